This design comes from an exercise in tuning for small area, a short achievable clock period and few clock cycles on the open sky130 flow, not from production work.
Function was checked by simulation only, so behaviour that the tests miss may differ from the original.
Runs are listed by start time; runs that overlapped did not see each other's results, and the first one shown may already differ from the original design.
Some runs may be left out. An edit can pass the tests and still lose a function that they never use.
Power figures rest on the tool's default switching activity, not on a simulated workload.

==> flow/design.v <==
package ppu_pkg;
	localparam int PALETTE_DEPTH_DEF = 256;
	localparam int MAX_WIDTH_DEF     = 4096;
	localparam int MAX_HEIGHT_DEF    = 4096;
	localparam int CFG_W   = 13;
	localparam int COORD_W = 12;
	localparam logic [1:0] OP_PALETTE = 2'd0;
	localparam logic [1:0] OP_DATA    = 2'd1;
	localparam logic [1:0] OP_RESTART = 2'd2;
	localparam logic [1:0] REG_DEPTH  = 2'd0;
	localparam logic [1:0] REG_WIDTH  = 2'd1;
	localparam logic [1:0] REG_HEIGHT = 2'd2;
	localparam logic [1:0] REG_STRIDE = 2'd3;
	localparam logic [1:0] BPP_1 = 2'd0;
	localparam logic [1:0] BPP_2 = 2'd1;
	localparam logic [1:0] BPP_4 = 2'd2;
	localparam logic [1:0] BPP_8 = 2'd3;
endpackage
import ppu_pkg::*;
module ppu_palette_ram #(
	parameter int NB = 6
) (
	input  logic         clk,
	input  logic         arst_n,
	input  logic         we,
	input  logic [7:0]   waddr,
	input  logic [31:0]  wdata,
	output logic         w_ok,
	input  logic [7:0]   raddr,
	output logic [511:0] p1,
	output logic [3:0]   sel,
	output logic         fwd_hit,
	output logic [31:0]  fwd_data
);
	logic [2:0]  t;
	logic [31:0] e [32][8];
	logic          b_valid [NB];
	logic [7:0]    b_slot  [NB];
	logic [31:0]   b_data  [NB];
	logic [NB-1:0] b_match;
	logic [NB-1:0] b_free;
	logic [NB-1:0] b_elig;
	logic [NB-1:0] b_drain;
	logic [NB-1:0] b_alloc;
	logic          any_match;
	logic          dr_en;
	logic [4:0]    dr_ring;
	logic [31:0]   dr_data;
	always_comb begin
		for (int j = 0; j < NB; j++) begin
			b_match[j] = b_valid[j] && (b_slot[j] == waddr);
			b_free[j]  = !b_valid[j];
			b_elig[j]  = b_valid[j] && (b_slot[j][2:0] == t);
		end
	end
	assign any_match = |b_match;
	assign w_ok      = |b_free;
	always_comb begin
		b_drain = '0;
		b_alloc = '0;
		for (int j = NB - 1; j >= 0; j--) begin
			if (b_elig[j]) begin
				b_drain = '0;
				b_drain[j] = 1'b1;
			end
			if (b_free[j]) begin
				b_alloc = '0;
				b_alloc[j] = 1'b1;
			end
		end
		if (!we || any_match) begin
			b_alloc = '0;
		end
	end
	always_comb begin
		dr_en   = |b_elig;
		dr_ring = '0;
		dr_data = '0;
		for (int j = 0; j < NB; j++) begin
			dr_ring = dr_ring | ({5{b_drain[j]}} & b_slot[j][7:3]);
			dr_data = dr_data | ({32{b_drain[j]}} & b_data[j]);
		end
	end
	always_ff @(posedge clk or negedge arst_n) begin
		if (!arst_n) begin
			t <= '0;
			for (int j = 0; j < NB; j++) begin
				b_valid[j] <= 1'b0;
			end
		end else begin
			t <= t + 3'd1;
			for (int j = 0; j < NB; j++) begin
				if ((we && b_match[j]) || b_alloc[j]) begin
					b_valid[j] <= 1'b1;
				end else if (b_drain[j]) begin
					b_valid[j] <= 1'b0;
				end
			end
		end
	end
	always_ff @(posedge clk) begin
		for (int j = 0; j < NB; j++) begin
			if ((we && b_match[j]) || b_alloc[j]) begin
				b_slot[j] <= waddr;
				b_data[j] <= wdata;
			end
		end
	end
	for (genvar r = 0; r < 32; r++) begin : g_ring
		always_ff @(posedge clk) begin
			for (int k = 0; k < 7; k++) begin
				e[r][k] <= e[r][k + 1];
			end
			e[r][7] <= (dr_en && dr_ring == 5'(r)) ? dr_data : e[r][0];
		end
	end
	always_comb begin
		for (int h = 0; h < 2; h++) begin
			for (int k = 0; k < 8; k++) begin
				p1[(h * 8 + k) * 32 +: 32] = e[{h[0], raddr[6:3]}][k];
			end
		end
	end
	assign sel = {raddr[7], 3'(raddr[2:0] - t)};
	always_comb begin
		fwd_hit  = 1'b0;
		fwd_data = '0;
		for (int j = 0; j < NB; j++) begin
			if (b_valid[j] && b_slot[j] == raddr) begin
				fwd_hit  = 1'b1;
				fwd_data = fwd_data | b_data[j];
			end
		end
	end
endmodule
import ppu_pkg::*;
module ppu_pixel_seq (
	input  logic               clk,
	input  logic               arst_n,
	input  logic               load_en,
	input  logic [7:0]         load_data,
	input  logic [1:0]         load_code,
	input  logic [COORD_W-1:0] load_x,
	input  logic [COORD_W-1:0] load_y,
	input  logic [2:0]         load_last_idx,
	input  logic               load_img_end,
	output logic               load_ok,
	output logic [7:0]         raddr,
	input  logic [511:0]       p1,
	input  logic [3:0]         rsel,
	input  logic               fwd_hit,
	input  logic [31:0]        fwd_data,
	output logic               out_valid,
	input  logic               out_stall,
	output logic [COORD_W-1:0] pixel_x,
	output logic [COORD_W-1:0] pixel_y,
	output logic [31:0]        pixel_color,
	output logic               last_of_byte,
	output logic               last_of_image
);
	logic               s_valid;
	logic [7:0]         s_idx;
	logic [7:0]         s_data;
	logic [1:0]         s_code;
	logic [COORD_W-1:0] s_x;
	logic [COORD_W-1:0] s_y;
	logic [2:0]         s_cnt;
	logic               s_ie;
	logic               r1_valid;
	logic [511:0]       r1_p;
	logic [3:0]         r1_sel;
	logic               r1_fh;
	logic [31:0]        r1_fd;
	logic [COORD_W-1:0] r1_x;
	logic [COORD_W-1:0] r1_y;
	logic               r1_lob;
	logic               r1_loi;
	logic               k_valid;
	logic [COORD_W-1:0] k_x;
	logic [COORD_W-1:0] k_y;
	logic [31:0]        k_color;
	logic               k_lob;
	logic               k_loi;
	logic       adv;
	logic       issue;
	logic       s_last;
	logic       consume;
	logic       push;
	logic [7:0] ld_idx;
	logic [7:0] ld_rest;
	logic [7:0] nx_idx;
	logic [7:0] nx_rest;
	logic [31:0] color_new;
	always_comb begin
		unique case (load_code)
			BPP_1: begin
				ld_idx  = {7'd0, load_data[7]};
				ld_rest = {load_data[6:0], 1'b0};
			end
			BPP_2: begin
				ld_idx  = {6'd0, load_data[7:6]};
				ld_rest = {load_data[5:0], 2'b0};
			end
			BPP_4: begin
				ld_idx  = {4'd0, load_data[7:4]};
				ld_rest = {load_data[3:0], 4'b0};
			end
			default: begin
				ld_idx  = load_data;
				ld_rest = 8'd0;
			end
		endcase
	end
	always_comb begin
		unique case (s_code)
			BPP_1: begin
				nx_idx  = {7'd0, s_data[7]};
				nx_rest = {s_data[6:0], 1'b0};
			end
			BPP_2: begin
				nx_idx  = {6'd0, s_data[7:6]};
				nx_rest = {s_data[5:0], 2'b0};
			end
			BPP_4: begin
				nx_idx  = {4'd0, s_data[7:4]};
				nx_rest = {s_data[3:0], 4'b0};
			end
			default: begin
				nx_idx  = s_data;
				nx_rest = 8'd0;
			end
		endcase
	end
	assign adv     = !k_valid;
	assign issue   = s_valid && adv;
	assign s_last  = (s_cnt == 3'd0);
	assign load_ok = !s_valid || (s_last && adv);
	assign raddr   = s_idx;
	always_ff @(posedge clk or negedge arst_n) begin
		if (!arst_n) begin
			s_valid <= 1'b0;
		end else if (load_en) begin
			s_valid <= 1'b1;
		end else if (issue && s_last) begin
			s_valid <= 1'b0;
		end
	end
	always_ff @(posedge clk) begin
		if (load_en) begin
			s_idx  <= ld_idx;
			s_data <= ld_rest;
			s_code <= load_code;
			s_x    <= load_x;
			s_y    <= load_y;
			s_cnt  <= load_last_idx;
			s_ie   <= load_img_end;
		end else if (issue) begin
			s_idx  <= nx_idx;
			s_data <= nx_rest;
			s_x    <= s_x + COORD_W'(1);
			s_cnt  <= s_cnt - 3'd1;
		end
	end
	always_ff @(posedge clk or negedge arst_n) begin
		if (!arst_n) begin
			r1_valid <= 1'b0;
		end else if (adv) begin
			r1_valid <= s_valid;
		end
	end
	always_ff @(posedge clk) begin
		if (adv) begin
			r1_p   <= p1;
			r1_sel <= rsel;
			r1_fh  <= fwd_hit;
			r1_fd  <= fwd_data;
			r1_x   <= s_x;
			r1_y   <= s_y;
			r1_lob <= s_last;
			r1_loi <= s_last && s_ie;
		end
	end
	assign color_new = r1_fh ? r1_fd : r1_p[r1_sel*32 +: 32];
	assign consume   = out_valid && !out_stall;
	assign push      = adv && r1_valid;
	always_ff @(posedge clk or negedge arst_n) begin
		if (!arst_n) begin
			out_valid <= 1'b0;
			k_valid   <= 1'b0;
		end else if (k_valid) begin
			if (consume) begin
				k_valid <= 1'b0;
			end
		end else if (push) begin
			if (out_valid && !consume) begin
				k_valid <= 1'b1;
			end else begin
				out_valid <= 1'b1;
			end
		end else if (consume) begin
			out_valid <= 1'b0;
		end
	end
	always_ff @(posedge clk) begin
		if (!k_valid) begin
			k_x     <= r1_x;
			k_y     <= r1_y;
			k_color <= color_new;
			k_lob   <= r1_lob;
			k_loi   <= r1_loi;
		end
		if (k_valid) begin
			if (consume) begin
				pixel_x       <= k_x;
				pixel_y       <= k_y;
				pixel_color   <= k_color;
				last_of_byte  <= k_lob;
				last_of_image <= k_loi;
			end
		end else if (push && !(out_valid && !consume)) begin
			pixel_x       <= r1_x;
			pixel_y       <= r1_y;
			pixel_color   <= color_new;
			last_of_byte  <= r1_lob;
			last_of_image <= r1_loi;
		end
	end
endmodule
import ppu_pkg::*;
module palettized_pixel_unpacker_unit
#(
	parameter int PALETTE_DEPTH = PALETTE_DEPTH_DEF,
	parameter int MAX_WIDTH     = MAX_WIDTH_DEF,
	parameter int MAX_HEIGHT    = MAX_HEIGHT_DEF
) (
	input  logic               clk,
	input  logic               arst_n,
	input  logic               cfg_valid,
	output logic               cfg_ready,
	input  logic [1:0]         cfg_index,
	input  logic [CFG_W-1:0]   cfg_data,
	input  logic               in_valid,
	output logic               in_stall,
	input  logic [1:0]         operation,
	input  logic [7:0]         palette_slot,
	input  logic [31:0]        palette_color,
	input  logic [7:0]         data_byte,
	output logic               out_valid,
	input  logic               out_stall,
	output logic [COORD_W-1:0] pixel_x,
	output logic [COORD_W-1:0] pixel_y,
	output logic [31:0]        pixel_color,
	output logic               last_of_byte,
	output logic               last_of_image
);
	logic [1:0]  depth_q;
	logic [12:0] widthc_q;   
	logic [11:0] hm1_q;      
	logic [12:0] sm1_q;      
	logic [12:0] cfg_clamp;
	assign cfg_clamp = (cfg_data == 13'd0) ? 13'd1
		: (cfg_data > 13'd4096) ? 13'd4096 : cfg_data;
	assign cfg_ready = 1'b1;
	always_ff @(posedge clk or negedge arst_n) begin
		if (!arst_n) begin
			depth_q  <= BPP_8;
			widthc_q <= 13'd1;
			hm1_q    <= 12'd0;
			sm1_q    <= 13'd3;
		end else if (cfg_valid) begin
			unique case (cfg_index)
				REG_DEPTH:  depth_q  <= cfg_data[1:0];
				REG_WIDTH:  widthc_q <= cfg_clamp;
				REG_HEIGHT: hm1_q    <= 12'(cfg_clamp - 13'd1);
				REG_STRIDE: sm1_q    <= (cfg_data == 13'd0) ? 13'd0 : cfg_data - 13'd1;
				default: ;
			endcase
		end
	end
	logic [1:0]  f_op    [2];
	logic [7:0]  f_slot  [2];
	logic [31:0] f_color [2];
	logic [7:0]  f_byte  [2];
	logic        wp;
	logic        rp;
	logic [1:0]  cnt;
	logic        full_q;
	logic        accept;
	logic        pop;
	logic [1:0]  cnt_next;
	assign in_stall = full_q;
	assign accept   = in_valid && !full_q;
	assign cnt_next = cnt + {1'b0, accept} - {1'b0, pop};
	for (genvar k = 0; k < 2; k++) begin : g_q
		always_ff @(posedge clk) begin
			if (!full_q && wp == 1'(k)) begin
				f_op[k]    <= operation;
				f_slot[k]  <= palette_slot;
				f_color[k] <= palette_color;
				f_byte[k]  <= data_byte;
			end
		end
	end
	always_ff @(posedge clk or negedge arst_n) begin
		if (!arst_n) begin
			wp     <= 1'b0;
			rp     <= 1'b0;
			cnt    <= 2'd0;
			full_q <= 1'b0;
		end else begin
			wp     <= wp ^ accept;
			rp     <= rp ^ pop;
			cnt    <= cnt_next;
			full_q <= (cnt_next == 2'd2);
		end
	end
	logic        hv;
	logic [1:0]  h_op;
	logic [7:0]  h_slot;
	logic [31:0] h_color;
	logic [7:0]  h_byte;
	assign hv      = (cnt != 2'd0);
	assign h_op    = f_op[rp];
	assign h_slot  = f_slot[rp];
	assign h_color = f_color[rp];
	assign h_byte  = f_byte[rp];
	logic [12:0] col_q;
	logic [12:0] rem_q;
	logic [11:0] row_q;
	logic [13:0] bir_q;
	logic [3:0]  pb;
	logic        pad;
	logic        le;
	logic [3:0]  n;
	logic        last_row;
	logic        hit;
	logic        row_end;
	logic        img_end;
	logic        seq_ok;
	logic        load_en;
	logic        pal_we;
	assign pb       = 4'd8 >> depth_q;
	assign pad      = (rem_q == 13'd0);
	assign le       = (rem_q <= {9'd0, pb});
	assign n        = le ? rem_q[3:0] : pb;
	assign last_row = (row_q >= hm1_q);
	assign hit      = (bir_q >= {1'b0, sm1_q});
	assign row_end  = (pad || le) && hit;
	assign img_end  = last_row && le;
	always_comb begin
		pop     = 1'b0;
		load_en = 1'b0;
		pal_we  = 1'b0;
		if (hv) begin
			unique case (h_op)
				OP_PALETTE: begin
					pop    = seq_ok && w_ok;
					pal_we = seq_ok && w_ok;
				end
				OP_DATA: begin
					pop     = pad || seq_ok;
					load_en = !pad && seq_ok;
				end
				default: pop = 1'b1;
			endcase
		end
	end
	always_ff @(posedge clk or negedge arst_n) begin
		if (!arst_n) begin
			col_q <= '0;
			rem_q <= 13'd1;
			row_q <= '0;
			bir_q <= '0;
		end else if (pop && h_op == OP_RESTART) begin
			col_q <= '0;
			rem_q <= widthc_q;
			row_q <= '0;
			bir_q <= '0;
		end else if (pop && h_op == OP_DATA) begin
			if (row_end) begin
				col_q <= '0;
				rem_q <= widthc_q;
				bir_q <= '0;
				row_q <= last_row ? 12'd0 : row_q + 12'd1;
			end else begin
				bir_q <= bir_q + 14'd1;
				if (!pad) begin
					col_q <= col_q + {9'd0, n};
					rem_q <= rem_q - {9'd0, n};
				end
			end
		end else begin
			rem_q <= (widthc_q > col_q) ? widthc_q - col_q : 13'd0;
		end
	end
	logic [7:0]   raddr;
	logic [511:0] p1;
	logic [3:0]   rsel;
	logic         fwd_hit;
	logic [31:0]  fwd_data;
	logic         w_ok;
	ppu_palette_ram u_ram (
		.clk      (clk),
		.arst_n   (arst_n),
		.we       (pal_we),
		.waddr    (h_slot),
		.wdata    (h_color),
		.w_ok     (w_ok),
		.raddr    (raddr),
		.p1       (p1),
		.sel      (rsel),
		.fwd_hit  (fwd_hit),
		.fwd_data (fwd_data)
	);
	ppu_pixel_seq u_seq (
		.clk           (clk),
		.arst_n        (arst_n),
		.load_en       (load_en),
		.load_data     (h_byte),
		.load_code     (depth_q),
		.load_x        (col_q[11:0]),
		.load_y        (row_q),
		.load_last_idx (3'(n - 4'd1)),
		.load_img_end  (img_end),
		.load_ok       (seq_ok),
		.raddr         (raddr),
		.p1            (p1),
		.rsel          (rsel),
		.fwd_hit       (fwd_hit),
		.fwd_data      (fwd_data),
		.out_valid     (out_valid),
		.out_stall     (out_stall),
		.pixel_x       (pixel_x),
		.pixel_y       (pixel_y),
		.pixel_color   (pixel_color),
		.last_of_byte  (last_of_byte),
		.last_of_image (last_of_image)
	);
endmodule
==> flow/run.sh <==
#!/bin/bash
# synth_recipe.tcl (not shown) runs the flow's synth.tcl, then flattens the netlist and writes it again
# the make line also repeats each setting of config.mk as NAME=value (left out here)
make -C /OpenROAD-flow-scripts/flow DESIGN_CONFIG=/design/flow/config.mk WORK_HOME=/design/flow/orfs CLKGATE_MAP_FILE= SYNTH_SCRIPT=/design/flow/synth_recipe.tcl finish
==> flow/config.mk <==
export PLATFORM = sky130hd
export DESIGN_NAME = palettized_pixel_unpacker_unit
export DESIGN_NICKNAME = palettized_pixel_unpacker_unit
export VERILOG_FILES = /design/flow/design.v
export SDC_FILE = /design/flow/constraint.sdc
export NUM_CORES = 4
export LEC_CHECK = 0
export ABC_CLOCK_PERIOD_IN_PS = 3000
export CAP_MARGIN = 20
export CORE_MARGIN = 2
export CORE_UTILIZATION = 50
export PLACE_DENSITY = 0.6
export SETUP_SLACK_MARGIN = 5
export SLEW_MARGIN = 20
export SYNTH_MEMORY_MAX_BITS = 16384
==> flow/constraint.sdc <==
create_clock -name core_clock -period 8.5 [get_ports {clk}]
set_input_delay 1.7000 -clock core_clock [delete_from_list [all_inputs] [get_ports {clk}]]
set_output_delay 1.7000 -clock core_clock [all_outputs]
set_load 0.01 [all_outputs]
==> results of run 1 <==
==> through the flow <==
step | utilization | std cells | total power [W] | hold slack (ns)
CTS | 0.588 | 26300 | 0.105 | 0.297
global placement | 0.518 | 24400 | 0.0646 | 0.332
finish | 0.594 | 26500 | 0.105 | 0.298
floorplan | - | 18100 | 0.0571 | 0.331
detailed placement | 0.518 | 24400 | 0.0647 | 0.335
global route | 0.594 | 26500 | 0.108 | 0.302
==> layer usage <==
layer / track usage / share of wire
met4: 0.154 / 0.053
met1: 0.424 / 0.41
met5: 0.00175 / 0.00025
met2: 0.483 / 0.44
met3: 0.0605 / 0.088
==> timing repair <==
action | 4_1_cts | 5_1_grt
endpoints found under the setup margin | 1854 | 1586
gates cloned | 70 | 25
setup buffers | 268 | 79
gates resized for setup | 1068 | 481
pin swaps | 75 | 69
==> critical path: cells and delay by family, from the launching register on <==
family / cells / cell delay, ns
compound gates: 2 / 0.69
xor+xnor: 1 / 0.15
buf+inv: 8 / 1.31
flops: 1 / 0.48
mux: 2 / 0.57
simple gates: 3 / 0.66
==> cell type report <==
cell class                 instances  area share
antenna                          103    0.000808
clock buffer                    1276      0.0813
clock inverter                   331      0.0124
inverter                          80     0.00100
multi-input combinational       7376       0.215
sequential                      9378       0.624
tap                             7181      0.0282
timing repair buffer             822      0.0374
==> state kept, by name, summed over array words and instances (netlist names), 13 cells and up <==
name,flops
u_ram.e,8192
u_seq.r1_p,512
u_ram.b_data,192
f_color,64
u_ram.b_slot,48
u_seq.k_color,32
u_seq.pixel_color,32
u_seq.r1_fd,32
f_byte,16
f_slot,16
bir_q,14
col_q,13
rem_q,13
sm1_q,13
widthc_q,13
==> path summary, 6_finish.rpt <==
path / from / to / slack (ns) / cells past startpoint
min reg2reg: u_ram.e[193][1] / u_ram.e[192][1] / 0.30 / 0
max in group asynchronous: arst_n / rp / 6.35 / 2
min: u_ram.e[193][1] / u_ram.e[192][1] / 0.30 / 0
min in group asynchronous: arst_n / hm1_q[4] / 0.61 / 1
max reg2reg: u_ram.t[1] / u_ram.e[127][29] / 4.48 / 16
max: u_ram.t[1] / u_ram.e[127][29] / 4.48 / 16
==> kinds of logic (layout without fill, tap and decap cells) <==
family | count (synthesis) | count (layout) | synth area share
buf+inv | 1345 | 2509 | 0.0194
xor+xnor | 164 | 164 | 0.00534
compound gates | 4588 | 4589 | 0.145
mux | 1343 | 1343 | 0.0628
flops | 9378 | 9378 | 0.740
fa+ha+maj | 62 | 62 | 0.00293
other cells | 1 | 104 | 0.0000139
simple gates | 1215 | 1217 | 0.0249
==> placed cells by master (no fill, tap or decap), drive strengths merged, types with 10 or more instances in the layout <==
cell | synthesis | final
nand4 | 578 | 578
buf | 220 | 715
or2 | 11 | 11
a21oi | 102 | 102
o211ai | 10 | 10
nand2 | 232 | 232
dfrtp | 104 | 104
clkdlybuf4s50 | 0 | 66
nor4 | 21 | 21
nor3 | 42 | 42
o31ai | 23 | 23
o22a | 30 | 30
mux4 | 160 | 160
or3 | 16 | 16
diode | 0 | 103
inv | 80 | 122
mux2i | 23 | 23
and3 | 32 | 32
nand2b | 21 | 21
nor2b | 22 | 22
edfxtp | 1076 | 1076
and2 | 13 | 14
xor2 | 52 | 52
clkbuf | 1045 | 1302
a221oi | 1952 | 1952
clkinvlp | 0 | 11
a211oi | 20 | 20
mux2 | 1160 | 1160
o21ai | 111 | 112
clkinv | 0 | 217
dfxtp | 8192 | 8192
bufinv | 0 | 61
a22o | 1959 | 1959
nand3 | 87 | 87
xnor2 | 112 | 112
a21o | 10 | 10
a222oi | 32 | 32
ha | 59 | 59
nor2 | 108 | 109
a22oi | 269 | 269
==> power breakdown <==
part | switching (W) | internal [W]
registers | 0.00118 | 0.0480
clock network | 0.0169 | 0.0230
logic | 0.0121 | 0.00421
==> flow_summary_export.csv, run 1 <==
group,metric,value,unit
die,rows,269,
worst_setup_path,worst-path-max-fanout,6,
sta,timing.final.setup_violations,0,
synthesis,synth_top_cell_area_share,0.609,
pwr,power_density,331,nW/um^2
die,initial_core_util,0.502,
synthesis,synth_cells,18100,
drt,antenna_violating_nets_post_route,0,
status,run_status,"no timing/DRC/antenna violations",
global_routing,global_route_wire_length_before_repair,1240000,um
placed_design,final_weighted_congestion_of_routability_driven_global_placement,0.861,
synthesis,synth.distinct_cells,84,
finish,multi_input_area,68500,um^2
worst_setup_path,critical_path_arrival,5.05,ns
worst_setup_path,worst_setup_path_start_kind,"flip-flop",
synthesis,leading_post_synthesis_cells_by_cell_area,"sky130_fd_sc_hd__dfxtp_1 61%, sky130_fd_sc_hd__edfxtp_1 12%, sky130_fd_sc_hd__a22o_1 6.4%",
drt,drcViolationCount,0,
global_routing,globalRoute.totalOverflow,0,
finish,final_nets,18600,
drt,drt_wl_total,900000,um
die,die_area,544000,um^2
sta,relSlewSlack,0.220,
clocking,h_tree_lvl_count,6,
drt,vias,167000,
finish,synthToLayoutAreaGrowth,18.5,%
sta,report.final.slew_viol_count,0,
clocking,tritoncts,"done",
pwr,p_leak,122,nW
worst_hold_path,worstHoldPathType,"flip-flop to flip-flop",
sta,achievable_freq,249,MHz
placed_design,numPortBuffers,129,
worst_setup_path,cp_data_required_time,9.53,ns
clocking,cts-buffers-inserted,859,
clocking,clockRootBuffer,"sky130_fd_sc_hd__clkbuf_16",
sta,final.period_utilization,0.473,
die,core_area,536000,um^2
synthesis,synth-async-reset-ratio,0.0117,
sta,postLayoutSetupSlackWorst,4.48,ns
synthesis,synth_seq_cells,9378,
worst_setup_path,crit_path_max_incr_delay,0.48,ns
sta,fin_worst_skew,0.0668,ns
drt,detail_route.wl_per_cell,33.9,um
sta,timing.setup.tns,0,ns
finish,ff_latch_area,199000,um^2
die,dieWidth,738,um
global_routing,largest_net_degree_at_the_start_of_global_routing,133,
global_routing,globalRouteTotalUtil,0.313,
drt,route.detailed.vias_per_inst,6.30,
job,maxCapViolCount,0,
drt,drt-initial-drc-count,20900,
synthesis,synth.cells.most_frequent,"8192 x sky130_fd_sc_hd__dfxtp_1, 1959 x sky130_fd_sc_hd__a22o_1, 1952 x sky130_fd_sc_hd__a221oi_1",
synthesis,total_nets_after_synthesis,18200,
placed_design,post-place-ws,2.47,ns
clocking,clk_pin_slew_worst_paths,0.07,ns
worst_setup_path,timing.critical_path.mode_cell,"sky130_fd_sc_hd__buf_6",
drt,drt_first_pass_iters,7,
global_routing,number_of_global_route_vias_before_repair,167000,
global_routing,grt_antenna_before_repair,51,
sta,finalHoldViolCount,0,
worst_setup_path,cp_slowest_cell,"sky130_fd_sc_hd__dfrtp_2",
clocking,postCtsHoldBufs,0,
placed_design,dpl-instance-area,278000,um^2
die,io_pins,131,
sta,worst-slew-pin-transition,1.17,ns
sta,post-route-min-period,4.02,ns
sta,grt_setup_unrepaired,"yes",
synthesis,yosysSeqAreaShare,0.740,
synthesis,synth_edf_count,1076,
worst_setup_path,worst_setup_path_end_kind,"flip-flop",
placed_design,hpwlAfterDp,491000,um
synthesis,synth.most_common_cell,"sky130_fd_sc_hd__dfxtp_1",
finish,drive_gt1_frac,0.192,
finish,nFillCells,40700,
synthesis,syn_avg_cell_area,14.9,um^2
synthesis,cell_area_after_technology_mapping,269000,um^2
pwr,power.ir.vdd_worst,0.269,mV
synthesis,netlist.top_cell.by_area,"sky130_fd_sc_hd__dfxtp_1",
synthesis,synthFlopType,"sky130_fd_sc_hd__dfxtp_1",
clocking,cts_buffer_depth,4,
die,die_height,738,um
finish,final_design_area_no_fill,319000,um^2
worst_setup_path,timing.critical_path.cells,"buf_6 -> xnor2_4 -> buf_4 -> nand4_1 -> buf_6 -> mux2_2 -> a221o_1 -> a2111oi_4 -> buf_4 -> or3b_4 -> buf_6 -> nor2_4 -> buf_6 -> buf_16 -> buf_16 -> mux2_4",
clocking,clock_latency,1.16,ns
worst_setup_path,setup.worst_path.class,"flip-flop to flip-flop",
clocking,number_of_sinks_on_the_clock_net,9378,
synthesis,yosys_warnings,11,
Testbench counts, summed over its fixed seeds: cycles 18,534.
==> run 2: changes to the inputs <==
--- a/flow/design.v
+++ b/flow/design.v
@@ -12,4 +12,7 @@
 	localparam logic [1:0] REG_HEIGHT = 2'd2;
 	localparam logic [1:0] REG_STRIDE = 2'd3;
+	localparam int RING_LB = 3;
+	localparam int RING_N  = 1 << RING_LB;
+	localparam int RINGS   = 256 >> RING_LB;
 	localparam logic [1:0] BPP_1 = 2'd0;
 	localparam logic [1:0] BPP_2 = 2'd1;
@@ -24,19 +27,28 @@
 	input  logic         arst_n,
 	input  logic         we,
-	input  logic [7:0]   waddr,
+	input  logic         rd_busy,
+	input  logic [7:0]   waddr_a,   
+	input  logic [7:0]   waddr_b,   
+	input  logic         wsel,      
 	input  logic [31:0]  wdata,
 	output logic         w_ok,
 	input  logic [7:0]   raddr,
-	output logic [511:0] p1,
-	output logic [3:0]   sel,
+	input  logic [RINGS-1:0]   rsel,
+	output logic [RING_LB-1:0] t_nx,
+	output logic [RING_N*32-1:0] p1,
 	output logic         fwd_hit,
 	output logic [31:0]  fwd_data
 );
-	logic [2:0]  t;
-	logic [31:0] e [32][8];
+	logic [RING_LB-1:0] t;
+	logic [31:0]        e [RINGS][RING_N];
 	logic          b_valid [NB];
+	logic          b_young [NB];
 	logic [7:0]    b_slot  [NB];
 	logic [31:0]   b_data  [NB];
+	logic [7:0]    waddr;
 	logic [NB-1:0] b_match;
+	logic [NB-1:0] b_match_a;
+	logic [NB-1:0] b_match_b;
+	logic [NB-1:0] b_match_old;
 	logic [NB-1:0] b_free;
 	logic [NB-1:0] b_elig;
@@ -45,15 +57,24 @@
 	logic          any_match;
 	logic          dr_en;
-	logic [4:0]    dr_ring;
+	logic [7:0]    dr_slot;
 	logic [31:0]   dr_data;
+	logic [RING_LB-1:0] t_next;
+	logic          dq_valid;
+	logic [7:0]    dq_slot;
+	logic [31:0]   dq_data;
+	assign t_next = t + RING_LB'(1);
 	always_comb begin
 		for (int j = 0; j < NB; j++) begin
-			b_match[j] = b_valid[j] && (b_slot[j] == waddr);
-			b_free[j]  = !b_valid[j];
-			b_elig[j]  = b_valid[j] && (b_slot[j][2:0] == t);
+			b_match_a[j]   = b_valid[j] && (b_slot[j] == waddr_a);
+			b_match_b[j]   = b_valid[j] && (b_slot[j] == waddr_b);
+			b_match[j]     = wsel ? b_match_b[j] : b_match_a[j];
+			b_match_old[j] = b_match[j] && !b_young[j];
+			b_free[j]      = !b_valid[j];
+			b_elig[j]      = b_valid[j] && !b_young[j] && (b_slot[j][RING_LB-1:0] == t_next);
 		end
 	end
+	assign waddr     = wsel ? waddr_b : waddr_a;
 	assign any_match = |b_match;
-	assign w_ok      = |b_free;
+	assign w_ok      = any_match ? !(rd_busy && |b_match_old) : |b_free;
 	always_comb begin
 		b_drain = '0;
@@ -75,8 +96,8 @@
 	always_comb begin
 		dr_en   = |b_elig;
-		dr_ring = '0;
+		dr_slot = '0;
 		dr_data = '0;
 		for (int j = 0; j < NB; j++) begin
-			dr_ring = dr_ring | ({5{b_drain[j]}} & b_slot[j][7:3]);
+			dr_slot = dr_slot | ({8{b_drain[j]}} & b_slot[j]);
 			dr_data = dr_data | ({32{b_drain[j]}} & b_data[j]);
 		end
@@ -84,15 +105,24 @@
 	always_ff @(posedge clk or negedge arst_n) begin
 		if (!arst_n) begin
-			t <= '0;
+			t        <= '0;
+			dq_valid <= 1'b0;
 			for (int j = 0; j < NB; j++) begin
 				b_valid[j] <= 1'b0;
+				b_young[j] <= 1'b0;
 			end
 		end else begin
-			t <= t + 3'd1;
+			t        <= t_next;
+			dq_valid <= dr_en;
 			for (int j = 0; j < NB; j++) begin
 				if ((we && b_match[j]) || b_alloc[j]) begin
 					b_valid[j] <= 1'b1;
-				end else if (b_drain[j]) begin
-					b_valid[j] <= 1'b0;
+					b_young[j] <= rd_busy;
+				end else begin
+					if (b_drain[j]) begin
+						b_valid[j] <= 1'b0;   
+					end
+					if (!rd_busy) begin
+						b_young[j] <= 1'b0;
+					end
 				end
 			end
@@ -100,4 +130,6 @@
 	end
 	always_ff @(posedge clk) begin
+		dq_slot <= dr_slot;
+		dq_data <= dr_data;
 		for (int j = 0; j < NB; j++) begin
 			if ((we && b_match[j]) || b_alloc[j]) begin
@@ -107,27 +139,29 @@
 		end
 	end
-	for (genvar r = 0; r < 32; r++) begin : g_ring
+	for (genvar r = 0; r < RINGS; r++) begin : g_ring
 		always_ff @(posedge clk) begin
-			for (int k = 0; k < 7; k++) begin
+			for (int k = 0; k < RING_N - 1; k++) begin
 				e[r][k] <= e[r][k + 1];
 			end
-			e[r][7] <= (dr_en && dr_ring == 5'(r)) ? dr_data : e[r][0];
+			e[r][RING_N-1] <= (dq_valid && dq_slot[7:RING_LB] == (8 - RING_LB)'(r))
+				? dq_data : e[r][0];
 		end
 	end
+	assign t_nx = t_next;
 	always_comb begin
-		for (int h = 0; h < 2; h++) begin
-			for (int k = 0; k < 8; k++) begin
-				p1[(h * 8 + k) * 32 +: 32] = e[{h[0], raddr[6:3]}][k];
+		p1 = '0;
+		for (int k = 0; k < RING_N; k++) begin
+			for (int r = 0; r < RINGS; r++) begin
+				p1[k * 32 +: 32] = p1[k * 32 +: 32] | ({32{rsel[r]}} & e[r][k]);
 			end
 		end
 	end
-	assign sel = {raddr[7], 3'(raddr[2:0] - t)};
 	always_comb begin
-		fwd_hit  = 1'b0;
-		fwd_data = '0;
+		fwd_hit  = dq_valid && dq_slot == raddr;
+		fwd_data = dq_data;
 		for (int j = 0; j < NB; j++) begin
-			if (b_valid[j] && b_slot[j] == raddr) begin
+			if (b_valid[j] && !b_young[j] && b_slot[j] == raddr) begin
 				fwd_hit  = 1'b1;
-				fwd_data = fwd_data | b_data[j];
+				fwd_data = b_data[j];
 			end
 		end
@@ -147,6 +181,7 @@
 	output logic               load_ok,
 	output logic [7:0]         raddr,
-	input  logic [511:0]       p1,
-	input  logic [3:0]         rsel,
+	output logic [RINGS-1:0]   rsel,
+	input  logic [RING_LB-1:0] t_nx,
+	input  logic [RING_N*32-1:0] p1,
 	input  logic               fwd_hit,
 	input  logic [31:0]        fwd_data,
@@ -159,6 +194,9 @@
 	output logic               last_of_image
 );
+	localparam int PW = 2 * COORD_W + 34;   
 	logic               s_valid;
 	logic [7:0]         s_idx;
+	logic [RINGS-1:0]   s_rsel;
+	logic [RING_N-1:0]  s_ksel;
 	logic [7:0]         s_data;
 	logic [1:0]         s_code;
@@ -168,6 +206,7 @@
 	logic               s_ie;
 	logic               r1_valid;
-	logic [511:0]       r1_p;
-	logic [3:0]         r1_sel;
+	logic [RING_N*32-1:0] r1_p;
+	logic [RING_N-1:0]  r1_ksel;
+	logic [31:0]        r1_c;
 	logic               r1_fh;
 	logic [31:0]        r1_fd;
@@ -176,20 +215,24 @@
 	logic               r1_lob;
 	logic               r1_loi;
-	logic               k_valid;
-	logic [COORD_W-1:0] k_x;
-	logic [COORD_W-1:0] k_y;
-	logic [31:0]        k_color;
-	logic               k_lob;
-	logic               k_loi;
-	logic       adv;
+	logic [PW-1:0] ent [3];
+	logic [1:0]    hd;       
+	logic [1:0]    cnt;      
+	logic [1:0]    tl;       
+	logic [1:0]    hd_nx;
+	logic [1:0]    cnt_nx;
+	logic [PW-1:0] port_q;
 	logic       issue;
 	logic       s_last;
 	logic       consume;
-	logic       push;
 	logic [7:0] ld_idx;
 	logic [7:0] ld_rest;
 	logic [7:0] nx_idx;
 	logic [7:0] nx_rest;
+	logic [RINGS-1:0]  ld_rsel;
+	logic [RINGS-1:0]  nx_rsel;
+	logic [RING_N-1:0] ld_ksel;
+	logic [RING_N-1:0] nx_ksel;
 	logic [31:0] color_new;
+	logic [PW-1:0] pix_new;
 	always_comb begin
 		unique case (load_code)
@@ -232,9 +275,13 @@
 		endcase
 	end
-	assign adv     = !k_valid;
-	assign issue   = s_valid && adv;
+	assign ld_rsel = RINGS'(1) << ld_idx[7:RING_LB];
+	assign nx_rsel = RINGS'(1) << nx_idx[7:RING_LB];
+	assign ld_ksel = RING_N'(1) << RING_LB'(ld_idx[RING_LB-1:0] - t_nx);
+	assign nx_ksel = RING_N'(1) << RING_LB'(nx_idx[RING_LB-1:0] - t_nx);
+	assign issue   = s_valid && ({1'b0, r1_valid} + {1'b0, cnt} <= 3'd2);
 	assign s_last  = (s_cnt == 3'd0);
-	assign load_ok = !s_valid || (s_last && adv);
+	assign load_ok = !s_valid || (s_last && issue);
 	assign raddr   = s_idx;
+	assign rsel    = s_rsel;
 	always_ff @(posedge clk or negedge arst_n) begin
 		if (!arst_n) begin
@@ -249,4 +296,6 @@
 		if (load_en) begin
 			s_idx  <= ld_idx;
+			s_rsel <= ld_rsel;
+			s_ksel <= ld_ksel;
 			s_data <= ld_rest;
 			s_code <= load_code;
@@ -257,7 +306,11 @@
 		end else if (issue) begin
 			s_idx  <= nx_idx;
+			s_rsel <= nx_rsel;
+			s_ksel <= nx_ksel;
 			s_data <= nx_rest;
 			s_x    <= s_x + COORD_W'(1);
 			s_cnt  <= s_cnt - 3'd1;
+		end else begin
+			s_ksel <= {s_ksel[0], s_ksel[RING_N-1:1]};
 		end
 	end
@@ -265,63 +318,66 @@
 		if (!arst_n) begin
 			r1_valid <= 1'b0;
-		end else if (adv) begin
-			r1_valid <= s_valid;
+		end else begin
+			r1_valid <= issue;
 		end
 	end
 	always_ff @(posedge clk) begin
-		if (adv) begin
-			r1_p   <= p1;
-			r1_sel <= rsel;
-			r1_fh  <= fwd_hit;
-			r1_fd  <= fwd_data;
-			r1_x   <= s_x;
-			r1_y   <= s_y;
-			r1_lob <= s_last;
-			r1_loi <= s_last && s_ie;
+		r1_p    <= p1;
+		r1_ksel <= s_ksel;
+		r1_fh  <= fwd_hit;
+		r1_fd  <= fwd_data;
+		r1_x   <= s_x;
+		r1_y   <= s_y;
+		r1_lob <= s_last;
+		r1_loi <= s_last && s_ie;
+	end
+	always_comb begin
+		r1_c = '0;
+		for (int k = 0; k < RING_N; k++) begin
+			r1_c = r1_c | ({32{r1_ksel[k]}} & r1_p[k * 32 +: 32]);
 		end
 	end
-	assign color_new = r1_fh ? r1_fd : r1_p[r1_sel*32 +: 32];
+	assign color_new = r1_fh ? r1_fd : r1_c;
+	assign pix_new   = {r1_x, r1_y, color_new, r1_lob, r1_loi};
 	assign consume   = out_valid && !out_stall;
-	assign push      = adv && r1_valid;
+	assign {pixel_x, pixel_y, pixel_color, last_of_byte, last_of_image} = port_q;
+	always_comb begin
+		unique case ({1'b0, hd} + {1'b0, cnt})
+			3'd0, 3'd3: tl = 2'd0;
+			3'd1, 3'd4: tl = 2'd1;
+			default:    tl = 2'd2;
+		endcase
+		if (consume) begin
+			hd_nx = (hd == 2'd2) ? 2'd0 : hd + 2'd1;
+		end else begin
+			hd_nx = hd;
+		end
+		cnt_nx = cnt + {1'b0, r1_valid} - {1'b0, consume};
+	end
 	always_ff @(posedge clk or negedge arst_n) begin
 		if (!arst_n) begin
+			hd        <= 2'd0;
+			cnt       <= 2'd0;
 			out_valid <= 1'b0;
-			k_valid   <= 1'b0;
-		end else if (k_valid) begin
-			if (consume) begin
-				k_valid <= 1'b0;
-			end
-		end else if (push) begin
-			if (out_valid && !consume) begin
-				k_valid <= 1'b1;
-			end else begin
-				out_valid <= 1'b1;
-			end
-		end else if (consume) begin
-			out_valid <= 1'b0;
+		end else begin
+			hd        <= hd_nx;
+			cnt       <= cnt_nx;
+			out_valid <= (cnt_nx != 2'd0);
 		end
 	end
 	always_ff @(posedge clk) begin
-		if (!k_valid) begin
-			k_x     <= r1_x;
-			k_y     <= r1_y;
-			k_color <= color_new;
-			k_lob   <= r1_lob;
-			k_loi   <= r1_loi;
-		end
-		if (k_valid) begin
-			if (consume) begin
-				pixel_x       <= k_x;
-				pixel_y       <= k_y;
-				pixel_color   <= k_color;
-				last_of_byte  <= k_lob;
-				last_of_image <= k_loi;
-			end
-		end else if (push && !(out_valid && !consume)) begin
-			pixel_x       <= r1_x;
-			pixel_y       <= r1_y;
-			pixel_color   <= color_new;
-			last_of_byte  <= r1_lob;
-			last_of_image <= r1_loi;
+		for (int i = 0; i < 3; i++) begin
+			if (r1_valid && tl == 2'(i)) begin
+				ent[i] <= pix_new;
+			end
+		end
+		if (cnt == {1'b0, consume}) begin
+			port_q <= pix_new;
+		end else begin
+			unique case (hd_nx)
+				2'd0:    port_q <= ent[0];
+				2'd1:    port_q <= ent[1];
+				default: port_q <= ent[2];
+			endcase
 		end
 	end
@@ -355,4 +411,5 @@
 );
 	logic [1:0]  depth_q;
+	logic [3:0]  pb_q;       
 	logic [12:0] widthc_q;   
 	logic [11:0] hm1_q;      
@@ -365,4 +422,5 @@
 		if (!arst_n) begin
 			depth_q  <= BPP_8;
+			pb_q     <= 4'd1;
 			widthc_q <= 13'd1;
 			hm1_q    <= 12'd0;
@@ -370,5 +428,8 @@
 		end else if (cfg_valid) begin
 			unique case (cfg_index)
-				REG_DEPTH:  depth_q  <= cfg_data[1:0];
+				REG_DEPTH: begin
+					depth_q <= cfg_data[1:0];
+					pb_q    <= 4'd8 >> cfg_data[1:0];
+				end
 				REG_WIDTH:  widthc_q <= cfg_clamp;
 				REG_HEIGHT: hm1_q    <= 12'(cfg_clamp - 13'd1);
@@ -417,10 +478,8 @@
 	logic        hv;
 	logic [1:0]  h_op;
-	logic [7:0]  h_slot;
 	logic [31:0] h_color;
 	logic [7:0]  h_byte;
 	assign hv      = (cnt != 2'd0);
 	assign h_op    = f_op[rp];
-	assign h_slot  = f_slot[rp];
 	assign h_color = f_color[rp];
 	assign h_byte  = f_byte[rp];
@@ -429,5 +488,4 @@
 	logic [11:0] row_q;
 	logic [13:0] bir_q;
-	logic [3:0]  pb;
 	logic        pad;
 	logic        le;
@@ -440,8 +498,7 @@
 	logic        load_en;
 	logic        pal_we;
-	assign pb       = 4'd8 >> depth_q;
 	assign pad      = (rem_q == 13'd0);
-	assign le       = (rem_q <= {9'd0, pb});
-	assign n        = le ? rem_q[3:0] : pb;
+	assign le       = (rem_q <= {9'd0, pb_q});
+	assign n        = le ? rem_q[3:0] : pb_q;
 	assign last_row = (row_q >= hm1_q);
 	assign hit      = (bir_q >= {1'b0, sm1_q});
@@ -455,6 +512,6 @@
 			unique case (h_op)
 				OP_PALETTE: begin
-					pop    = seq_ok && w_ok;
-					pal_we = seq_ok && w_ok;
+					pop    = w_ok;
+					pal_we = w_ok;
 				end
 				OP_DATA: begin
@@ -486,6 +543,6 @@
 				bir_q <= bir_q + 14'd1;
 				if (!pad) begin
-					col_q <= col_q + {9'd0, n};
-					rem_q <= rem_q - {9'd0, n};
+					col_q <= le ? widthc_q : col_q + {9'd0, pb_q};
+					rem_q <= le ? 13'd0 : rem_q - {9'd0, pb_q};
 				end
 			end
@@ -495,6 +552,7 @@
 	end
 	logic [7:0]   raddr;
-	logic [511:0] p1;
-	logic [3:0]   rsel;
+	logic [RINGS-1:0]   rsel;
+	logic [RING_LB-1:0] t_nx;
+	logic [RING_N*32-1:0] p1;
 	logic         fwd_hit;
 	logic [31:0]  fwd_data;
@@ -504,10 +562,14 @@
 		.arst_n   (arst_n),
 		.we       (pal_we),
-		.waddr    (h_slot),
+		.rd_busy  (!seq_ok),
+		.waddr_a  (f_slot[0]),
+		.waddr_b  (f_slot[1]),
+		.wsel     (rp),
 		.wdata    (h_color),
 		.w_ok     (w_ok),
 		.raddr    (raddr),
+		.rsel     (rsel),
+		.t_nx     (t_nx),
 		.p1       (p1),
-		.sel      (rsel),
 		.fwd_hit  (fwd_hit),
 		.fwd_data (fwd_data)
@@ -525,6 +587,7 @@
 		.load_ok       (seq_ok),
 		.raddr         (raddr),
-		.p1            (p1),
 		.rsel          (rsel),
+		.t_nx          (t_nx),
+		.p1            (p1),
 		.fwd_hit       (fwd_hit),
 		.fwd_data      (fwd_data),
--- a/flow/config.mk
+++ b/flow/config.mk
@@ -9,6 +9,8 @@
 export CAP_MARGIN = 20
 export CORE_MARGIN = 2
-export CORE_UTILIZATION = 50
-export PLACE_DENSITY = 0.6
+export CORE_UTILIZATION = 60
+export CTS_CLUSTER_DIAMETER = 60
+export CTS_CLUSTER_SIZE = 30
+export PLACE_DENSITY = 0.7
 export SETUP_SLACK_MARGIN = 5
 export SLEW_MARGIN = 20
==> run 2 against run 1 <==
Against the previous run:
- count of clock-buffer cells in the layout is 673 lower
- cell area fell by 8.8%
- clock power decreased by 27%
- via count increased by 4.4%
- die area shrank 18%
- sequential power hardly changed
- flip-flop and latch count is 42 lower
- core utilization grew 6.9 points
- cell count shrank 4.8%
- critical path type unchanged
- largest cell class unchanged
- largest power group unchanged
==> flow_summary_export.csv, run 2 <==
group,metric,value,unit
pwr,share_seq_of_total_power,0.499,
drt,drt_wl_total,930000,um
synthesis,total_nets_after_synthesis,19300,
worst_setup_path,worst_setup_path_start_kind,"flip-flop",
clocking,tritoncts,"done",
worst_setup_path,setup.worst_path.start,"u_seq.r1_ksel[1]",
synthesis,synth_edf_count,591,
status,run_status,"no timing/DRC/antenna violations",
drt,antenna_violating_nets_post_route,0,
synthesis,yosysSeqAreaShare,0.732,
global_routing,grt.met1_usage,0.541,
finish,largest_reg_flops,8192,
worst_setup_path,cp_slowest_cell,"sky130_fd_sc_hd__nand4_1",
synthesis,synth.most_common_cell,"sky130_fd_sc_hd__dfxtp_1",
drt,route.detailed.vias_per_inst,6.91,
placed_design,final_weighted_congestion_of_routability_driven_global_placement,0.952,
synthesis,cell_area_after_technology_mapping,264000,um^2
pwr,comb_power_share,0.207,
drt,detail_route.wl_per_cell,36.8,um
die,core_area,438000,um^2
global_routing,number_of_global_route_vias_before_repair,168000,
drt,drt-initial-drc-count,28100,
die,initial_core_util,0.603,
worst_setup_path,worst-path-max-fanout,20,
die,die_height,668,um
global_routing,largest_net_degree_at_the_start_of_global_routing,133,
sta,report.final.slew_viol_count,0,
sta,achievable_freq,276,MHz
synthesis,leading_post_synthesis_cells_by_cell_area,"sky130_fd_sc_hd__dfxtp_1 65%, sky130_fd_sc_hd__a22oi_1 9.3%, sky130_fd_sc_hd__edfxtp_1 6.7%",
clocking,clk_pin_slew_worst_paths,0.10,ns
pwr,pwr-share-clk,0.295,
drt,drcViolationCount,0,
sta,grt_setup_unrepaired,"yes",
worst_setup_path,critical_path_arrival,4.42,ns
pwr,internal-power,0.0644,W
finish,regs_by_ff_count,"u_ram.e x8192, u_seq.r1_p x256, u_ram.b_data x192",
sta,timing.setup.tns,0,ns
worst_setup_path,setup.worst_path.class,"flip-flop to flip-flop",
worst_setup_path,timing.critical_path.cells,"buf_4 -> a22oi_1 -> nand4_1 -> mux2_2",
finish,final_cell_mix,"8580 x sky130_fd_sc_hd__dfxtp_1, 3274 x sky130_fd_sc_hd__a22oi_1, 1099 x sky130_fd_sc_hd__mux2_2, 591 x sky130_fd_sc_hd__edfxtp_1, 570 x sky130_fd_sc_hd__nand4_1",
placed_design,numPortBuffers,129,
global_routing,globalRoute.totalOverflow,0,
pwr,switching_share,0.347,
drt,drt_first_pass_iters,16,
clocking,clock_latency,1.11,ns
synthesis,netlist.top_cell.by_area,"sky130_fd_sc_hd__dfxtp_1",
pwr,p_leak,112,nW
clocking,cts-buffers-inserted,522,
worst_setup_path,r2r-start,"u_seq.r1_ksel[1]",
worst_hold_path,min_from,"u_ram.e[204][2]",
finish,nFillCells,31500,
finish,final_common_cell,"sky130_fd_sc_hd__dfxtp_1",
finish,max_flop_register,"u_ram.e",
clocking,clockRootBuffer,"sky130_fd_sc_hd__clkbuf_16",
sta,final.period_utilization,0.426,
placed_design,place_inst,24200,
finish,synthToLayoutAreaGrowth,10.0,%
synthesis,syn_avg_cell_area,13.8,um^2
synthesis,synth_seq_cells,9336,
pwr,power.ir.vdd_worst,0.517,mV
clocking,number_of_sinks_on_the_clock_net,9336,
synthesis,synth.cells.most_frequent,"8621 x sky130_fd_sc_hd__dfxtp_1, 3274 x sky130_fd_sc_hd__a22oi_1, 1100 x sky130_fd_sc_hd__mux2_2",
sta,post-route-min-period,3.62,ns
job,maxCapViolCount,0,
clocking,cts_buffer_depth,4,
die,dieWidth,668,um
worst_setup_path,cp_data_required_time,9.30,ns
finish,post_layout_nonfiller_instances,25300,
die,die_area,446000,um^2
finish,drive_gt1_frac,0.133,
synthesis,yosys_warnings,17,
placed_design,hpwlAfterDp,579000,um
synthesis,synthFlopType,"sky130_fd_sc_hd__dfxtp_1",
finish,final_util,0.664,
global_routing,most_used_routing_layer,"met2",
synthesis,synth_top_cell_area_share,0.653,
sta,fin_worst_skew,0.0650,ns
worst_setup_path,crit_path_max_incr_delay,0.93,ns
global_routing,globalRouteTotalUtil,0.402,
pwr,power_density,339,nW/um^2
sta,timing.final.setup_violations,0,
global_routing,grtUsageMet3,0.118,
pwr,total_net_switching_power,0.0342,W
drt,vias,175000,
die,io_pins,131,
worst_setup_path,path_buf_inv,1,
sta,finalHoldViolCount,0,
worst_setup_path,critical_path.top_delay_family,"simple AND/OR/NAND/NOR gates",
synthesis,synth-async-reset-ratio,0.0133,
synthesis,synth.distinct_cells,86,
die,rows,243,
worst_setup_path,worst_setup_path_end_kind,"flip-flop",
sta,relSlewSlack,0.105,
global_routing,grt_antenna_before_repair,73,
worst_hold_path,worstHoldPathType,"flip-flop to flip-flop",
synthesis,synth_cells,19200,
clocking,h_tree_lvl_count,6,
global_routing,grt_util_met2,0.586,
sta,worst-slew-pin-transition,1.34,ns
finish,final_nets,19100,
global_routing,global_route_wire_length_before_repair,1270000,um
## run 2: through the flow
stage	instance area, um^2	hold slack [ns]	setup WS [ns]	power (W)
final	291000	0.306	4.88	0.0986
after global routing	291000	0.319	4.82	0.100
after CTS	290000	0.312	5.00	0.0972
after detailed placement	271000	0.327	3.29	0.0690
after global placement	271000	0.328	3.31	0.0689
after floorplan	264000	0.323	4.58	0.0584
## run 2: area by class of cell
type                    count  area, um^2  share of cell area
flip-flops and latches   9336      194000               0.666
clock inverters           334        4090              0.0141
diodes                     31        77.6            0.000267
clock buffers             603       14100              0.0486
multi-input cells        8481       66100               0.227
repair buffers            495        4980              0.0171
inverters                 106         422             0.00145
well taps                5880        7360              0.0253
## run 2: routing by layer
metal | up-vias | share of wire
met1 | 86500 | 0.38
met3 | 3123 | 0.13
met2 | 13800 | 0.42
li1 | 71300 | -
met4 | 46 | 0.062
met5 | - | 0.00039
## run 2: path summary, 6_finish.rpt
| kind | to | slack, ns | cells past startpoint |
|---|---|---|---|
| max in group asynchronous | rp | 6.43 | 2 |
| worst min register to register | u_ram.e[203][2] | 0.31 | 0 |
| min in group asynchronous | bir_q[4] | 0.60 | 1 |
| worst max-delay path | u_seq.ent[0][29] | 4.88 | 4 |
| worst max register to register | u_seq.ent[0][29] | 4.88 | 4 |
| worst min-delay path | u_ram.e[203][2] | 0.31 | 0 |
## run 2: logic make-up after synthesis
family / share of synthesized area
flip-flops: 0.732
AO/OA/AOI/OAI: 0.142
AND/OR/NAND/NOR: 0.0430
buffers and inverters: 0.0199
multiplexers: 0.0531
XOR/XNOR: 0.00604
adder cells (fa/ha/maj): 0.00362
other: 0.0000142
## run 2: power by group through the flow
stage | Sequential (W) | Clock [W] | Combinational, W
6_report | 0.0492 | 0.0290 | 0.0204
3_5_place_dp | 0.0500 | 0 | 0.0190
5_1_grt | 0.0493 | 0.0306 | 0.0203
2_1_floorplan | 0.0489 | 0 | 0.00955
4_1_cts | 0.0490 | 0.0289 | 0.0192
3_3_place_gp | 0.0501 | 0 | 0.0189
## run 2: repair_timing
action	4_1_cts	5_1_grt
hold buffers	0	0
endpoints found under the setup margin	672	454
setup buffers	24	25
gates cloned	6	5
pin swaps	15	18
resized for setup	177	34
Testbench counts for the RTL of run 2, summed over its fixed seeds: cycles 18,382.
==> run 3: changes to the inputs <==
--- a/flow/config.mk
+++ b/flow/config.mk
@@ -9,8 +9,8 @@
 export CAP_MARGIN = 20
 export CORE_MARGIN = 2
-export CORE_UTILIZATION = 60
+export CORE_UTILIZATION = 70
 export CTS_CLUSTER_DIAMETER = 60
 export CTS_CLUSTER_SIZE = 30
-export PLACE_DENSITY = 0.7
+export PLACE_DENSITY = 0.8
 export SETUP_SLACK_MARGIN = 5
 export SLEW_MARGIN = 20
==> run 3 against run 2 <==
Against the previous run:
- critical path type unchanged
- largest power group unchanged
- still clean
- clock skew up 0.0039 ns
- count of clock-buffer cells in the layout is 87 lower
- largest cell class unchanged
- maximum frequency increased by 1.2%
==> flow_summary_export.csv, run 3 <==
group,metric,value,unit
die,core_area,376000,um^2
worst_setup_path,worst_setup_path_end_kind,"flip-flop",
finish,final_cell_mix,"8585 x sky130_fd_sc_hd__dfxtp_1, 3274 x sky130_fd_sc_hd__a22oi_1, 1098 x sky130_fd_sc_hd__mux2_2, 591 x sky130_fd_sc_hd__edfxtp_1, 570 x sky130_fd_sc_hd__nand4_1",
finish,largest_reg_flops,8192,
finish,regs_by_ff_count,"u_ram.e x8192, u_seq.r1_p x256, u_ram.b_data x192",
worst_setup_path,worst-path-max-fanout,15,
finish,synthToLayoutAreaGrowth,9.30,%
worst_setup_path,critical_path_arrival,4.56,ns
synthesis,synth_seq_cells,9336,
clocking,tritoncts,"done",
drt,detail_route.wl_per_cell,37.7,um
synthesis,synthFlopType,"sky130_fd_sc_hd__dfxtp_1",
global_routing,globalRoute.totalOverflow,0,
clocking,cts-buffers-inserted,473,
pwr,switching_share,0.355,
worst_setup_path,cp_data_required_time,9.48,ns
pwr,power.ir.vdd_worst,0.573,mV
sta,finalHoldViolCount,0,
placed_design,numPortBuffers,129,
sta,worst_case_hold_slack,0.320,ns
status,run_status,"no timing/DRC/antenna violations",
pwr,pwr-share-clk,0.285,
die,initial_core_util,0.703,
pwr,total_net_switching_power,0.0346,W
synthesis,syn_avg_cell_area,13.8,um^2
die,rows,225,
worst_setup_path,crit_path_end,"u_seq.port_q[17]",
worst_setup_path,r2r-start,"u_seq.r1_ksel[2]",
sta,worst-slew-pin-transition,1.26,ns
synthesis,synth_top_cell_area_share,0.653,
die,die_height,618,um
drt,drcViolationCount,0,
synthesis,synth.most_common_cell,"sky130_fd_sc_hd__dfxtp_1",
pwr,comb_power_share,0.209,
synthesis,leading_post_synthesis_cells_by_cell_area,"sky130_fd_sc_hd__dfxtp_1 65%, sky130_fd_sc_hd__a22oi_1 9.3%, sky130_fd_sc_hd__edfxtp_1 6.7%",
synthesis,yosysSeqAreaShare,0.732,
worst_setup_path,reg2reg_setup_slack,4.92,ns
sta,achievable_freq,279,MHz
worst_hold_path,worstHoldPathType,"flip-flop to flip-flop",
placed_design,final_weighted_congestion_of_routability_driven_global_placement,0.990,
pwr,internal-power,0.0628,W
sta,final.period_utilization,0.421,
drt,vias,181000,
drt,drt_wl_total,919000,um
synthesis,synth_cells,19200,
die,io_pins,131,
synthesis,synth-async-reset-ratio,0.0133,
clocking,number_of_sinks_on_the_clock_net,9336,
synthesis,synth_edf_count,591,
die,dieWidth,618,um
finish,final_common_cell,"sky130_fd_sc_hd__dfxtp_1",
drt,antenna_violating_nets_post_route,0,
synthesis,netlist.top_cell.by_area,"sky130_fd_sc_hd__dfxtp_1",
global_routing,grt_antenna_before_repair,88,
finish,final_nets,19000,
pwr,share_seq_of_total_power,0.506,
global_routing,global_route_wire_length_before_repair,1260000,um
synthesis,total_nets_after_synthesis,19300,
worst_setup_path,timing.rr.end,"u_seq.port_q[17]",
placed_design,hpwlAfterDp,563000,um
finish,final_design_area_no_fill,289000,um^2
synthesis,cell_area_after_technology_mapping,264000,um^2
worst_setup_path,setup.worst_path.class,"flip-flop to flip-flop",
global_routing,globalRouteTotalUtil,0.463,
clocking,postCtsHoldBufs,0,
die,die_area,382000,um^2
sta,post-route-min-period,3.58,ns
sta,fin_worst_skew,0.0690,ns
clocking,clock_latency,1.11,ns
finish,drive_gt1_frac,0.131,
drt,route.detailed.vias_per_inst,7.41,
synthesis,synth.cells.most_frequent,"8621 x sky130_fd_sc_hd__dfxtp_1, 3274 x sky130_fd_sc_hd__a22oi_1, 1100 x sky130_fd_sc_hd__mux2_2",
worst_setup_path,setup.worst_path.start,"u_seq.r1_ksel[2]",
sta,relSlewSlack,0.159,
global_routing,number_of_global_route_vias_before_repair,173000,
synthesis,yosys_warnings,17,
synthesis,synth.distinct_cells,86,
finish,final_util,0.769,
drt,drt_first_pass_iters,12,
placed_design,dpl-instance-area,270000,um^2
clocking,h_tree_lvl_count,5,
worst_setup_path,worst-r2r-cell-count,6,
placed_design,place_inst,23300,
clocking,clockRootBuffer,"sky130_fd_sc_hd__clkbuf_16",
pwr,p_leak,112,nW
pwr,power_density,337,nW/um^2
global_routing,largest_net_degree_at_the_start_of_global_routing,103,
sta,timing.final.setup_violations,0,
finish,max_flop_register,"u_ram.e",
sta,report.final.slew_viol_count,0,
sta,grt_setup_unrepaired,"yes",
job,maxCapViolCount,0,
clocking,clk_pin_slew_worst_paths,0.10,ns
drt,drt-initial-drc-count,31000,
worst_setup_path,worst_setup_path_start_kind,"flip-flop",
clocking,cts_buffer_depth,4,
sta,timing.setup.tns,0,ns
finish,post_layout_nonfiller_instances,24400,
[run 3: cell types whose count changed in the layout (fill, tap and decap cells not counted), sizes merged]
cell	previous run	this run
clkbuf	607	524
diode	31	75
inv	264	293
bufinv	31	17
clkinv	112	125
clkdlybuf4s15	21	13
and2	18	25
dlygate4sd2	41	48
clkinvlp	33	27
dlymetal6s2s	2	3
nor2	251	250
[run 3: cell families after synthesis]
family | Yosys count | share of synthesized area
AOI/OAI and AO/OA | 4908 | 0.142
xor gates and xnor gates | 180 | 0.00604
adders and majority gates | 73 | 0.00362
buffers and inverters | 1382 | 0.0199
DFF | 9336 | 0.732
muxes | 1253 | 0.0531
other | 1 | 0.0000142
and+or+nand+nor | 2058 | 0.0430
[run 3: worst min path at each step]
stage	slack [ns]	startpoint	to	cells past startpoint
detailed placement	0.33	u_seq.s_y[1]	u_seq.r1_y[1]	0
global placement	0.32	u_seq.s_y[1]	u_seq.r1_y[1]	0
CTS	0.33	u_ram.e[142][26]	u_ram.e[141][26]	0
floorplan	0.32	u_seq.s_y[0]	u_seq.r1_y[0]	0
finish	0.32	u_ram.e[250][1]	u_ram.e[249][1]	0
global route	0.32	u_ram.e[250][1]	u_ram.e[249][1]	0
[run 3: metrics by stage]
| stage | setup WS (ns) | total power [W] |
|---|---|---|
| finish | 4.92 | 0.0974 |
| global route | 4.82 | 0.0984 |
| CTS | 4.96 | 0.0953 |
| detailed placement | 3.25 | 0.0686 |
| global placement | 3.25 | 0.0683 |
| floorplan | 4.58 | 0.0584 |
[run 3: power by group through the flow]
| stage | sequential [W] | clock [W] | combinational (W) |
|---|---|---|---|
| final | 0.0492 | 0.0278 | 0.0204 |
| after global placement | 0.0500 | 0 | 0.0183 |
| after CTS | 0.0491 | 0.0275 | 0.0187 |
| after global routing | 0.0493 | 0.0291 | 0.0200 |
| after floorplan | 0.0489 | 0 | 0.00955 |
| after detailed placement | 0.0501 | 0 | 0.0185 |
[run 3: repair_timing]
item                       CTS  global route
setup buffers               34            30
resized for setup          144            81
setup endpoints to repair  672           448
cloned                       8            17
pin swaps                   15            31
[run 3: worst max-delay path, cell delays in order, from the launching register on]
cell and delay (ns):
sky130_fd_sc_hd__dfxtp_4 0.46, sky130_fd_sc_hd__buf_4 0.35, sky130_fd_sc_hd__buf_6 0.29, sky130_fd_sc_hd__a22oi_1 0.32, sky130_fd_sc_hd__nand4_1 0.95, sky130_fd_sc_hd__mux2_4 0.73
sky130_fd_sc_hd__a21o_1 0.18
[run 3: area by class of cell]
class / count / area [um^2]
multi-input cells: 8487 / 66300
repair inverters: 2 / 25.0
diodes: 75 / 188
fillers: 22700 / 86800
inverters: 106 / 432
clock buffers: 516 / 12400
repair buffers: 499 / 4960
flip-flops and latches: 9336 / 194000
well taps: 4994 / 6250
clock inverters: 354 / 4710
[run 3: metal layers]
metal  global-route usage  vias up  share of wire  wire length, um
met4                0.288       62          0.075            69200
li1                     -    71200              -                -
met5                    0        -        0.00047              431
met2                0.659    17000           0.41           380000
met1                0.592    87800           0.35           324000
met3                0.182     4422           0.16           145000
==> run 4: changes to the inputs <==
--- a/flow/design.v
+++ b/flow/design.v
@@ -440,7 +440,6 @@
 	end
 	logic [1:0]  f_op    [2];
-	logic [7:0]  f_slot  [2];
+	logic [7:0]  f_arg   [2];   
 	logic [31:0] f_color [2];
-	logic [7:0]  f_byte  [2];
 	logic        wp;
 	logic        rp;
@@ -457,7 +456,6 @@
 			if (!full_q && wp == 1'(k)) begin
 				f_op[k]    <= operation;
-				f_slot[k]  <= palette_slot;
+				f_arg[k]   <= (operation == OP_PALETTE) ? palette_slot : data_byte;
 				f_color[k] <= palette_color;
-				f_byte[k]  <= data_byte;
 			end
 		end
@@ -483,5 +481,5 @@
 	assign h_op    = f_op[rp];
 	assign h_color = f_color[rp];
-	assign h_byte  = f_byte[rp];
+	assign h_byte  = f_arg[rp];
 	logic [12:0] col_q;
 	logic [12:0] rem_q;
@@ -563,6 +561,6 @@
 		.we       (pal_we),
 		.rd_busy  (!seq_ok),
-		.waddr_a  (f_slot[0]),
-		.waddr_b  (f_slot[1]),
+		.waddr_a  (f_arg[0]),
+		.waddr_b  (f_arg[1]),
 		.wsel     (rp),
 		.wdata    (h_color),
--- a/flow/config.mk
+++ b/flow/config.mk
@@ -9,9 +9,10 @@
 export CAP_MARGIN = 20
 export CORE_MARGIN = 2
-export CORE_UTILIZATION = 70
+export CORE_UTILIZATION = 60
 export CTS_CLUSTER_DIAMETER = 60
 export CTS_CLUSTER_SIZE = 30
-export PLACE_DENSITY = 0.8
+export PLACE_DENSITY = 0.7
 export SETUP_SLACK_MARGIN = 5
 export SLEW_MARGIN = 20
 export SYNTH_MEMORY_MAX_BITS = 16384
+export TNS_END_PERCENT = 10
==> run 4 against run 3 <==
Against the previous run:
- routed wire length rose by 1.4%
- cell count rose by 3.1%
- clock skew fell by 0.017 ns
- clock power rose by 6%
- worst setup slack got worse by 0.30 ns
- largest cell class unchanged
- core utilization fell by 11 points
- count of clock-buffer cells in the layout rose by 89
==> flow_summary_export.csv, run 4 <==
group,metric,value,unit
sta,finalHoldViolCount,0,
clocking,cts-buffers-inserted,531,
sta,grt_setup_unrepaired,"yes",
clocking,postCtsHoldBufs,0,
finish,ff_latch_area,193000,um^2
synthesis,synth-compound-area-share,0.144,
sta,worst-slew-pin-transition,1.30,ns
synthesis,cell_area_after_technology_mapping,264000,um^2
sta,final.period_utilization,0.456,
global_routing,grt_util_met2,0.590,
global_routing,globalRoute.totalOverflow,0,
synthesis,synth-async-reset-ratio,0.0133,
clocking,number_of_sinks_on_the_clock_net,9320,
worst_setup_path,worst_setup_path_start_kind,"flip-flop",
synthesis,synth_edf_count,575,
finish,synthToLayoutAreaGrowth,10.2,%
finish,final_cell_mix,"8602 x sky130_fd_sc_hd__dfxtp_1, 3279 x sky130_fd_sc_hd__a22oi_1, 1106 x sky130_fd_sc_hd__mux2_2, 575 x sky130_fd_sc_hd__edfxtp_1, 568 x sky130_fd_sc_hd__nand4_1",
status,run_status,"no timing/DRC/antenna violations",
pwr,power.ir.vdd_worst,0.697,mV
sta,postLayoutSetupSlackWorst,4.63,ns
synthesis,total_nets_after_synthesis,19300,
clocking,tritoncts,"done",
worst_setup_path,cp_slowest_cell,"sky130_fd_sc_hd__nor2_4",
pwr,power_density,353,nW/um^2
drt,vias,175000,
clocking,clock_latency,1.10,ns
finish,drive_gt1_frac,0.134,
sta,fin_worst_skew,0.0517,ns
placed_design,hpwlAfterDp,583000,um
worst_setup_path,crit_path_max_incr_delay,1.11,ns
finish,final_design_area_no_fill,291000,um^2
global_routing,grtUsageMet3,0.122,
drt,detail_route.wl_per_cell,37.1,um
placed_design,post-place-ws,3.28,ns
clocking,clk_pin_slew_worst_paths,0.10,ns
finish,final_common_cell,"sky130_fd_sc_hd__dfxtp_1",
finish,final_util,0.664,
global_routing,global_route_wire_length_before_repair,1270000,um
die,die_area,445000,um^2
sta,report.final.slew_viol_count,0,
global_routing,number_of_global_route_vias_before_repair,168000,
finish,final_nets,19000,
synthesis,synth.distinct_cells,83,
clocking,clockRootBuffer,"sky130_fd_sc_hd__clkbuf_16",
drt,drt-initial-drc-count,28500,
global_routing,grt.met1_usage,0.543,
finish,largest_reg_flops,8192,
placed_design,dpl-instance-area,271000,um^2
worst_setup_path,cp_data_required_time,9.48,ns
drt,route.detailed.vias_per_inst,6.96,
finish,nFillCells,31800,
worst_setup_path,worst_setup_path_end_kind,"flip-flop",
synthesis,leading_post_synthesis_cells_by_cell_area,"sky130_fd_sc_hd__dfxtp_1 65%, sky130_fd_sc_hd__a22oi_1 9.3%, sky130_fd_sc_hd__edfxtp_1 6.5%",
drt,antenna_violating_nets_post_route,0,
worst_setup_path,setup.worst_path.class,"flip-flop to flip-flop",
synthesis,synth.mux.area_fraction,0.0527,
clocking,h_tree_lvl_count,6,
synthesis,post_synth_fa_ha_maj_area_fraction,0.00359,
worst_setup_path,worst-path-max-fanout,24,
worst_hold_path,worstHoldPathType,"flip-flop to flip-flop",
die,core_area,438000,um^2
die,dieWidth,667,um
job,maxCapViolCount,0,
synthesis,synth-xor-area-share,0.00607,
worst_setup_path,timing.critical_path.cells,"nand2_1 -> nor2_4 -> buf_4 -> mux2_2",
sta,relSlewSlack,0.134,
die,rows,243,
die,initial_core_util,0.602,
global_routing,largest_net_degree_at_the_start_of_global_routing,108,
placed_design,final_weighted_congestion_of_routability_driven_global_placement,0.954,
sta,timing.setup.tns,0,ns
synthesis,synth_cells,19100,
drt,drcViolationCount,0,
global_routing,grt_antenna_before_repair,90,
drt,drt_first_pass_iters,9,
synthesis,netlist.top_cell.by_area,"sky130_fd_sc_hd__dfxtp_1",
synthesis,synth_seq_cells,9320,
synthesis,synth.most_common_cell,"sky130_fd_sc_hd__dfxtp_1",
drt,drt_wl_total,931000,um
finish,max_flop_register,"u_ram.e",
synthesis,synthFlopType,"sky130_fd_sc_hd__dfxtp_1",
sta,achievable_freq,258,MHz
worst_setup_path,critical_path_arrival,4.86,ns
synthesis,synthSimpleGateAreaFrac,0.0422,
global_routing,globalRouteTotalUtil,0.404,
global_routing,most_used_routing_layer,"met2",
finish,multi_input_area,66300,um^2
synthesis,yosys_warnings,15,
finish,regs_by_ff_count,"u_ram.e x8192, u_seq.r1_p x256, u_ram.b_data x192",
synthesis,synth_top_cell_area_share,0.654,
clocking,cts_buffer_depth,4,
synthesis,combinational_family_with_the_most_area_after_synthesis,"compound AO/OA/AOI/OAI gates",
die,io_pins,131,
placed_design,numPortBuffers,129,
synthesis,yosysSeqAreaShare,0.732,
synthesis,syn_avg_cell_area,13.8,um^2
pwr,p_leak,112,nW
die,die_height,667,um
sta,timing.final.setup_violations,0,
synthesis,synth.cells.most_frequent,"8621 x sky130_fd_sc_hd__dfxtp_1, 3279 x sky130_fd_sc_hd__a22oi_1, 1106 x sky130_fd_sc_hd__mux2_2",
sta,post-route-min-period,3.87,ns
run 4: path summary, 6_finish.rpt:
check,startpoint,end,slack (ns),depth (start not counted)
setup / recovery,u_ram.dq_slot[6],u_ram.e[255][26],4.63,4
max in group asynchronous,arst_n,rp,6.44,2
hold reg to reg,u_ram.e[7][16],u_ram.e[6][16],0.32,0
hold / removal,u_ram.e[7][16],u_ram.e[6][16],0.32,0
setup reg to reg,u_ram.dq_slot[6],u_ram.e[255][26],4.63,4
min in group asynchronous,arst_n,row_q[10],0.67,1
run 4: power breakdown:
group	internal, W	total (W)	switching [W]	leakage (nW)
clock	0.0140	0.0295	0.0155	9.08
combinational	0.00447	0.0225	0.0180	26.2
sequential	0.0479	0.0505	0.00255	76.4
total	0.0664	0.102	0.0361	112
run 4: cell families after synthesis:
logic type / Yosys count
buffers and inverters: 1367
AO/OA/AOI/OAI: 4941
other: 1
flip-flops: 9320
AND/OR/NAND/NOR: 1992
adder cells (fa/ha/maj): 72
multiplexers: 1246
XOR/XNOR: 182
run 4: worst max-delay path: cells and delay by family, from the launching register on:
family	cells	cell delay [ns]
simple gates	2	1.60
buf+inv	1	0.97
flops	1	0.66
mux	1	0.43
run 4: cell type report:
class | instances | share of cell area
repair buffers | 500 | 0.0165
well taps | 5757 | 0.0248
multi-input cells | 8434 | 0.228
clock inverters | 361 | 0.0151
inverters | 89 | 0.00116
diodes | 64 | 0.000551
clock buffers | 605 | 0.0495
flip-flops and latches | 9320 | 0.664
run 4: through the flow:
step | std cells | hold slack [ns] | total power (W)
3_5_place_dp | 24000 | 0.327 | 0.0721
4_1_cts | 25000 | 0.327 | 0.101
6_report | 25100 | 0.320 | 0.102
5_1_grt | 25100 | 0.331 | 0.104
2_1_floorplan | 19100 | 0.323 | 0.0605
3_3_place_gp | 24000 | 0.325 | 0.0720
run 4: routing by layer:
metal	up-vias	routed length, um	share of wire
met5	-	330	0.00035
met4	40	54400	0.058
met3	3034	124000	0.13
met2	13900	397000	0.43
met1	86800	356000	0.38
li1	71200	-	-
run 4: repair_timing:
action,in CTS,in global routing
endpoints found under the setup margin,598,619
cloned,0,2
gates resized for setup,29,59
setup buffers,23,29
pin swaps,5,20
Testbench counts for the RTL of run 4, summed over its fixed seeds: cycles 18,382.
==> run 5: changes to the inputs <==
--- a/flow/config.mk
+++ b/flow/config.mk
@@ -9,10 +9,9 @@
 export CAP_MARGIN = 20
 export CORE_MARGIN = 2
-export CORE_UTILIZATION = 60
+export CORE_UTILIZATION = 70
 export CTS_CLUSTER_DIAMETER = 60
 export CTS_CLUSTER_SIZE = 30
-export PLACE_DENSITY = 0.7
+export PLACE_DENSITY = 0.8
 export SETUP_SLACK_MARGIN = 5
 export SLEW_MARGIN = 20
 export SYNTH_MEMORY_MAX_BITS = 16384
-export TNS_END_PERCENT = 10
==> run 5 against run 4 <==
Against the previous run:
- still clean
- sequential power grew 0.8%
- sequential share of layout area grew 0.59 points
- register-to-register slack gained 0.17 ns
==> flow_summary_export.csv, run 5 <==
group,metric,value,unit
synthesis,synth_seq_cells,9320,
finish,synthToLayoutAreaGrowth,9.23,%
synthesis,synth.most_common_cell,"sky130_fd_sc_hd__dfxtp_1",
worst_setup_path,cp_data_required_time,9.34,ns
die,initial_core_util,0.703,
sta,worst-slew-pin-transition,1.29,ns
synthesis,synthSimpleGateAreaFrac,0.0422,
synthesis,cell_area_after_technology_mapping,264000,um^2
finish,post_layout_nonfiller_instances,24300,
synthesis,yosysSeqAreaShare,0.732,
finish,multi_input_area,66300,um^2
finish,largest_reg_flops,8192,
finish,nFillCells,22500,
drt,drcViolationCount,0,
synthesis,synth.distinct_cells,83,
sta,fin_worst_skew,0.0549,ns
clocking,tritoncts,"done",
worst_setup_path,critical_path_arrival,4.55,ns
worst_setup_path,setup.worst_path.class,"flip-flop to flip-flop",
synthesis,synth-async-reset-ratio,0.0133,
synthesis,synth.cells.most_frequent,"8621 x sky130_fd_sc_hd__dfxtp_1, 3279 x sky130_fd_sc_hd__a22oi_1, 1106 x sky130_fd_sc_hd__mux2_2",
job,maxCapViolCount,0,
pwr,p_leak,111,nW
finish,drive_gt1_frac,0.131,
synthesis,total_nets_after_synthesis,19300,
worst_setup_path,crit_path_max_incr_delay,0.86,ns
die,dieWidth,618,um
global_routing,global_route_wire_length_before_repair,1260000,um
synthesis,combinational_family_with_the_most_area_after_synthesis,"compound AO/OA/AOI/OAI gates",
synthesis,netlist.top_cell.by_area,"sky130_fd_sc_hd__dfxtp_1",
clocking,clockRootBuffer,"sky130_fd_sc_hd__clkbuf_16",
worst_setup_path,timing.critical_path.mode_cell,"sky130_fd_sc_hd__buf_4",
status,run_status,"no timing/DRC/antenna violations",
drt,drt-initial-drc-count,31900,
die,rows,225,
synthesis,synthFlopType,"sky130_fd_sc_hd__dfxtp_1",
placed_design,place_inst,23300,
synthesis,syn_avg_cell_area,13.8,um^2
sta,achievable_freq,270,MHz
placed_design,hpwlAfterDp,564000,um
synthesis,synth_top_cell_area_share,0.654,
pwr,power.ir.vdd_worst,0.506,mV
die,core_area,375000,um^2
worst_setup_path,worst-path-max-fanout,19,
sta,grt_setup_unrepaired,"yes",
finish,max_flop_register,"u_ram.e",
global_routing,largest_net_degree_at_the_start_of_global_routing,117,
synthesis,synth.mux.area_fraction,0.0527,
synthesis,synth-xor-area-share,0.00607,
clocking,clock_latency,1.08,ns
worst_setup_path,cp_slowest_cell,"sky130_fd_sc_hd__dfxtp_4",
sta,worst_case_hold_slack,0.317,ns
worst_setup_path,reg2reg_setup_slack,4.79,ns
worst_hold_path,worstHoldPathType,"flip-flop to flip-flop",
placed_design,numPortBuffers,129,
worst_setup_path,timing.critical_path.cells,"buf_4 -> buf_4 -> a22oi_1 -> nand4_1 -> mux2_2",
global_routing,number_of_global_route_vias_before_repair,173000,
sta,timing.final.setup_violations,0,
drt,drt_wl_total,920000,um
drt,detail_route.wl_per_cell,37.9,um
global_routing,globalRoute.totalOverflow,0,
drt,vias,180000,
worst_setup_path,worst_setup_path_start_kind,"flip-flop",
placed_design,final_weighted_congestion_of_routability_driven_global_placement,0.997,
clocking,number_of_sinks_on_the_clock_net,9320,
sta,timing.setup.tns,0,ns
synthesis,synth_cells,19100,
clocking,h_tree_lvl_count,5,
drt,antenna_violating_nets_post_route,0,
drt,drt_first_pass_iters,10,
worst_setup_path,worst_setup_path_end_kind,"flip-flop",
global_routing,grt_antenna_before_repair,81,
die,io_pins,131,
finish,final_common_cell,"sky130_fd_sc_hd__dfxtp_1",
sta,report.final.slew_viol_count,0,
synthesis,leading_post_synthesis_cells_by_cell_area,"sky130_fd_sc_hd__dfxtp_1 65%, sky130_fd_sc_hd__a22oi_1 9.3%, sky130_fd_sc_hd__edfxtp_1 6.5%",
die,die_area,382000,um^2
finish,ff_latch_area,193000,um^2
drt,route.detailed.vias_per_inst,7.42,
sta,final.period_utilization,0.436,
clocking,cts_buffer_depth,4,
synthesis,synth_edf_count,575,
synthesis,synth-compound-area-share,0.144,
synthesis,post_synth_fa_ha_maj_area_fraction,0.00359,
die,die_height,618,um
synthesis,yosys_warnings,15,
clocking,clk_pin_slew_worst_paths,0.10,ns
sta,post-route-min-period,3.71,ns
clocking,cts-buffers-inserted,474,
sta,finalHoldViolCount,0,
global_routing,globalRouteTotalUtil,0.465,
pwr,power_density,350,nW/um^2
finish,regs_by_ff_count,"u_ram.e x8192, u_seq.r1_p x256, u_ram.b_data x192",
finish,final_cell_mix,"8585 x sky130_fd_sc_hd__dfxtp_1, 3279 x sky130_fd_sc_hd__a22oi_1, 1106 x sky130_fd_sc_hd__mux2_2, 575 x sky130_fd_sc_hd__edfxtp_1, 568 x sky130_fd_sc_hd__nand4_1",
finish,final_nets,19000,
sta,relSlewSlack,0.140,
-- run 5: cell count changes in the layout (fill, tap and decap cells not counted), moves of 15 or more --
| cell | change |
|---|---|
| sky130_fd_sc_hd__clkbuf_16 | -83 |
| sky130_fd_sc_hd__clkdlybuf4s50_1 | -56 |
| sky130_fd_sc_hd__dlygate4sd2_1 | +56 |
| sky130_fd_sc_hd__clkinv_8 | +26 |
| sky130_fd_sc_hd__inv_6 | -24 |
| sky130_fd_sc_hd__inv_12 | +22 |
| sky130_fd_sc_hd__clkinv_2 | -20 |
| sky130_fd_sc_hd__dfxtp_2 | +18 |
| sky130_fd_sc_hd__dfxtp_1 | -17 |
| sky130_fd_sc_hd__bufinv_16 | -16 |
| sky130_fd_sc_hd__clkbuf_8 | -16 |
| sky130_fd_sc_hd__clkinvlp_4 | -16 |
| sky130_fd_sc_hd__diode_2 | +15 |
-- run 5: power breakdown --
part           internal (W)  leakage [nW]  switching, W
clock                0.0120          8.25        0.0158
sequential           0.0479          76.4       0.00297
combinational       0.00435          26.3        0.0177
-- run 5: critical path, delay by kind of cell, from the launching register on --
kind | cells | cell delay, ns
multiplexers | 1 | 0.53
flip-flops | 1 | 0.86
AO/OA/AOI/OAI | 1 | 0.15
AND/OR/NAND/NOR | 1 | 0.63
buffers and inverters | 2 | 1.16
-- run 5: metal layers --
layer / track usage / wire length [um] / up-vias
met1: 0.592 / 322000 / 87400
met3: 0.172 / 142000 / 4593
li1: - / - / 71100
met2: 0.665 / 383000 / 17100
met4: 0.311 / 72900 / 52
met5: 0 / 383 / -
-- run 5: cell type report --
class | instances | share of cell area
Clock inverter | 375 | 0.0177
Multi-Input combinational cell | 8434 | 0.230
Tap cell | 4994 | 0.0217
Sequential cell | 9320 | 0.670
Antenna cell | 79 | 0.000686
Clock buffer | 497 | 0.0420
Timing Repair Buffer | 493 | 0.0164
Inverter | 89 | 0.00118
-- run 5: worst paths after layout --
| path | start | endpoint | cells past startpoint |
|---|---|---|---|
| setup / recovery | u_seq.r1_ksel[3] | u_seq.ent[2][25] | 5 |
| hold / removal | u_ram.e[225][9] | u_ram.e[224][9] | 0 |
| setup reg to reg | u_seq.r1_ksel[3] | u_seq.ent[2][25] | 5 |
| hold reg to reg | u_ram.e[225][9] | u_ram.e[224][9] | 0 |
| max in group asynchronous | arst_n | rp | 2 |
| min in group asynchronous | arst_n | sm1_q[9] | 1 |
-- run 5: cell families (layout without fill, tap and decap cells) --
kind of cell	count (synthesis)	in the layout
DFF	9320	9320
AOI/OAI and AO/OA	4941	4941
and+or+nand+nor	1992	1992
buffers and inverters	1367	1454
muxes	1246	1246
xor gates and xnor gates	182	182
adders and majority gates	72	72
other	1	80
-- run 5: timing repair --
action                                 4_1_cts  5_1_grt
resized for setup                          120       30
hold buffers                                 0        0
setup buffers                               28       35
cloned                                       1        0
setup endpoints to repair                  525      427
endpoints found under the hold margin        0        0
pin swaps                                    7       12
-- run 5: per-stage QoR --
stage	util	instance area, um^2	power (W)	setup WS, ns
after floorplan	-	264000	0.0605	4.64
after global placement	0.719	270000	0.0714	3.44
after detailed placement	0.719	270000	0.0718	3.48
after CTS	0.766	287000	0.0986	4.89
after global routing	0.767	288000	0.102	4.86
final	0.768	288000	0.101	4.79

-- port drivers added, routing unchanged --
No port has a modelled driver above. Below, the same layouts with a new extraction and two added sets of constraints. Step 1, drivers: a clkbuf_16 drives clk and a buf_2 each remaining input, both assumed. Step 2 also shifts input and output timing later by t, the mid clock arrival at the registers, as if the neighbouring blocks saw the same clock. a / b / c = no drivers / after step 1 / after step 2; a / b = the first two.
run	t, ns	slack for setup (ns)	worst hold slack (ns)	clock arrival spread, ns
run 1	1.252	4.480 / 4.480 / 3.958	0.298 / 0.298 / 0.298	0.083 / 0.083
run 2	1.218	4.879 / 4.879 / 4.044	0.306 / 0.306 / 0.306	0.073 / 0.073
run 3	1.195	4.921 / 4.887 / 4.008	0.320 / 0.320 / 0.320	0.081 / 0.081
run 4	1.196	4.625 / 4.596 / 3.766	0.320 / 0.320 / 0.320	0.065 / 0.065
run 5	1.180	4.792 / 4.792 / 4.059	0.317 / 0.317 / 0.317	0.069 / 0.070
After both steps every run listed still meets setup and hold. For run 3, which loses most, drivers alone change the setup slack by -0.034 ns; drivers and shift together by -0.913 ns.
